Source: an optimization exercise on an open RTL-to-GDS flow (aim: small area, a short achievable clock period and few clock cycles). Production flows keep margins and buffers that such runs may drop.
The RTL was checked by simulation tests, not by an equivalence proof against the original design.
Runs are listed by start time; runs that overlapped did not see each other's results, and the first one shown may already differ from the original design.
The series may have gaps, and a smaller design here may also do less where the tests do not look.
Power is estimated from default activity; no workload was simulated.

==> design.v <==
module conv2d_stream_engine #(
    parameter int IN_CH  = 16,
    parameter int OUT_CH = 32,
    parameter int IMG_H  = 14,
    parameter int IMG_W  = 14,
    parameter int K      = 3,
    parameter int PAD    = 1,
    parameter int DATA_W = 32,
    parameter int WGT_W  = 8,
    parameter int ACC_W  = 48,
    parameter int RELU   = 1,
    localparam int OH    = IMG_H + 2*PAD - K + 1,
    localparam int OW    = IMG_W + 2*PAD - K + 1,
    localparam int IA_N  = IN_CH*IMG_H*IMG_W,
    localparam int WA_N  = OUT_CH*IN_CH*K*K,
    localparam int OA_N  = OUT_CH*OH*OW,
    localparam int IA_W  = (IA_N > 1) ? $clog2(IA_N) : 1,
    localparam int WA_W  = (WA_N > 1) ? $clog2(WA_N) : 1,
    localparam int BA_W  = (OUT_CH > 1) ? $clog2(OUT_CH) : 1,
    localparam int OA_W  = (OA_N > 1) ? $clog2(OA_N) : 1
) (
    input  logic              clk,
    input  logic              reset,
    input  logic              start,
    output logic              busy,
    output logic              done,
    output logic              sat_flag,
    output logic              in_rd_en,
    output logic [IA_W-1:0]   in_addr,
    input  logic [DATA_W-1:0] in_data,
    output logic              wt_rd_en,
    output logic [WA_W-1:0]   wt_addr,
    input  logic [WGT_W-1:0]  wt_data,
    output logic              b_rd_en,
    output logic [BA_W-1:0]   b_addr,
    input  logic [DATA_W-1:0] b_data,
    output logic              out_valid,
    input  logic              out_ready,
    output logic [OA_W-1:0]   out_addr,
    output logic [DATA_W-1:0] out_data
);
    localparam int N = IN_CH*K*K;
    typedef enum logic [2:0] {
        S_IDLE,
        S_BIAS,
        S_MAC,
        S_DRAIN,
        S_WRITE,
        S_FINISH
    } state_t;
    state_t state;
    logic [31:0] f_idx, i_idx, j_idx;
    logic [31:0] c_idx, m_idx, n_idx, tap;
    logic signed [ACC_W-1:0] acc;
    logic prev_in;
    logic sat_pend;
    logic signed [ACC_W-1:0] in_ext, wt_ext, bias_ext, prod, acc_sum;
    logic signed [ACC_W-1:0] sat_max, sat_min;
    logic [DATA_W-1:0]       res;
    logic                    clip;
    logic [31:0]        iss_c, iss_m, iss_n;
    logic signed [31:0] row, col;
    logic               iss_in;
    logic [IA_W-1:0]    iss_in_addr;
    logic [WA_W-1:0]    iss_wt_addr;
    logic [31:0] nx_f, nx_i, nx_j;
    logic        last_pix;
    always_comb begin
        in_ext   = {{(ACC_W-DATA_W){in_data[DATA_W-1]}}, in_data};
        wt_ext   = {{(ACC_W-WGT_W){wt_data[WGT_W-1]}}, wt_data};
        bias_ext = {{(ACC_W-DATA_W){b_data[DATA_W-1]}}, b_data};
        prod     = prev_in ? in_ext * wt_ext : '0;
        acc_sum  = acc + prod;
    end
    always_comb begin
        sat_max = {{(ACC_W-DATA_W+1){1'b0}}, {(DATA_W-1){1'b1}}};
        sat_min = ~sat_max;
        res     = acc_sum[DATA_W-1:0];
        clip    = 1'b0;
        if (RELU != 0 && acc_sum[ACC_W-1]) begin
            res = '0;
        end else if (acc_sum > sat_max) begin
            res  = sat_max[DATA_W-1:0];
            clip = 1'b1;
        end else if (acc_sum < sat_min) begin
            res  = sat_min[DATA_W-1:0];
            clip = 1'b1;
        end
    end
    always_comb begin
        iss_c = '0;
        iss_m = '0;
        iss_n = '0;
        if (state == S_MAC) begin
            iss_c = c_idx;
            iss_m = m_idx;
            iss_n = n_idx + 1;
            if (n_idx == K-1) begin
                iss_n = '0;
                iss_m = m_idx + 1;
                if (m_idx == K-1) begin
                    iss_m = '0;
                    iss_c = c_idx + 1;
                end
            end
        end
        row         = signed'(i_idx) + signed'(iss_m) - PAD;
        col         = signed'(j_idx) + signed'(iss_n) - PAD;
        iss_in      = (row >= 0) && (row < IMG_H) && (col >= 0) && (col < IMG_W);
        iss_in_addr = IA_W'(signed'(iss_c)*IMG_H*IMG_W + row*IMG_W + col);
        iss_wt_addr = WA_W'(((signed'(f_idx)*IN_CH + signed'(iss_c))*K
                             + signed'(iss_m))*K + signed'(iss_n));
    end
    always_comb begin
        nx_f = f_idx;
        nx_i = i_idx;
        nx_j = j_idx + 1;
        if (j_idx == OW-1) begin
            nx_j = '0;
            nx_i = i_idx + 1;
            if (i_idx == OH-1) begin
                nx_i = '0;
                nx_f = f_idx + 1;
            end
        end
        last_pix = (f_idx == OUT_CH-1) && (i_idx == OH-1) && (j_idx == OW-1);
    end
    always_ff @(posedge clk or negedge reset) begin
        if (!reset) begin
            state     <= S_IDLE;
            f_idx     <= '0;
            i_idx     <= '0;
            j_idx     <= '0;
            c_idx     <= '0;
            m_idx     <= '0;
            n_idx     <= '0;
            tap       <= '0;
            acc       <= '0;
            prev_in   <= 1'b0;
            sat_pend  <= 1'b0;
            busy      <= 1'b0;
            done      <= 1'b0;
            sat_flag  <= 1'b0;
            in_rd_en  <= 1'b0;
            in_addr   <= '0;
            wt_rd_en  <= 1'b0;
            wt_addr   <= '0;
            b_rd_en   <= 1'b0;
            b_addr    <= '0;
            out_valid <= 1'b0;
            out_addr  <= '0;
            out_data  <= '0;
        end else begin
            prev_in <= in_rd_en;
            case (state)
                S_IDLE: begin
                    done <= 1'b0;
                    if (start) begin
                        state    <= S_BIAS;
                        busy     <= 1'b1;
                        sat_flag <= 1'b0;
                        f_idx    <= '0;
                        i_idx    <= '0;
                        j_idx    <= '0;
                        b_rd_en  <= 1'b1;
                        b_addr   <= '0;
                    end
                end
                S_BIAS: begin
                    state    <= S_MAC;
                    b_rd_en  <= 1'b0;
                    c_idx    <= '0;
                    m_idx    <= '0;
                    n_idx    <= '0;
                    tap      <= '0;
                    wt_rd_en <= 1'b1;
                    wt_addr  <= iss_wt_addr;
                    in_rd_en <= iss_in;
                    in_addr  <= iss_in_addr;
                end
                S_MAC: begin
                    acc <= (tap == 0) ? bias_ext : acc_sum;
                    if (tap == N-1) begin
                        state    <= S_DRAIN;
                        wt_rd_en <= 1'b0;
                        in_rd_en <= 1'b0;
                    end else begin
                        tap      <= tap + 1;
                        c_idx    <= iss_c;
                        m_idx    <= iss_m;
                        n_idx    <= iss_n;
                        wt_addr  <= iss_wt_addr;
                        in_rd_en <= iss_in;
                        in_addr  <= iss_in_addr;
                    end
                end
                S_DRAIN: begin
                    state     <= S_WRITE;
                    acc       <= acc_sum;
                    out_valid <= 1'b1;
                    out_data  <= res;
                    out_addr  <= OA_W'(signed'(f_idx)*OH*OW + signed'(i_idx)*OW
                                       + signed'(j_idx));
                    sat_pend  <= clip;
                end
                S_WRITE: begin
                    if (out_ready) begin
                        out_valid <= 1'b0;
                        if (sat_pend) begin
                            sat_flag <= 1'b1;
                        end
                        if (last_pix) begin
                            state <= S_FINISH;
                            done  <= 1'b1;
                            busy  <= 1'b0;
                        end else begin
                            state   <= S_BIAS;
                            f_idx   <= nx_f;
                            i_idx   <= nx_i;
                            j_idx   <= nx_j;
                            b_rd_en <= 1'b1;
                            b_addr  <= BA_W'(nx_f);
                        end
                    end
                end
                S_FINISH: begin
                    state <= S_IDLE;
                    done  <= 1'b0;
                end
                default: state <= S_IDLE;
            endcase
        end
    end
endmodule
==> run.sh <==
#!/bin/bash
# synth_recipe.tcl (not shown) runs the flow's synth.tcl, then flattens the netlist and writes it again
# the make line also repeats each setting of config.mk as NAME=value (left out here)
make -C /OpenROAD-flow-scripts/flow DESIGN_CONFIG=/design/flow/config.mk WORK_HOME=/design/flow/orfs CLKGATE_MAP_FILE= SYNTH_SCRIPT=/design/flow/synth_recipe.tcl finish
==> config.mk <==
export PLATFORM = sky130hd
export DESIGN_NAME = conv2d_stream_engine
export DESIGN_NICKNAME = conv2d_stream_engine
export VERILOG_FILES = /design/flow/design.v
export SDC_FILE = /design/flow/constraint.sdc
export NUM_CORES = 4
export LEC_CHECK = 0
export CAP_MARGIN = 20
export CORE_MARGIN = 2
export CORE_UTILIZATION = 40
export SLEW_MARGIN = 20
==> constraint.sdc <==
create_clock -name core_clock -period 11.0 [get_ports {clk}]
set_input_delay 2.2000 -clock core_clock [delete_from_list [all_inputs] [get_ports {clk}]]
set_output_delay 2.2000 -clock core_clock [all_outputs]
set_load 0.01 [all_outputs]
==> results of run 1 <==
-- metrics by stage --
step / hold slack [ns] / worst slack, ns
floorplan: 0.4344 / 0.7647
global placement: 0.4593 / -0.05633
detailed placement: 0.4575 / -0.07791
CTS: 0.4678 / 0.5111
global route: 0.4896 / -0.04561
finish: 0.4642 / 0.5962
-- per-layer routing --
layer | part of all wire (%) | GRT usage (%)
met1 | 45 | 30.01
met2 | 48 | 38.41
met4 | 2.8 | 5.888
met3 | 3.7 | 2.207
met5 | 0.0096 | 0
-- critical path, delay by kind of cell --
kind                     cells  cell delay [ns]
buffers and inverters        8             1.43
XOR/XNOR                     1             0.15
multiplexers                 1             0.11
AND/OR/NAND/NOR              8             1.94
AO/OA/AOI/OAI               13             2.31
adder cells (fa/ha/maj)      6             2.74
-- synthesized netlist by cell type (all sizes together) (21+ instances only) --
cell type	count
a211oi	24
xor2	130
o31ai	24
nor3	73
a21oi	261
a21o	88
nor2	361
nand4	64
nand2b	55
a22oi	33
o21ai	312
nor4	49
inv	754
xnor2	234
o21a	33
o21bai	35
and3	58
nor2b	30
ha	440
or3	21
nand2	514
fa	291
clkbuf	140
and2	206
dfrtp	335
nand3	116
a31oi	25
-- report_power, final --
part,internal [mW],leakage (nW),total [mW],switching (mW)
clock network,0.886,0.725,1.50,0.615
logic,3.29,17.1,7.51,4.22
registers,1.47,4.49,1.65,0.181
-- path summary, 6_finish.rpt --
path,start,to,slack (ns),cells after the start
max in group asynchronous,reset,tap[29]$_DFFE_PN0P_,7.26,3
worst max-delay path,wt_data[7],out_data[11]$_DFFE_PN0P_,0.60,37
worst min-delay path,wt_addr[1]$_DFFE_PN0P_,wt_addr[1]$_DFFE_PN0P_,0.46,2
worst max register to register,m_idx[0]$_DFFE_PN0P_,wt_addr[12]$_DFFE_PN0P_,1.36,38
worst min register to register,wt_addr[1]$_DFFE_PN0P_,wt_addr[1]$_DFFE_PN0P_,0.46,2
min in group asynchronous,reset,f_idx[23]$_DFFE_PN0P_,1.61,1
-- logic make-up (layout without fill, tap and decap cells) --
kind of cell,count (synthesis),after routing
xor gates and xnor gates,368,368
and+or+nand+nor,1602,1602
adders and majority gates,731,731
AOI/OAI and AO/OA,964,964
buffers and inverters,914,1098
DFF,335,335
other,0,1
muxes,18,18
-- layout make-up --
| type | count | share of cell area, % |
|---|---|---|
| Antenna cell | 1 | 0.005514 |
| Sequential cell | 335 | 18.47 |
| Tap cell | 1298 | 3.579 |
| Multi-Input combinational cell | 3683 | 62.94 |
| Clock inverter | 17 | 0.4963 |
| Inverter | 755 | 6.245 |
| Timing Repair Buffer | 264 | 5.451 |
| Clock buffer | 62 | 2.815 |
==> summary.txt, run 1 <==
Status: timing/DRC/antenna clean
DRC violations left: 0
Multiplexer area fraction after synthesis: 0.4617%
ANT nets after route: 0
Root buf cell: clkbuf_16
Max_cap viols: 0
Slew Limit Fails: 0
Synth area leader: dfrtp_1
Number of synthesized flops with an enable pin: 0
Final Setup Violations: 0
Main combinational cell family by area after synthesis: adder cells
Synth top area share: 20.76%
Multi-input gate area: 28,560 sq um
Most frequent cell on the critical path: fa_1
Final Hold Vio Count: 0
Sequential cell area: 8383 sq um
CP startpoint kind: input pin
Worst hold-check path type: register to register
H-tree depth: 2
Slew margin rel.: 26.31%
Largest reg by FF count: acc
Power Density: 234.9 nW/um^2
Tmin final: 10.40 ns
Vias/cell: 5.251
CTS clock-pin slew for the worst setup and hold paths: 0.06 ns
Slowest cell on crit path: fa_1
Area delta synth->final: 12.39%
# fillers: 9,916
Clock buffer depth: 3
Most common cell after layout, fill and taps aside: inv_1
Layout Cells excl Fill: 6,415
Die Y: 321.7 microns
Worst vdd ir: 0.0007275 V
Total power: 10.66 mW
Initial Util: 40.32%
Gr ovfl total: 0
Simple-gate portion of the synthesized area: 19.27%
Drt wl/cell: 17.80 microns
Clock latency on the worst-skew pair: 0.61 ns
DRT Pass-1 Iters: 5
First-pass GRT wire length: 185.5 mm
Synth Warn #: 1
Vias in the first global route: 33,352
P_leak: 22.35 nW
CTS sink cnt: 335
IO Pins: 158
Ys async rst share: 100.0%
Setup TNS: 0 ns
GPL Wtd Cong: 0.9257
Pin count of the biggest net entering global routing: 132
Post-Place Cells: 6,335
CP arrival: 10.87 ns
Max Clk Rate: 0.09612 GHz
Least-Margin Pin Slew: 1.101 ns
Syn_nets: 5,739
Crit end category: register
Drt total wl: 114.2 mm
Port-buffer cells: 157
Hold Buf Count CTS: 0
Die area: 103,500 sq um
XOR/XNOR Fraction of Synth Area: 8.118%
Adder-cell share of the synthesized area: 28.06%
Commonest non-fill, non-tap cells in the layout: inv_1, nand2_1, ha_1
Main synth FF type: dfrtp_1
Core Area: 100,100 sq um
GRT Util Overall: 22.36%
Synth Register Bits: 335
Rows: 116
Final Skew: 0.03733 ns
Final core occ: 45.31%
Crit path required time: 11.47 ns
Die W: 321.7 microns
Fin area: 45,380 sq um
Placed cell areas: 43,860 sq um
Ranking of synthesized cells by area: dfrtp_1, fa_1, ha_1, inv_1, xnor2_1
Max reg flops: 48
Sequential share of the synthesized area: 20.76%
Crit-path max cell delay: 0.56 ns
Worst-path maximum fanout: 12
Post-cts gate resize count: 0
Period utilisation layout: 94.58%
Post-Syn Area: 40,380 sq um
CTS buffer count: 43
Setup CP Type: input pin to register
Drt first-iter violations: 2,233
Post-CTS setup buffer count: 0
Initial antenna violation count: 1
Dpl hpwl: 92.38 mm
Post-layout net count: 5,889
Vias: 33,685
CTS tree: built
Post-synthesis cell count: 4,932
Compound-Gate Fraction of Synth Area: 14.68%
Proportion of layout cells with a drive suffix above 1: 4.535%
Post-synth cell types: 92
Mean Syn Cell Area: 8.187 sq um
Testbench counts, summed over its fixed seeds: cycles 3,687,940.
==> run 2: changes to the inputs <==
==> design.v (replaced) <==
module conv2d_stream_engine #(
    parameter int IN_CH  = 16,
    parameter int OUT_CH = 32,
    parameter int IMG_H  = 14,
    parameter int IMG_W  = 14,
    parameter int K      = 3,
    parameter int PAD    = 1,
    parameter int DATA_W = 32,
    parameter int WGT_W  = 8,
    parameter int ACC_W  = 48,
    parameter int RELU   = 1,
    localparam int OH    = IMG_H + 2*PAD - K + 1,
    localparam int OW    = IMG_W + 2*PAD - K + 1,
    localparam int IA_N  = IN_CH*IMG_H*IMG_W,
    localparam int WA_N  = OUT_CH*IN_CH*K*K,
    localparam int OA_N  = OUT_CH*OH*OW,
    localparam int IA_W  = (IA_N > 1) ? $clog2(IA_N) : 1,
    localparam int WA_W  = (WA_N > 1) ? $clog2(WA_N) : 1,
    localparam int BA_W  = (OUT_CH > 1) ? $clog2(OUT_CH) : 1,
    localparam int OA_W  = (OA_N > 1) ? $clog2(OA_N) : 1
) (
    input  logic              clk,
    input  logic              reset,
    input  logic              start,
    output logic              busy,
    output logic              done,
    output logic              sat_flag,
    output logic              in_rd_en,
    output logic [IA_W-1:0]   in_addr,
    input  logic [DATA_W-1:0] in_data,
    output logic              wt_rd_en,
    output logic [WA_W-1:0]   wt_addr,
    input  logic [WGT_W-1:0]  wt_data,
    output logic              b_rd_en,
    output logic [BA_W-1:0]   b_addr,
    input  logic [DATA_W-1:0] b_data,
    output logic              out_valid,
    input  logic              out_ready,
    output logic [OA_W-1:0]   out_addr,
    output logic [DATA_W-1:0] out_data
);
    localparam int AW = 47;
    logic       run;             
    logic       v0, b0;          
    logic [4:0] f_idx;
    logic [3:0] i_idx, j_idx, c_idx;
    logic [1:0] m_idx, n_idx;
    logic       i_top, i_bot, j_lft, j_rgt;
    logic [1:0] m_lo, m_hi, n_lo, n_hi;
    logic       n_end, m_end, c_end, tap_last, pix_last, can_start;
    logic [7:0] first_in;
    logic [12:0] first_wt;
    logic [11:0] in_step;
    logic [3:0]  wt_step;
    logic       pend;            
    always_comb begin
        i_top    = (i_idx == 4'd0);
        i_bot    = (i_idx == 4'(OH-1));
        j_lft    = (j_idx == 4'd0);
        j_rgt    = (j_idx == 4'(OW-1));
        m_lo     = {1'b0, i_top};
        m_hi     = i_bot ? 2'd1 : 2'd2;
        n_lo     = {1'b0, j_lft};
        n_hi     = j_rgt ? 2'd1 : 2'd2;
        n_end    = (n_idx == n_hi);
        m_end    = (m_idx == m_hi);
        c_end    = (c_idx == 4'(IN_CH-1));
        tap_last = n_end & m_end & c_end;
        pix_last = (f_idx == 5'(OUT_CH-1)) & i_bot & j_rgt;
        can_start = ~out_valid & ~pend;
        first_in = {4'd0, i_idx - {3'd0, ~i_top}} * 8'(IMG_W) + {4'd0, j_idx - {3'd0, ~j_lft}};
        first_wt = {8'd0, f_idx} * 13'(IN_CH*K*K) + {11'd0, m_lo[0], m_lo[0]} + {11'd0, n_lo};
        if (!n_end) begin
            in_step = 12'd1;
            wt_step = 4'd1;
        end else if (!m_end) begin
            in_step = j_lft | j_rgt ? 12'(IMG_W-1) : 12'(IMG_W-2);
            wt_step = j_lft | j_rgt ? 4'd2 : 4'd1;
        end else begin
            case ({i_top | i_bot, j_lft | j_rgt})
                2'b00:   begin in_step = 12'(IMG_H*IMG_W - 2*IMG_W - 2); wt_step = 4'd1; end
                2'b01:   begin in_step = 12'(IMG_H*IMG_W - 2*IMG_W - 1); wt_step = 4'd2; end
                2'b10:   begin in_step = 12'(IMG_H*IMG_W - IMG_W - 2);   wt_step = 4'd4; end
                default: begin in_step = 12'(IMG_H*IMG_W - IMG_W - 1);   wt_step = 4'd5; end
            endcase
        end
    end
    assign in_rd_en = v0;
    assign wt_rd_en = v0;
    assign b_rd_en  = v0;
    assign b_addr   = f_idx;
    always_ff @(posedge clk or negedge reset) begin
        if (!reset) begin
            run <= 1'b0;
            v0  <= 1'b0;
            b0  <= 1'b0;
        end else if (!run) begin
            if (start) begin
                run <= 1'b1;
                v0  <= 1'b1;
                b0  <= 1'b1;
            end
        end else if (v0 && b0) begin
            b0 <= 1'b0;
        end else if (!v0 || tap_last) begin
            if (v0 && pix_last) begin
                run <= 1'b0;
                v0  <= 1'b0;
            end else begin
                v0 <= can_start;
                b0 <= can_start;
            end
        end
    end
    always_ff @(posedge clk) begin
        if (!run) begin
            f_idx <= '0;
            i_idx <= '0;
            j_idx <= '0;
        end else if (v0 && b0) begin
            c_idx   <= '0;
            m_idx   <= m_lo;
            n_idx   <= n_lo;
            in_addr <= IA_W'(first_in);
            wt_addr <= first_wt;
        end else if (v0) begin
            in_addr <= in_addr + in_step;
            wt_addr <= wt_addr + WA_W'(wt_step);
            if (!n_end) begin
                n_idx <= n_idx + 2'd1;
            end else begin
                n_idx <= n_lo;
                if (!m_end) begin
                    m_idx <= m_idx + 2'd1;
                end else begin
                    m_idx <= m_lo;
                    c_idx <= c_idx + 4'd1;
                end
            end
            if (tap_last) begin
                if (j_rgt) begin
                    j_idx <= '0;
                    if (i_bot) begin
                        i_idx <= '0;
                        f_idx <= f_idx + 5'd1;
                    end else begin
                        i_idx <= i_idx + 4'd1;
                    end
                end else begin
                    j_idx <= j_idx + 4'd1;
                end
            end
        end
    end
    logic        v1, b1, l1, l2, l3, clr2;
    logic [31:0] x_reg;
    logic [7:0]  w_reg;
    always_ff @(posedge clk or negedge reset) begin
        if (!reset) begin
            v1 <= 1'b0;
            b1 <= 1'b0;
            l1 <= 1'b0;
            l2 <= 1'b0;
            l3 <= 1'b0;
        end else begin
            v1 <= v0;
            b1 <= v0 & b0;
            l1 <= v0 & ~b0 & tap_last;
            l2 <= l1;
            l3 <= l2;
        end
    end
    always_ff @(posedge clk) begin
        x_reg <= b1 ? b_data : in_data;
        w_reg <= v1 ? (b1 ? 8'd1 : wt_data) : 8'd0;
        clr2  <= b1;
    end
    logic [AW-1:0] acc_s, acc_c, sg, cg, s_nx, c_nx;
    logic [32:0]   pp0, pp1, pp2, pp3, xe, x2;
    logic [3:0]    bone, btwo, bneg;
    logic [8:0]    wb;
    always_comb begin
        wb = {w_reg, 1'b0};
        for (int k = 0; k < 4; k++) begin
            bone[k] = wb[2*k+1] ^ wb[2*k];
            btwo[k] = (wb[2*k+2] & ~wb[2*k+1] & ~wb[2*k]) | (~wb[2*k+2] & wb[2*k+1] & wb[2*k]);
            bneg[k] = wb[2*k+2];
        end
        xe  = {x_reg[31], x_reg};
        x2  = {x_reg, 1'b0};
        pp0 = (({33{bone[0]}} & xe) | ({33{btwo[0]}} & x2)) ^ {33{bneg[0]}};
        pp1 = (({33{bone[1]}} & xe) | ({33{btwo[1]}} & x2)) ^ {33{bneg[1]}};
        pp2 = (({33{bone[2]}} & xe) | ({33{btwo[2]}} & x2)) ^ {33{bneg[2]}};
        pp3 = (({33{bone[3]}} & xe) | ({33{btwo[3]}} & x2)) ^ {33{bneg[3]}};
        sg  = clr2 ? '0 : acc_s;
        cg  = clr2 ? '0 : acc_c;
    end
    logic fs0, fc0, fs1, fc1, fs2, fc2, fs3, fc3, fs4, fc4, fs5, fc5, fs6, fc6, fs7, fc7, fs8, fc8, fs9, fc9, fs10, fc10, fs11, fc11, fs12, fc12, fs13, fc13, fs14, fc14, fs15, fc15, fs16, fc16, fs17, fc17, fs18, fc18, fs19, fc19, fs20, fc20, fs21, fc21, fs22, fc22, fs23, fc23, fs24, fc24, fs25, fc25, fs26, fc26, fs27, fc27, fs28, fc28, fs29, fc29, fs30, fc30, fs31, fc31, fs32, fc32, fs33, fc33, fs34, fc34, fs35, fc35, fs36, fc36, fs37, fc37, fs38, fc38, fs39, fc39, fs40, fc40, fs41, fc41, fs42, fc42, fs43, fc43, fs44, fc44, fs45, fc45, fs46, fc46, fs47, fc47, fs48, fc48, fs49, fc49, fs50, fc50, fs51, fc51, fs52, fc52, fs53, fc53, fs54, fc54, fs55, fc55, fs56, fc56, fs57, fc57, fs58, fc58, fs59, fc59, fs60, fc60, fs61, fc61, fs62, fc62, fs63, fc63, fs64, fc64, fs65, fc65, fs66, fc66, fs67, fc67, fs68, fc68, fs69, fc69, fs70, fc70, fs71, fc71, fs72, fc72, fs73, fc73, fs74, fc74, fs75, fc75, fs76, fc76, fs77, fc77, fs78, fc78, fs79, fc79, fs80, fc80, fs81, fc81, fs82, fc82, fs83, fc83, fs84, fc84, fs85, fc85, fs86, fc86, fs87, fc87, fs88, fc88, fs89, fc89, fs90, fc90, fs91, fc91, fs92, fc92, fs93, fc93, fs94, fc94, fs95, fc95, fs96, fc96, fs97, fc97, fs98, fc98, fs99, fc99, fs100, fc100, fs101, fc101, fs102, fc102, fs103, fc103, fs104, fc104, fs105, fc105, fs106, fc106, fs107, fc107, fs108, fc108, fs109, fc109, fs110, fc110, fs111, fc111, fs112, fc112, fs113, fc113, fs114, fc114, fs115, fc115, fs116, fc116, fs117, fc117, fs118, fc118, fs119, fc119, fs120, fc120, fs121, fc121, fs122, fc122, fs123, fc123, fs124, fc124, fs125, fc125, fs126, fc126, fs127, fc127, fs128, fc128, fs129, fc129, fs130, fc130, fs131, fc131, fs132, fc132, fs133, fc133, fs134, fc134, fs135, fc135, fs136, fc136, fs137, fc137, fs138, fc138, fs139, fc139, fs140, fc140, fs141, fc141, fs142, fc142, fs143, fc143, fs144, fc144, fs145, fc145, fs146, fc146, fs147, fc147, fs148, fc148, fs149, fc149, fs150, fc150, fs151, fc151, fs152, fc152, fs153, fc153, fs154, fc154, fs155, fc155, fs156, fc156, fs157, fc157, fs158, fc158, fs159, fc159, fs160, fc160, fs161, fc161, fs162, fc162, fs163, fc163, fs164, fc164, fs165, fc165, fs166, fc166, fs167, fc167, fs168, fc168, fs169, fc169, fs170, fc170, fs171, fc171, fs172, fc172, fs173, fc173, fs174, fc174, fs175, fc175, fs176, fc176, fs177, fc177, fs178, fc178, fs179, fc179, fs180, fc180, fs181, fc181, fs182, fc182, fs183, fc183, fs184, fc184, fs185, fc185, fs186, fc186, fs187, fc187, fs188, fc188;
    assign fs0 = bneg[3] ^ sg[6] ^ 1'b0;
    assign fc0 = bneg[3] & sg[6];
    assign fs1 = sg[7] ^ cg[7] ^ 1'b0;
    assign fc1 = sg[7] & cg[7];
    assign fs2 = sg[8] ^ cg[8] ^ 1'b0;
    assign fc2 = sg[8] & cg[8];
    assign fs3 = sg[9] ^ cg[9] ^ 1'b0;
    assign fc3 = sg[9] & cg[9];
    assign fs4 = sg[10] ^ cg[10] ^ 1'b0;
    assign fc4 = sg[10] & cg[10];
    assign fs5 = sg[11] ^ cg[11] ^ 1'b0;
    assign fc5 = sg[11] & cg[11];
    assign fs6 = sg[12] ^ cg[12] ^ 1'b0;
    assign fc6 = sg[12] & cg[12];
    assign fs7 = sg[13] ^ cg[13] ^ 1'b0;
    assign fc7 = sg[13] & cg[13];
    assign fs8 = sg[14] ^ cg[14] ^ 1'b0;
    assign fc8 = sg[14] & cg[14];
    assign fs9 = sg[15] ^ cg[15] ^ 1'b0;
    assign fc9 = sg[15] & cg[15];
    assign fs10 = sg[16] ^ cg[16] ^ 1'b0;
    assign fc10 = sg[16] & cg[16];
    assign fs11 = sg[17] ^ cg[17] ^ 1'b0;
    assign fc11 = sg[17] & cg[17];
    assign fs12 = sg[18] ^ cg[18] ^ 1'b0;
    assign fc12 = sg[18] & cg[18];
    assign fs13 = sg[19] ^ cg[19] ^ 1'b0;
    assign fc13 = sg[19] & cg[19];
    assign fs14 = sg[20] ^ cg[20] ^ 1'b0;
    assign fc14 = sg[20] & cg[20];
    assign fs15 = sg[21] ^ cg[21] ^ 1'b0;
    assign fc15 = sg[21] & cg[21];
    assign fs16 = sg[22] ^ cg[22] ^ 1'b0;
    assign fc16 = sg[22] & cg[22];
    assign fs17 = sg[23] ^ cg[23] ^ 1'b0;
    assign fc17 = sg[23] & cg[23];
    assign fs18 = sg[24] ^ cg[24] ^ 1'b0;
    assign fc18 = sg[24] & cg[24];
    assign fs19 = sg[25] ^ cg[25] ^ 1'b0;
    assign fc19 = sg[25] & cg[25];
    assign fs20 = sg[26] ^ cg[26] ^ 1'b0;
    assign fc20 = sg[26] & cg[26];
    assign fs21 = sg[27] ^ cg[27] ^ 1'b0;
    assign fc21 = sg[27] & cg[27];
    assign fs22 = sg[28] ^ cg[28] ^ 1'b0;
    assign fc22 = sg[28] & cg[28];
    assign fs23 = sg[29] ^ cg[29] ^ 1'b0;
    assign fc23 = sg[29] & cg[29];
    assign fs24 = sg[30] ^ cg[30] ^ 1'b0;
    assign fc24 = sg[30] & cg[30];
    assign fs25 = sg[31] ^ cg[31] ^ 1'b0;
    assign fc25 = sg[31] & cg[31];
    assign fs26 = sg[32] ^ cg[32] ^ 1'b0;
    assign fc26 = sg[32] & cg[32];
    assign fs27 = sg[33] ^ cg[33] ^ 1'b0;
    assign fc27 = sg[33] & cg[33];
    assign fs28 = sg[34] ^ cg[34] ^ 1'b0;
    assign fc28 = sg[34] & cg[34];
    assign fs29 = bneg[1] ^ sg[2] ^ 1'b0;
    assign fc29 = bneg[1] & sg[2];
    assign fs30 = sg[3] ^ cg[3] ^ 1'b0;
    assign fc30 = sg[3] & cg[3];
    assign fs31 = bneg[2] ^ sg[4] ^ cg[4];
    assign fc31 = (bneg[2] & sg[4]) | (bneg[2] & cg[4]) | (sg[4] & cg[4]);
    assign fs32 = pp0[4] ^ pp1[2] ^ 1'b0;
    assign fc32 = pp0[4] & pp1[2];
    assign fs33 = sg[5] ^ cg[5] ^ pp0[5];
    assign fc33 = (sg[5] & cg[5]) | (sg[5] & pp0[5]) | (cg[5] & pp0[5]);
    assign fs34 = pp1[3] ^ pp2[1] ^ 1'b0;
    assign fc34 = pp1[3] & pp2[1];
    assign fs35 = cg[6] ^ fs0 ^ pp0[6];
    assign fc35 = (cg[6] & fs0) | (cg[6] & pp0[6]) | (fs0 & pp0[6]);
    assign fs36 = pp1[4] ^ pp2[2] ^ pp3[0];
    assign fc36 = (pp1[4] & pp2[2]) | (pp1[4] & pp3[0]) | (pp2[2] & pp3[0]);
    assign fs37 = fc0 ^ fs1 ^ pp0[7];
    assign fc37 = (fc0 & fs1) | (fc0 & pp0[7]) | (fs1 & pp0[7]);
    assign fs38 = pp1[5] ^ pp2[3] ^ pp3[1];
    assign fc38 = (pp1[5] & pp2[3]) | (pp1[5] & pp3[1]) | (pp2[3] & pp3[1]);
    assign fs39 = fc1 ^ fs2 ^ pp0[8];
    assign fc39 = (fc1 & fs2) | (fc1 & pp0[8]) | (fs2 & pp0[8]);
    assign fs40 = pp1[6] ^ pp2[4] ^ pp3[2];
    assign fc40 = (pp1[6] & pp2[4]) | (pp1[6] & pp3[2]) | (pp2[4] & pp3[2]);
    assign fs41 = fc2 ^ fs3 ^ pp0[9];
    assign fc41 = (fc2 & fs3) | (fc2 & pp0[9]) | (fs3 & pp0[9]);
    assign fs42 = pp1[7] ^ pp2[5] ^ pp3[3];
    assign fc42 = (pp1[7] & pp2[5]) | (pp1[7] & pp3[3]) | (pp2[5] & pp3[3]);
    assign fs43 = fc3 ^ fs4 ^ pp0[10];
    assign fc43 = (fc3 & fs4) | (fc3 & pp0[10]) | (fs4 & pp0[10]);
    assign fs44 = pp1[8] ^ pp2[6] ^ pp3[4];
    assign fc44 = (pp1[8] & pp2[6]) | (pp1[8] & pp3[4]) | (pp2[6] & pp3[4]);
    assign fs45 = fc4 ^ fs5 ^ pp0[11];
    assign fc45 = (fc4 & fs5) | (fc4 & pp0[11]) | (fs5 & pp0[11]);
    assign fs46 = pp1[9] ^ pp2[7] ^ pp3[5];
    assign fc46 = (pp1[9] & pp2[7]) | (pp1[9] & pp3[5]) | (pp2[7] & pp3[5]);
    assign fs47 = fc5 ^ fs6 ^ pp0[12];
    assign fc47 = (fc5 & fs6) | (fc5 & pp0[12]) | (fs6 & pp0[12]);
    assign fs48 = pp1[10] ^ pp2[8] ^ pp3[6];
    assign fc48 = (pp1[10] & pp2[8]) | (pp1[10] & pp3[6]) | (pp2[8] & pp3[6]);
    assign fs49 = fc6 ^ fs7 ^ pp0[13];
    assign fc49 = (fc6 & fs7) | (fc6 & pp0[13]) | (fs7 & pp0[13]);
    assign fs50 = pp1[11] ^ pp2[9] ^ pp3[7];
    assign fc50 = (pp1[11] & pp2[9]) | (pp1[11] & pp3[7]) | (pp2[9] & pp3[7]);
    assign fs51 = fc7 ^ fs8 ^ pp0[14];
    assign fc51 = (fc7 & fs8) | (fc7 & pp0[14]) | (fs8 & pp0[14]);
    assign fs52 = pp1[12] ^ pp2[10] ^ pp3[8];
    assign fc52 = (pp1[12] & pp2[10]) | (pp1[12] & pp3[8]) | (pp2[10] & pp3[8]);
    assign fs53 = fc8 ^ fs9 ^ pp0[15];
    assign fc53 = (fc8 & fs9) | (fc8 & pp0[15]) | (fs9 & pp0[15]);
    assign fs54 = pp1[13] ^ pp2[11] ^ pp3[9];
    assign fc54 = (pp1[13] & pp2[11]) | (pp1[13] & pp3[9]) | (pp2[11] & pp3[9]);
    assign fs55 = fc9 ^ fs10 ^ pp0[16];
    assign fc55 = (fc9 & fs10) | (fc9 & pp0[16]) | (fs10 & pp0[16]);
    assign fs56 = pp1[14] ^ pp2[12] ^ pp3[10];
    assign fc56 = (pp1[14] & pp2[12]) | (pp1[14] & pp3[10]) | (pp2[12] & pp3[10]);
    assign fs57 = fc10 ^ fs11 ^ pp0[17];
    assign fc57 = (fc10 & fs11) | (fc10 & pp0[17]) | (fs11 & pp0[17]);
    assign fs58 = pp1[15] ^ pp2[13] ^ pp3[11];
    assign fc58 = (pp1[15] & pp2[13]) | (pp1[15] & pp3[11]) | (pp2[13] & pp3[11]);
    assign fs59 = fc11 ^ fs12 ^ pp0[18];
    assign fc59 = (fc11 & fs12) | (fc11 & pp0[18]) | (fs12 & pp0[18]);
    assign fs60 = pp1[16] ^ pp2[14] ^ pp3[12];
    assign fc60 = (pp1[16] & pp2[14]) | (pp1[16] & pp3[12]) | (pp2[14] & pp3[12]);
    assign fs61 = fc12 ^ fs13 ^ pp0[19];
    assign fc61 = (fc12 & fs13) | (fc12 & pp0[19]) | (fs13 & pp0[19]);
    assign fs62 = pp1[17] ^ pp2[15] ^ pp3[13];
    assign fc62 = (pp1[17] & pp2[15]) | (pp1[17] & pp3[13]) | (pp2[15] & pp3[13]);
    assign fs63 = fc13 ^ fs14 ^ pp0[20];
    assign fc63 = (fc13 & fs14) | (fc13 & pp0[20]) | (fs14 & pp0[20]);
    assign fs64 = pp1[18] ^ pp2[16] ^ pp3[14];
    assign fc64 = (pp1[18] & pp2[16]) | (pp1[18] & pp3[14]) | (pp2[16] & pp3[14]);
    assign fs65 = fc14 ^ fs15 ^ pp0[21];
    assign fc65 = (fc14 & fs15) | (fc14 & pp0[21]) | (fs15 & pp0[21]);
    assign fs66 = pp1[19] ^ pp2[17] ^ pp3[15];
    assign fc66 = (pp1[19] & pp2[17]) | (pp1[19] & pp3[15]) | (pp2[17] & pp3[15]);
    assign fs67 = fc15 ^ fs16 ^ pp0[22];
    assign fc67 = (fc15 & fs16) | (fc15 & pp0[22]) | (fs16 & pp0[22]);
    assign fs68 = pp1[20] ^ pp2[18] ^ pp3[16];
    assign fc68 = (pp1[20] & pp2[18]) | (pp1[20] & pp3[16]) | (pp2[18] & pp3[16]);
    assign fs69 = fc16 ^ fs17 ^ pp0[23];
    assign fc69 = (fc16 & fs17) | (fc16 & pp0[23]) | (fs17 & pp0[23]);
    assign fs70 = pp1[21] ^ pp2[19] ^ pp3[17];
    assign fc70 = (pp1[21] & pp2[19]) | (pp1[21] & pp3[17]) | (pp2[19] & pp3[17]);
    assign fs71 = fc17 ^ fs18 ^ pp0[24];
    assign fc71 = (fc17 & fs18) | (fc17 & pp0[24]) | (fs18 & pp0[24]);
    assign fs72 = pp1[22] ^ pp2[20] ^ pp3[18];
    assign fc72 = (pp1[22] & pp2[20]) | (pp1[22] & pp3[18]) | (pp2[20] & pp3[18]);
    assign fs73 = fc18 ^ fs19 ^ pp0[25];
    assign fc73 = (fc18 & fs19) | (fc18 & pp0[25]) | (fs19 & pp0[25]);
    assign fs74 = pp1[23] ^ pp2[21] ^ pp3[19];
    assign fc74 = (pp1[23] & pp2[21]) | (pp1[23] & pp3[19]) | (pp2[21] & pp3[19]);
    assign fs75 = fc19 ^ fs20 ^ pp0[26];
    assign fc75 = (fc19 & fs20) | (fc19 & pp0[26]) | (fs20 & pp0[26]);
    assign fs76 = pp1[24] ^ pp2[22] ^ pp3[20];
    assign fc76 = (pp1[24] & pp2[22]) | (pp1[24] & pp3[20]) | (pp2[22] & pp3[20]);
    assign fs77 = fc20 ^ fs21 ^ pp0[27];
    assign fc77 = (fc20 & fs21) | (fc20 & pp0[27]) | (fs21 & pp0[27]);
    assign fs78 = pp1[25] ^ pp2[23] ^ pp3[21];
    assign fc78 = (pp1[25] & pp2[23]) | (pp1[25] & pp3[21]) | (pp2[23] & pp3[21]);
    assign fs79 = fc21 ^ fs22 ^ pp0[28];
    assign fc79 = (fc21 & fs22) | (fc21 & pp0[28]) | (fs22 & pp0[28]);
    assign fs80 = pp1[26] ^ pp2[24] ^ pp3[22];
    assign fc80 = (pp1[26] & pp2[24]) | (pp1[26] & pp3[22]) | (pp2[24] & pp3[22]);
    assign fs81 = fc22 ^ fs23 ^ pp0[29];
    assign fc81 = (fc22 & fs23) | (fc22 & pp0[29]) | (fs23 & pp0[29]);
    assign fs82 = pp1[27] ^ pp2[25] ^ pp3[23];
    assign fc82 = (pp1[27] & pp2[25]) | (pp1[27] & pp3[23]) | (pp2[25] & pp3[23]);
    assign fs83 = fc23 ^ fs24 ^ pp0[30];
    assign fc83 = (fc23 & fs24) | (fc23 & pp0[30]) | (fs24 & pp0[30]);
    assign fs84 = pp1[28] ^ pp2[26] ^ pp3[24];
    assign fc84 = (pp1[28] & pp2[26]) | (pp1[28] & pp3[24]) | (pp2[26] & pp3[24]);
    assign fs85 = fc24 ^ fs25 ^ pp0[31];
    assign fc85 = (fc24 & fs25) | (fc24 & pp0[31]) | (fs25 & pp0[31]);
    assign fs86 = pp1[29] ^ pp2[27] ^ pp3[25];
    assign fc86 = (pp1[29] & pp2[27]) | (pp1[29] & pp3[25]) | (pp2[27] & pp3[25]);
    assign fs87 = fc25 ^ fs26 ^ pp0[32];
    assign fc87 = (fc25 & fs26) | (fc25 & pp0[32]) | (fs26 & pp0[32]);
    assign fs88 = pp1[30] ^ pp2[28] ^ pp3[26];
    assign fc88 = (pp1[30] & pp2[28]) | (pp1[30] & pp3[26]) | (pp2[28] & pp3[26]);
    assign fs89 = fc26 ^ fs27 ^ pp0[32];
    assign fc89 = (fc26 & fs27) | (fc26 & pp0[32]) | (fs27 & pp0[32]);
    assign fs90 = pp1[31] ^ pp2[29] ^ pp3[27];
    assign fc90 = (pp1[31] & pp2[29]) | (pp1[31] & pp3[27]) | (pp2[29] & pp3[27]);
    assign fs91 = fc27 ^ fs28 ^ ~pp0[32];
    assign fc91 = (fc27 & fs28) | (fc27 & ~pp0[32]) | (fs28 & ~pp0[32]);
    assign fs92 = ~pp1[32] ^ pp2[30] ^ pp3[28];
    assign fc92 = (~pp1[32] & pp2[30]) | (~pp1[32] & pp3[28]) | (pp2[30] & pp3[28]);
    assign fs93 = 1'b1 ^ sg[35] ^ cg[35];
    assign fc93 = (1'b1 & sg[35]) | (1'b1 & cg[35]) | (sg[35] & cg[35]);
    assign fs94 = fc28 ^ pp2[31] ^ pp3[29];
    assign fc94 = (fc28 & pp2[31]) | (fc28 & pp3[29]) | (pp2[31] & pp3[29]);
    assign fs95 = sg[36] ^ cg[36] ^ ~pp2[32];
    assign fc95 = (sg[36] & cg[36]) | (sg[36] & ~pp2[32]) | (cg[36] & ~pp2[32]);
    assign fs96 = 1'b1 ^ sg[37] ^ 1'b0;
    assign fc96 = 1'b1 & sg[37];
    assign fs97 = cg[2] ^ fs29 ^ 1'b0;
    assign fc97 = cg[2] & fs29;
    assign fs98 = fc29 ^ fs30 ^ pp0[3];
    assign fc98 = (fc29 & fs30) | (fc29 & pp0[3]) | (fs30 & pp0[3]);
    assign fs99 = fc30 ^ fs31 ^ pp2[0];
    assign fc99 = (fc30 & fs31) | (fc30 & pp2[0]) | (fs31 & pp2[0]);
    assign fs100 = fc31 ^ fc32 ^ fs33;
    assign fc100 = (fc31 & fc32) | (fc31 & fs33) | (fc32 & fs33);
    assign fs101 = fc33 ^ fc34 ^ fs35;
    assign fc101 = (fc33 & fc34) | (fc33 & fs35) | (fc34 & fs35);
    assign fs102 = fc35 ^ fc36 ^ fs37;
    assign fc102 = (fc35 & fc36) | (fc35 & fs37) | (fc36 & fs37);
    assign fs103 = fc37 ^ fc38 ^ fs39;
    assign fc103 = (fc37 & fc38) | (fc37 & fs39) | (fc38 & fs39);
    assign fs104 = fc39 ^ fc40 ^ fs41;
    assign fc104 = (fc39 & fc40) | (fc39 & fs41) | (fc40 & fs41);
    assign fs105 = fc41 ^ fc42 ^ fs43;
    assign fc105 = (fc41 & fc42) | (fc41 & fs43) | (fc42 & fs43);
    assign fs106 = fc43 ^ fc44 ^ fs45;
    assign fc106 = (fc43 & fc44) | (fc43 & fs45) | (fc44 & fs45);
    assign fs107 = fc45 ^ fc46 ^ fs47;
    assign fc107 = (fc45 & fc46) | (fc45 & fs47) | (fc46 & fs47);
    assign fs108 = fc47 ^ fc48 ^ fs49;
    assign fc108 = (fc47 & fc48) | (fc47 & fs49) | (fc48 & fs49);
    assign fs109 = fc49 ^ fc50 ^ fs51;
    assign fc109 = (fc49 & fc50) | (fc49 & fs51) | (fc50 & fs51);
    assign fs110 = fc51 ^ fc52 ^ fs53;
    assign fc110 = (fc51 & fc52) | (fc51 & fs53) | (fc52 & fs53);
    assign fs111 = fc53 ^ fc54 ^ fs55;
    assign fc111 = (fc53 & fc54) | (fc53 & fs55) | (fc54 & fs55);
    assign fs112 = fc55 ^ fc56 ^ fs57;
    assign fc112 = (fc55 & fc56) | (fc55 & fs57) | (fc56 & fs57);
    assign fs113 = fc57 ^ fc58 ^ fs59;
    assign fc113 = (fc57 & fc58) | (fc57 & fs59) | (fc58 & fs59);
    assign fs114 = fc59 ^ fc60 ^ fs61;
    assign fc114 = (fc59 & fc60) | (fc59 & fs61) | (fc60 & fs61);
    assign fs115 = fc61 ^ fc62 ^ fs63;
    assign fc115 = (fc61 & fc62) | (fc61 & fs63) | (fc62 & fs63);
    assign fs116 = fc63 ^ fc64 ^ fs65;
    assign fc116 = (fc63 & fc64) | (fc63 & fs65) | (fc64 & fs65);
    assign fs117 = fc65 ^ fc66 ^ fs67;
    assign fc117 = (fc65 & fc66) | (fc65 & fs67) | (fc66 & fs67);
    assign fs118 = fc67 ^ fc68 ^ fs69;
    assign fc118 = (fc67 & fc68) | (fc67 & fs69) | (fc68 & fs69);
    assign fs119 = fc69 ^ fc70 ^ fs71;
    assign fc119 = (fc69 & fc70) | (fc69 & fs71) | (fc70 & fs71);
    assign fs120 = fc71 ^ fc72 ^ fs73;
    assign fc120 = (fc71 & fc72) | (fc71 & fs73) | (fc72 & fs73);
    assign fs121 = fc73 ^ fc74 ^ fs75;
    assign fc121 = (fc73 & fc74) | (fc73 & fs75) | (fc74 & fs75);
    assign fs122 = fc75 ^ fc76 ^ fs77;
    assign fc122 = (fc75 & fc76) | (fc75 & fs77) | (fc76 & fs77);
    assign fs123 = fc77 ^ fc78 ^ fs79;
    assign fc123 = (fc77 & fc78) | (fc77 & fs79) | (fc78 & fs79);
    assign fs124 = fc79 ^ fc80 ^ fs81;
    assign fc124 = (fc79 & fc80) | (fc79 & fs81) | (fc80 & fs81);
    assign fs125 = fc81 ^ fc82 ^ fs83;
    assign fc125 = (fc81 & fc82) | (fc81 & fs83) | (fc82 & fs83);
    assign fs126 = fc83 ^ fc84 ^ fs85;
    assign fc126 = (fc83 & fc84) | (fc83 & fs85) | (fc84 & fs85);
    assign fs127 = fc85 ^ fc86 ^ fs87;
    assign fc127 = (fc85 & fc86) | (fc85 & fs87) | (fc86 & fs87);
    assign fs128 = fc87 ^ fc88 ^ fs89;
    assign fc128 = (fc87 & fc88) | (fc87 & fs89) | (fc88 & fs89);
    assign fs129 = fc89 ^ fc90 ^ fs91;
    assign fc129 = (fc89 & fc90) | (fc89 & fs91) | (fc90 & fs91);
    assign fs130 = fs93 ^ fc91 ^ fc92;
    assign fc130 = (fs93 & fc91) | (fs93 & fc92) | (fc91 & fc92);
    assign fs131 = fc93 ^ pp3[30] ^ fc94;
    assign fc131 = (fc93 & pp3[30]) | (fc93 & fc94) | (pp3[30] & fc94);
    assign fs132 = cg[37] ^ fs96 ^ pp3[31];
    assign fc132 = (cg[37] & fs96) | (cg[37] & pp3[31]) | (fs96 & pp3[31]);
    assign fs133 = sg[38] ^ cg[38] ^ fc96;
    assign fc133 = (sg[38] & cg[38]) | (sg[38] & fc96) | (cg[38] & fc96);
    assign fs134 = 1'b1 ^ sg[39] ^ 1'b0;
    assign fc134 = 1'b1 & sg[39];
    assign fs135 = 1'b1 ^ sg[40] ^ 1'b0;
    assign fc135 = 1'b1 & sg[40];
    assign fs136 = 1'b1 ^ sg[41] ^ 1'b0;
    assign fc136 = 1'b1 & sg[41];
    assign fs137 = 1'b1 ^ sg[42] ^ 1'b0;
    assign fc137 = 1'b1 & sg[42];
    assign fs138 = 1'b1 ^ sg[43] ^ 1'b0;
    assign fc138 = 1'b1 & sg[43];
    assign fs139 = 1'b1 ^ sg[44] ^ 1'b0;
    assign fc139 = 1'b1 & sg[44];
    assign fs140 = 1'b1 ^ sg[45] ^ 1'b0;
    assign fc140 = 1'b1 & sg[45];
    assign fs141 = 1'b1 ^ sg[46] ^ 1'b0;
    assign fc141 = 1'b1 & sg[46];
    assign fs142 = bneg[0] ^ sg[0] ^ pp0[0];
    assign fc142 = (bneg[0] & sg[0]) | (bneg[0] & pp0[0]) | (sg[0] & pp0[0]);
    assign fs143 = sg[1] ^ cg[1] ^ pp0[1];
    assign fc143 = (sg[1] & cg[1]) | (sg[1] & pp0[1]) | (cg[1] & pp0[1]);
    assign fs144 = fs97 ^ pp0[2] ^ pp1[0];
    assign fc144 = (fs97 & pp0[2]) | (fs97 & pp1[0]) | (pp0[2] & pp1[0]);
    assign fs145 = fc97 ^ pp1[1] ^ fs98;
    assign fc145 = (fc97 & pp1[1]) | (fc97 & fs98) | (pp1[1] & fs98);
    assign fs146 = fc98 ^ fs99 ^ fs32;
    assign fc146 = (fc98 & fs99) | (fc98 & fs32) | (fs99 & fs32);
    assign fs147 = fc99 ^ fs34 ^ fs100;
    assign fc147 = (fc99 & fs34) | (fc99 & fs100) | (fs34 & fs100);
    assign fs148 = fs36 ^ fc100 ^ fs101;
    assign fc148 = (fs36 & fc100) | (fs36 & fs101) | (fc100 & fs101);
    assign fs149 = fs38 ^ fc101 ^ fs102;
    assign fc149 = (fs38 & fc101) | (fs38 & fs102) | (fc101 & fs102);
    assign fs150 = fs40 ^ fc102 ^ fs103;
    assign fc150 = (fs40 & fc102) | (fs40 & fs103) | (fc102 & fs103);
    assign fs151 = fs42 ^ fc103 ^ fs104;
    assign fc151 = (fs42 & fc103) | (fs42 & fs104) | (fc103 & fs104);
    assign fs152 = fs44 ^ fc104 ^ fs105;
    assign fc152 = (fs44 & fc104) | (fs44 & fs105) | (fc104 & fs105);
    assign fs153 = fs46 ^ fc105 ^ fs106;
    assign fc153 = (fs46 & fc105) | (fs46 & fs106) | (fc105 & fs106);
    assign fs154 = fs48 ^ fc106 ^ fs107;
    assign fc154 = (fs48 & fc106) | (fs48 & fs107) | (fc106 & fs107);
    assign fs155 = fs50 ^ fc107 ^ fs108;
    assign fc155 = (fs50 & fc107) | (fs50 & fs108) | (fc107 & fs108);
    assign fs156 = fs52 ^ fc108 ^ fs109;
    assign fc156 = (fs52 & fc108) | (fs52 & fs109) | (fc108 & fs109);
    assign fs157 = fs54 ^ fc109 ^ fs110;
    assign fc157 = (fs54 & fc109) | (fs54 & fs110) | (fc109 & fs110);
    assign fs158 = fs56 ^ fc110 ^ fs111;
    assign fc158 = (fs56 & fc110) | (fs56 & fs111) | (fc110 & fs111);
    assign fs159 = fs58 ^ fc111 ^ fs112;
    assign fc159 = (fs58 & fc111) | (fs58 & fs112) | (fc111 & fs112);
    assign fs160 = fs60 ^ fc112 ^ fs113;
    assign fc160 = (fs60 & fc112) | (fs60 & fs113) | (fc112 & fs113);
    assign fs161 = fs62 ^ fc113 ^ fs114;
    assign fc161 = (fs62 & fc113) | (fs62 & fs114) | (fc113 & fs114);
    assign fs162 = fs64 ^ fc114 ^ fs115;
    assign fc162 = (fs64 & fc114) | (fs64 & fs115) | (fc114 & fs115);
    assign fs163 = fs66 ^ fc115 ^ fs116;
    assign fc163 = (fs66 & fc115) | (fs66 & fs116) | (fc115 & fs116);
    assign fs164 = fs68 ^ fc116 ^ fs117;
    assign fc164 = (fs68 & fc116) | (fs68 & fs117) | (fc116 & fs117);
    assign fs165 = fs70 ^ fc117 ^ fs118;
    assign fc165 = (fs70 & fc117) | (fs70 & fs118) | (fc117 & fs118);
    assign fs166 = fs72 ^ fc118 ^ fs119;
    assign fc166 = (fs72 & fc118) | (fs72 & fs119) | (fc118 & fs119);
    assign fs167 = fs74 ^ fc119 ^ fs120;
    assign fc167 = (fs74 & fc119) | (fs74 & fs120) | (fc119 & fs120);
    assign fs168 = fs76 ^ fc120 ^ fs121;
    assign fc168 = (fs76 & fc120) | (fs76 & fs121) | (fc120 & fs121);
    assign fs169 = fs78 ^ fc121 ^ fs122;
    assign fc169 = (fs78 & fc121) | (fs78 & fs122) | (fc121 & fs122);
    assign fs170 = fs80 ^ fc122 ^ fs123;
    assign fc170 = (fs80 & fc122) | (fs80 & fs123) | (fc122 & fs123);
    assign fs171 = fs82 ^ fc123 ^ fs124;
    assign fc171 = (fs82 & fc123) | (fs82 & fs124) | (fc123 & fs124);
    assign fs172 = fs84 ^ fc124 ^ fs125;
    assign fc172 = (fs84 & fc124) | (fs84 & fs125) | (fc124 & fs125);
    assign fs173 = fs86 ^ fc125 ^ fs126;
    assign fc173 = (fs86 & fc125) | (fs86 & fs126) | (fc125 & fs126);
    assign fs174 = fs88 ^ fc126 ^ fs127;
    assign fc174 = (fs88 & fc126) | (fs88 & fs127) | (fc126 & fs127);
    assign fs175 = fs90 ^ fc127 ^ fs128;
    assign fc175 = (fs90 & fc127) | (fs90 & fs128) | (fc127 & fs128);
    assign fs176 = fs92 ^ fc128 ^ fs129;
    assign fc176 = (fs92 & fc128) | (fs92 & fs129) | (fc128 & fs129);
    assign fs177 = fs94 ^ fc129 ^ fs130;
    assign fc177 = (fs94 & fc129) | (fs94 & fs130) | (fc129 & fs130);
    assign fs178 = fs95 ^ fc130 ^ fs131;
    assign fc178 = (fs95 & fc130) | (fs95 & fs131) | (fc130 & fs131);
    assign fs179 = fs132 ^ fc95 ^ fc131;
    assign fc179 = (fs132 & fc95) | (fs132 & fc131) | (fc95 & fc131);
    assign fs180 = fs133 ^ ~pp3[32] ^ fc132;
    assign fc180 = (fs133 & ~pp3[32]) | (fs133 & fc132) | (~pp3[32] & fc132);
    assign fs181 = cg[39] ^ fs134 ^ fc133;
    assign fc181 = (cg[39] & fs134) | (cg[39] & fc133) | (fs134 & fc133);
    assign fs182 = cg[40] ^ fc134 ^ fs135;
    assign fc182 = (cg[40] & fc134) | (cg[40] & fs135) | (fc134 & fs135);
    assign fs183 = cg[41] ^ fc135 ^ fs136;
    assign fc183 = (cg[41] & fc135) | (cg[41] & fs136) | (fc135 & fs136);
    assign fs184 = cg[42] ^ fc136 ^ fs137;
    assign fc184 = (cg[42] & fc136) | (cg[42] & fs137) | (fc136 & fs137);
    assign fs185 = cg[43] ^ fc137 ^ fs138;
    assign fc185 = (cg[43] & fc137) | (cg[43] & fs138) | (fc137 & fs138);
    assign fs186 = cg[44] ^ fc138 ^ fs139;
    assign fc186 = (cg[44] & fc138) | (cg[44] & fs139) | (fc138 & fs139);
    assign fs187 = cg[45] ^ fc139 ^ fs140;
    assign fc187 = (cg[45] & fc139) | (cg[45] & fs140) | (fc139 & fs140);
    assign fs188 = cg[46] ^ fc140 ^ fs141;
    assign fc188 = (cg[46] & fc140) | (cg[46] & fs141) | (fc140 & fs141);
    assign s_nx[0] = fs142;
    assign s_nx[1] = fc142;
    assign s_nx[2] = fc143;
    assign s_nx[3] = fc144;
    assign s_nx[4] = fc145;
    assign s_nx[5] = fc146;
    assign s_nx[6] = fc147;
    assign s_nx[7] = fc148;
    assign s_nx[8] = fc149;
    assign s_nx[9] = fc150;
    assign s_nx[10] = fc151;
    assign s_nx[11] = fc152;
    assign s_nx[12] = fc153;
    assign s_nx[13] = fc154;
    assign s_nx[14] = fc155;
    assign s_nx[15] = fc156;
    assign s_nx[16] = fc157;
    assign s_nx[17] = fc158;
    assign s_nx[18] = fc159;
    assign s_nx[19] = fc160;
    assign s_nx[20] = fc161;
    assign s_nx[21] = fc162;
    assign s_nx[22] = fc163;
    assign s_nx[23] = fc164;
    assign s_nx[24] = fc165;
    assign s_nx[25] = fc166;
    assign s_nx[26] = fc167;
    assign s_nx[27] = fc168;
    assign s_nx[28] = fc169;
    assign s_nx[29] = fc170;
    assign s_nx[30] = fc171;
    assign s_nx[31] = fc172;
    assign s_nx[32] = fc173;
    assign s_nx[33] = fc174;
    assign s_nx[34] = fc175;
    assign s_nx[35] = fc176;
    assign s_nx[36] = fc177;
    assign s_nx[37] = fc178;
    assign s_nx[38] = fs180;
    assign s_nx[39] = fs181;
    assign s_nx[40] = fs182;
    assign s_nx[41] = fc182;
    assign s_nx[42] = fc183;
    assign s_nx[43] = fc184;
    assign s_nx[44] = fc185;
    assign s_nx[45] = fc186;
    assign s_nx[46] = fc187;
    assign c_nx[0] = 1'b0;
    assign c_nx[1] = fs143;
    assign c_nx[2] = fs144;
    assign c_nx[3] = fs145;
    assign c_nx[4] = fs146;
    assign c_nx[5] = fs147;
    assign c_nx[6] = fs148;
    assign c_nx[7] = fs149;
    assign c_nx[8] = fs150;
    assign c_nx[9] = fs151;
    assign c_nx[10] = fs152;
    assign c_nx[11] = fs153;
    assign c_nx[12] = fs154;
    assign c_nx[13] = fs155;
    assign c_nx[14] = fs156;
    assign c_nx[15] = fs157;
    assign c_nx[16] = fs158;
    assign c_nx[17] = fs159;
    assign c_nx[18] = fs160;
    assign c_nx[19] = fs161;
    assign c_nx[20] = fs162;
    assign c_nx[21] = fs163;
    assign c_nx[22] = fs164;
    assign c_nx[23] = fs165;
    assign c_nx[24] = fs166;
    assign c_nx[25] = fs167;
    assign c_nx[26] = fs168;
    assign c_nx[27] = fs169;
    assign c_nx[28] = fs170;
    assign c_nx[29] = fs171;
    assign c_nx[30] = fs172;
    assign c_nx[31] = fs173;
    assign c_nx[32] = fs174;
    assign c_nx[33] = fs175;
    assign c_nx[34] = fs176;
    assign c_nx[35] = fs177;
    assign c_nx[36] = fs178;
    assign c_nx[37] = fs179;
    assign c_nx[38] = fc179;
    assign c_nx[39] = fc180;
    assign c_nx[40] = fc181;
    assign c_nx[41] = fs183;
    assign c_nx[42] = fs184;
    assign c_nx[43] = fs185;
    assign c_nx[44] = fs186;
    assign c_nx[45] = fs187;
    assign c_nx[46] = fs188;
    always_ff @(posedge clk) begin
        acc_s <= s_nx;
        acc_c <= c_nx;
    end
    logic [AW-1:0] sum;
    logic          over, xfer;
    logic [31:0]   res;
    always_comb begin
        sum  = acc_s + acc_c;
        over = |sum[AW-2:31];
        if (sum[AW-1])
            res = '0;
        else if (over)
            res = 32'h7fffffff;
        else
            res = {1'b0, sum[30:0]};
        xfer = (l3 | pend) & ~out_valid;
    end
    always_ff @(posedge clk) begin
        if (start && !busy) begin
            out_addr <= '1;
        end else if (xfer) begin
            out_addr <= out_addr + 1'b1;
            out_data <= res;
        end
    end
    always_ff @(posedge clk or negedge reset) begin
        if (!reset) begin
            pend      <= 1'b0;
            out_valid <= 1'b0;
            busy      <= 1'b0;
            done      <= 1'b0;
            sat_flag  <= 1'b0;
        end else begin
            pend      <= (l3 | pend) & out_valid;
            out_valid <= xfer | (out_valid & ~out_ready);
            done      <= 1'b0;
            if (start && !busy) begin
                busy     <= 1'b1;
                sat_flag <= 1'b0;
            end else begin
                if (xfer && !sum[AW-1] && over)
                    sat_flag <= 1'b1;
                if (out_valid && out_ready && out_addr == OA_W'(OA_N-1)) begin
                    busy <= 1'b0;
                    done <= 1'b1;
                end
            end
        end
    end
endmodule
==> run 2 against run 1 <==
  * Still clean
  * Cell count fell by 48%
  * Hold slack got worse by 0.12 ns
  * Setup slack improved by 6.0 ns
  * Clock power fell by 31%
  * Combinational power fell by 15%
  * Wire length fell by 49%
  * Clock-buffer cell count fell by 26
  * Critical path type is now register to register
  * Largest cell class unchanged
  * Largest power group unchanged
  * Highest routed layer is now met4
==> summary.txt, run 2 <==
Status: timing/DRC/antenna clean (unchanged)
CTS clock-pin slew for the worst setup and hold paths: 0.06 ns (about the same)
Switching part of the total: 50.11% (was 47.04%)
DRT Pass-1 Iters: 6 (was 5)
Most common cell after layout, fill and taps aside: a21oi_1 (was inv_1)
Clock latency on the worst-skew pair: 0.62 ns (was 0.61 ns)
Global-route met1 utilization: 30.54% (was 30.01%)
Final Hold Vio Count: 0 (unchanged)
Pin count of the biggest net entering global routing: 101 (was 132)
Core Area: 52,760 sq um (was 100,100 sq um)
CP arrival: 4.70 ns (was 10.87 ns)
Sequential share of power: 18.9% (was 15.5%)
Crit end category: register (unchanged)
GPL Wtd Cong: 0.9113 (was 0.9257)
Post-synthesis cell count: 2,629 (was 4,932)
Slew Limit Fails: 0 (unchanged)
Met2 usage: 32.24% (was 38.41%)
Gr ovfl total: 0 (unchanged)
Busiest grt layer: met2 (unchanged)
Internal: 4.566 mW (was 5.646 mW)
Initial Util: 40.69% (was 40.32%)
Slew margin rel.: 33.81% (was 26.31%)
Met3 Use GR: 2.251% (was 2.207%)
Setup ws final: 6.619 ns (was 0.5962 ns)
Post-layout net count: 2,987 (was 5,889)
First-pass GRT wire length: 93.97 mm (was 185.5 mm)
Switching power: 4.587 mW (was 5.016 mW)
Synth Warn #: 1 (unchanged)
Dpl hpwl: 43.88 mm (was 92.38 mm)
Die W: 235.7 microns (was 321.7 microns)
Comb pwr share: 69.8% (was 70.5%)
Die Y: 235.7 microns (was 321.7 microns)
Commonest non-fill, non-tap cells in the layout: a21oi_1, inv_1, nand2_1 (was inv_1, nand2_1, ha_1)
Post-synth cell types: 81 (was 92)
Main synth FF type: dfxtp_1 (was dfrtp_1)
IO Pins: 158 (unchanged)
RSZ-0062 raised after global routing: no
H-tree depth: 1 (was 2)
Port-buffer cells: 156 (was 157)
Worst path cell trace: ha_1 -> fa_1 -> a21oi_1 -> o211ai_1 -> nand4_1 -> a21boi_2 -> o211a_1 -> or4_1 -> a32oi_1 -> nand4_1 -> nor4_4 -> buf_4 -> a21oi_1
Top-count cell post-synth: a21oi_1 (was inv_1)
CTS sink cnt: 237 (was 335)
Synth Register Bits: 237 (was 335)
Clock buffer depth: 3 (unchanged)
Fin area: 24,330 sq um (was 45,380 sq um)
Worst hold-check path type: register to register (unchanged)
DRC violations left: 0 (unchanged)
Area delta synth->final: 13.33% (was 12.39%)
Syn_nets: 2,973 (was 5,739)
Tmin final: 4.381 ns (was 10.40 ns)
Final core occ: 46.12% (was 45.31%)
Post-cts gate resize count: 0 (unchanged)
Multi-input gate area: 14,280 sq um (was 28,560 sq um)
Placed cell areas: 23,300 sq um (was 43,860 sq um)
Sequential cell area: 5469 sq um (was 8383 sq um)
Period utilisation layout: 39.82% (was 94.58%)
Synth area leader: dfxtp_1 (was dfrtp_1)
ANT nets after route: 0 (unchanged)
Mean Syn Cell Area: 8.166 sq um (was 8.187 sq um)
Final Setup Violations: 0 (unchanged)
GRT Util Overall: 20.52% (was 22.36%)
Number of synthesized flops with an enable pin: 64 (was 0)
Sequential share of the synthesized area: 25.39% (was 20.76%)
Vias/cell: 5.534 (was 5.251)
Setup CP Type: register to register (was input pin to register)
Setup TNS: 0 ns (unchanged)
Final Skew: 0.05233 ns (was 0.03733 ns)
Total power: 9.154 mW (was 10.66 mW)
Least-Margin Pin Slew: 0.9867 ns (was 1.101 ns)
CTS tree: built (unchanged)
Root buf cell: clkbuf_16 (unchanged)
Ranking of synthesized cells by area: dfxtp_1, fa_1, a21oi_1, edfxtp_1, ha_1 (was dfrtp_1, fa_1, ha_1, inv_1, xnor2_1)
Proportion of layout cells with a drive suffix above 1: 6.187% (was 4.535%)
# fillers: 5,191 (was 9,916)
Drt wl/cell: 17.38 microns (was 17.80 microns)
Crit path required time: 11.32 ns (was 11.47 ns)
Max Clk Rate: 0.2283 GHz (was 0.09612 GHz)
Post-Place Worst Slack: 6.611 ns (was -0.07791 ns)
CP startpoint kind: register (was input pin)
N_diodes: 0 (was 1)
Slowest cell on crit path: nor4_4 (was fa_1)
Crit-path max cell delay: 0.82 ns (was 0.56 ns)
Hold Buf Count CTS: 0 (unchanged)
Max reg flops: 47 (was 48)
Synth cell count leaders: a21oi_1, inv_1, nand2_1, nor2_1, dfxtp_1 (was inv_1, nand2_1, ha_1, nor2_1, dfrtp_1)
Post-CTS setup buffer count: 0 (unchanged)
Post-Syn Area: 21,470 sq um (was 40,380 sq um)
Ys async rst share: 5.485% (was 100.0%)
Vias: 18,568 (was 33,685)
Initial antenna violation count: 0 (was 1)
Die area: 55,540 sq um (was 103,500 sq um)
Vias in the first global route: 17,449 (was 33,352)
Worst-path maximum fanout: 18 (was 12)
Synth top area share: 14.92% (was 20.76%)
Worst vdd ir: 0.0001825 V (was 0.0007275 V)
Max_cap viols: 0 (unchanged)
Rows: 84 (was 116)
Drt total wl: 58.30 mm (was 114.2 mm)
CTS buffer count: 30 (was 43)
P_leak: 10.09 nW (was 22.35 nW)
Drt first-iter violations: 1,491 (was 2,233)
Clock power frac: 11.2% (was 14.1%)
Power Density: 376.2 nW/um^2 (was 234.9 nW/um^2)
## run 2: path summary, 6_finish.rpt
| check | startpoint | endpoint | slack (ns) | depth (start not counted) |
|---|---|---|---|---|
| max | acc_s[1]$_DFF_P_ | out_data[0]$_SDFFCE_PP0P_ | 6.62 | 13 |
| min | l2$_DFF_PN0_ | l3$_DFF_PN0_ | 0.34 | 0 |
| max reg2reg | acc_s[1]$_DFF_P_ | out_data[0]$_SDFFCE_PP0P_ | 6.62 | 13 |
| min reg2reg | l2$_DFF_PN0_ | l3$_DFF_PN0_ | 0.34 | 0 |
| max in group asynchronous | reset | sat_flag$_DFFE_PN0P_ | 8.49 | 1 |
| min in group asynchronous | reset | b1$_DFF_PN0_ | 2.03 | 1 |
## run 2: worst max-delay path, delay by kind of cell, from the launching register on
kind	cells	cell delay, ns
and+or+nand+nor	4	1.59
AOI/OAI and AO/OA	6	1.09
adders and majority gates	2	0.65
buffers and inverters	1	0.42
DFF	1	0.31
## run 2: logic make-up (layout without fill, tap and decap cells)
| family | count (synthesis) | in the layout | share of synthesized area [%] |
|---|---|---|---|
| AO/OA/AOI/OAI | 805 | 805 | 22.29 |
| XOR/XNOR | 122 | 122 | 4.977 |
| adder cells (fa/ha/maj) | 302 | 302 | 22.41 |
| buffers and inverters | 453 | 491 | 8.147 |
| flip-flops | 237 | 237 | 25.39 |
| multiplexers | 38 | 38 | 1.964 |
| other | 1 | 1 | 0.01747 |
| AND/OR/NAND/NOR | 671 | 671 | 14.81 |
## run 2: metrics by stage
stage,std cells,hold slack [ns]
after floorplan,2629,0.3312
after global placement,3299,0.3346
after detailed placement,3299,0.3347
after CTS,3355,0.3418
after global routing,3355,0.3562
final,3355,0.3444
## run 2: power groups by stage
stage                     Sequential, mW  Clock, mW  Combinational (mW)
after floorplan                     1.60          0                4.64
after global placement              1.72          0                6.27
after detailed placement            1.74          0                6.38
after CTS                           1.73       1.06                6.43
after global routing                1.78       1.09                7.32
final                               1.73       1.03                6.39
## run 2: cell type report
class / instances / area share [%]
inverters: 256 / 3.949
well taps: 688 / 3.538
repair buffers: 179 / 7.127
clock inverters: 20 / 0.9976
flip-flops and latches: 237 / 22.48
clock buffers: 36 / 3.234
multi-input cells: 1939 / 58.68
## run 2: per-layer routing
metal,vias to the layer above,part of all wire (%)
met4,0,1.3
met2,580,45
met1,8913,48
li1,9018,-
met3,57,5.7
met5,-,0
Testbench counts for the RTL of run 2, summed over its fixed seeds: cycles 3,301,908.
==> run 3: changes to the inputs <==
--- a/config.mk
+++ b/config.mk
@@ -8,4 +8,5 @@
 export CAP_MARGIN = 20
 export CORE_MARGIN = 2
-export CORE_UTILIZATION = 40
+export CORE_UTILIZATION = 65
+export PLACE_DENSITY = 0.75
 export SLEW_MARGIN = 20
==> run 3 against run 2 <==
  * Cell count decreased by 7.6%
  * First-iteration DRC count grew 37%
  * Flip-flop and latch count unchanged
  * Highest routed layer unchanged
  * Critical endpoint is now in_addr[11]$_SDFFCE_PP0P_
  * Register-to-register slack better by 0.31 ns
  * Clock power is 4% lower
  * Critical path depth increased by 4
  * Wire length is 4.4% lower
  * Largest cell class unchanged
  * Largest power group unchanged
  * Global-route usage increased by 12 points
==> summary.txt, run 3 <==
IO Pins: 158 (unchanged)
Number of synthesized flops with an enable pin: 64 (unchanged)
Simple-gate portion of the synthesized area: 14.81% (unchanged)
XOR/XNOR Fraction of Synth Area: 4.977% (unchanged)
RSZ-0062 raised after global routing: no (unchanged)
Setup CP Type: register to register (unchanged)
Worst vdd ir: 0.0005129 V (was 0.0001825 V)
Worst path top cell family by delay: simple AND/OR/NAND/NOR gates (unchanged)
GRT Util Overall: 32.29% (was 20.52%)
Core Area: 32,540 sq um (was 52,760 sq um)
Period utilisation layout: 37.01% (was 39.82%)
DRC violations left: 0 (unchanged)
Synth Register Bits: 237 (unchanged)
Slew Limit Fails: 0 (unchanged)
Drt first-iter violations: 2,039 (was 1,491)
Adder-cell share of the synthesized area: 22.41% (unchanged)
CTS sink cnt: 237 (unchanged)
Vias in the first global route: 17,437 (was 17,449)
Slew margin rel.: 31.63% (was 33.81%)
Ys async rst share: 5.485% (unchanged)
Root buf cell: clkbuf_16 (unchanged)
Synth cell count leaders: a21oi_1, inv_1, nand2_1, nor2_1, dfxtp_1 (unchanged)
Port-buffer cells: 156 (unchanged)
Comb pwr share: 69.4% (was 69.8%)
Initial Util: 65.99% (was 40.69%)
Die Y: 185.7 microns (was 235.7 microns)
Max Clk Rate: 0.2457 GHz (was 0.2283 GHz)
Area delta synth->final: 11.62% (was 13.33%)
Post-Syn Area: 21,470 sq um (unchanged)
Initial antenna violation count: 0 (unchanged)
Proportion of layout cells with a drive suffix above 1: 5.944% (was 6.187%)
Tmin final: 4.071 ns (was 4.381 ns)
Clock power frac: 11.0% (was 11.2%)
Die W: 185.7 microns (was 235.7 microns)
P_leak: 10.06 nW (was 10.09 nW)
Clock latency on the worst-skew pair: 0.57 ns (was 0.62 ns)
Dpl hpwl: 40.65 mm (was 43.88 mm)
Synth area leader: dfxtp_1 (unchanged)
Final Hold Vio Count: 0 (unchanged)
Top-count cell post-synth: a21oi_1 (unchanged)
Reg-to-Reg End: in_addr[11]$_SDFFCE_PP0P_ (was out_data[0]$_SDFFCE_PP0P_)
Max_cap viols: 0 (unchanged)
Switching part of the total: 49.57% (was 50.11%)
Worst path bufs/invs: 1 (unchanged)
Rows: 66 (was 84)
Drt wl/cell: 17.98 microns (was 17.38 microns)
Ranking of synthesized cells by area: dfxtp_1, fa_1, a21oi_1, edfxtp_1, ha_1 (unchanged)
Worst path cell trace: nand2_1 -> or3_1 -> mux2i_1 -> or2_1 -> or3_1 -> inv_1 -> ha_1 -> a21o_1 -> a21oi_1 -> o21bai_1 -> a21oi_1 -> nor2b_1 -> o211a_1 -> o21a_1 -> nand3_1 -> xor2_1 -> nor2_1 (was ha_1 -> fa_1 -> a21oi_1 -> o211ai_1 -> nand4_1 -> a21boi_2 -> o211a_1 -> or4_1 -> a32oi_1 -> nand4_1 -> nor4_4 -> buf_4 -> a21oi_1)
Slowest cell on crit path: dfxtp_1 (was nor4_4)
Final Setup Violations: 0 (unchanged)
Main synth FF type: dfxtp_1 (unchanged)
Hold Buf Count CTS: 0 (unchanged)
Least-Margin Pin Slew: 1.026 ns (was 0.9867 ns)
Vias/cell: 6.102 (was 5.534)
Setup TNS: 0 ns (unchanged)
Crit end category: register (unchanged)
Crit path required time: 11.31 ns (was 11.32 ns)
N_diodes: 0 (unchanged)
Pin count of the biggest net entering global routing: 103 (was 101)
Worst-path maximum fanout: 7 (was 18)
Internal: 4.537 mW (was 4.566 mW)
CTS tree: built (unchanged)
Multiplexer area fraction after synthesis: 1.964% (unchanged)
Power Density: 375.4 nW/um^2 (was 376.2 nW/um^2)
CP arrival: 4.38 ns (was 4.70 ns)
FF-to-FF Start: i_idx[2]$_SDFFE_PN0P_ (was acc_s[1]$_DFF_P_)
Commonest non-fill, non-tap cells in the layout: a21oi_1, inv_1, nand2_1 (unchanged)
Sequential share of power: 19.5% (was 18.9%)
Worst hold stages: 0 (unchanged)
Syn_nets: 2,973 (unchanged)
Gr ovfl total: 0 (unchanged)
Mean Syn Cell Area: 8.166 sq um (unchanged)
Die area: 34,500 sq um (was 55,540 sq um)
Post-layout net count: 2,980 (was 2,987)
CP startpoint kind: register (unchanged)
Post-synth cell types: 81 (unchanged)
CTS buffer count: 28 (was 30)
Switching power: 4.459 mW (was 4.587 mW)
Hold EP: l3$_DFF_PN0_ (unchanged)
Post-cts gate resize count: 0 (unchanged)
Clock buffer depth: 3 (unchanged)
Vias: 18,915 (was 18,568)
Post-synthesis cell count: 2,629 (unchanged)
Worst reg2reg setup slack: 6.93 ns (was 6.62 ns)
Max reg flops: 47 (unchanged)
Main combinational cell family by area after synthesis: adder cells (unchanged)
DRT Pass-1 Iters: 7 (was 6)
Status: timing/DRC/antenna clean (unchanged)
Most common cell after layout, fill and taps aside: a21oi_1 (unchanged)
Synth Warn #: 1 (unchanged)
Synth top area share: 14.92% (unchanged)
Worst reg2reg path depth: 17 (was 13)
Worst min-delay path startpoint: l2$_DFF_PN0_ (unchanged)
Sequential share of the synthesized area: 25.39% (unchanged)
Worst hold-check path type: register to register (unchanged)
H-tree depth: 1 (unchanged)
ANT nets after route: 0 (unchanged)
First-pass GRT wire length: 89.93 mm (was 93.97 mm)
Drt total wl: 55.73 mm (was 58.30 mm)
Compound-Gate Fraction of Synth Area: 22.29% (unchanged)
Final Skew: 0.01604 ns (was 0.05233 ns)
CTS clock-pin slew for the worst setup and hold paths: 0.07 ns (was 0.06 ns)
Final core occ: 73.65% (was 46.12%)
Crit-path max cell delay: 0.46 ns (was 0.82 ns)
Post-CTS setup buffer count: 0 (unchanged)
GPL Wtd Cong: 0.8775 (was 0.9113)
[run 3: cell counts after synthesis]
No cell type changed its count.
[run 3: logic make-up (layout without fill, tap and decap cells)]
kind of cell               count (synthesis)  count (layout)
xor gates and xnor gates                 122             122
buffers and inverters                    453             482
muxes                                     38              38
and+or+nand+nor                          671             671
adders and majority gates                302             302
other                                      1               1
DFF                                      237             237
AOI/OAI and AO/OA                        805             805
[run 3: final cells by class]
cell class                 count  area (sq um)
clock buffer                  38         822.0
tap                          442         553.0
clock inverter                14         163.9
inverter                     256         960.9
multi-input combinational   1939         14280
timing repair buffer         174          1717
fill                        2528          8572
sequential                   237          5469
[run 3: worst max-delay path by stage]
| stage | startpoint | endpoint | slack, ns | depth (start not counted) |
|---|---|---|---|---|
| CTS | i_idx[2]$_SDFFE_PN0P_ | in_addr[11]$_SDFFCE_PP0P_ | 6.90 | 17 |
| detailed placement | start | out_data[25]$_SDFFCE_PP0P_ | 6.36 | 3 |
| floorplan | i_idx[2]$_SDFFE_PN0P_ | in_addr[11]$_SDFFCE_PP0P_ | 7.39 | 17 |
| global placement | start | out_data[25]$_SDFFCE_PP0P_ | 6.46 | 3 |
| finish | i_idx[2]$_SDFFE_PN0P_ | in_addr[11]$_SDFFCE_PP0P_ | 6.93 | 17 |
| global route | i_idx[2]$_SDFFE_PN0P_ | in_addr[11]$_SDFFCE_PP0P_ | 6.65 | 17 |
[run 3: power by group through the flow]
stage | Combinational [mW] | Clock [mW] | Sequential (mW)
detailed placement | 6.13 | 0 | 1.75
CTS | 6.21 | 1.00 | 1.74
global route | 7.11 | 1.03 | 1.79
floorplan | 4.64 | 0 | 1.60
global placement | 5.84 | 0 | 1.74
finish | 6.25 | 0.993 | 1.76
[run 3: worst register-to-register path, cell delays in order (launching register included)]
cell,delay (ns)
dfxtp_1,0.46
nand2_1,0.14
or3_1,0.41
mux2i_1,0.23
or2_1,0.33
or3_1,0.42
inv_1,0.08
ha_1,0.22
a21o_1,0.18
a21oi_1,0.24
o21bai_1,0.11
a21oi_1,0.23
nor2b_1,0.09
o211a_1,0.21
o21a_1,0.19
nand3_1,0.10
xor2_1,0.15
nor2_1,0.05
[run 3: stage by stage]
step	worst slack (ns)	total power [mW]	instance area (sq um)	hold slack [ns]	std cells
after floorplan	7.387	6.238	21470	0.3312	2629
after global placement	6.460	7.582	22950	0.3321	3047
after detailed placement	6.360	7.881	22950	0.3365	3047
after CTS	6.905	8.957	23940	0.3502	3099
after global routing	6.652	9.931	23960	0.3678	3100
final	6.929	8.996	23960	0.3472	3100
[run 3: routing by layer]
| layer | track usage [%] | vias up | wire, microns |
|---|---|---|---|
| met5 | 0 | - | 0 |
| met4 | 6.047 | 0 | 999 |
| met3 | 4.715 | 87 | 4914 |
| met2 | 50.51 | 836 | 24860 |
| met1 | 47.94 | 9015 | 24960 |
| li1 | - | 8977 | - |

-- separate check: timing with driven ports --
Ports are ideal in the flow. The routed layouts listed here were re-timed in OpenROAD.
Step 1 assumes that a clkbuf_16 drives the clock port and a buf_2 every other input.
Step 2 moves the port delays by t, midway between the first and last clock arrival at a register: inputs arrive t later, outputs are due t later. That takes back most of the time a late clock gives input paths.
a / b / c = ideal / step 1 / step 2; a / b = the first two.
run	t, ns	setup slack, ns	hold WS [ns]	slew at the worst register clock pin (ns)	pins driven straight from the clock port
run 1	0.661	0.596 / 0.636 / -0.024	0.464 / 0.464 / 0.464	0.07 / 0.07	1
run 2	0.649	6.619 / 6.619 / 6.619	0.344 / 0.344 / 0.344	0.06 / 0.06	1
run 3	0.619	6.929 / 6.929 / 6.715	0.347 / 0.347 / 0.347	0.07 / 0.07	1
With both steps, setup timing fails in run 1, where it was met with ideal ports. The setup slack of run 1, which loses most, moves by +0.040 ns with the drivers and by -0.620 ns with both steps.
